From an optimization exercise on the open Yosys and OpenROAD flow, aimed at small area; shortcuts taken in it are not production practice.
Only simulation tests tie the RTL to the original design; equivalence was not proved.
The runs stand in the order in which they began. Some may have run side by side, so a run need not build on the results above it, and the first need not be the original design.
Not every run is shown, and edits may drop behaviour that the tests do not exercise.
Power is estimated from default activity; no workload was simulated.

**flow/run.sh**
```bash
#!/bin/bash
# synth_recipe.tcl (not shown) runs the flow's synth.tcl, then flattens the netlist and writes it again
# the make line also repeats each setting of config.mk as NAME=value (left out here)
make -C /OpenROAD-flow-scripts/flow DESIGN_CONFIG=/design/flow/config.mk WORK_HOME=/design/flow/orfs CLKGATE_MAP_FILE= SYNTH_SCRIPT=/design/flow/synth_recipe.tcl finish
```
**flow/config.mk**
```make
export PLATFORM = sky130hd
export DESIGN_NAME = regfile_scoreboard
export DESIGN_NICKNAME = regfile_scoreboard
export VERILOG_FILES = /design/flow/design.v
export SDC_FILE = /design/flow/constraint.sdc
export NUM_CORES = 4
export LEC_CHECK = 0
export CAP_MARGIN = 20
export CORE_MARGIN = 2
export CORE_UTILIZATION = 40
export SLEW_MARGIN = 20
```
**flow/constraint.sdc**
```tcl
create_clock -name core_clock -period 6.0 [get_ports {clk}]
set_input_delay 1.2000 -clock core_clock [delete_from_list [all_inputs] [get_ports {clk}]]
set_output_delay 1.2000 -clock core_clock [all_outputs]
set_load 0.01 [all_outputs]
```
**flow/design.v**
```verilog
module regfile_scoreboard #(
  parameter int unsigned nregs = 32,
  parameter int unsigned nbits = 32
) (
  input  logic                     clk,
  input  logic                     rst,
  input  logic [$clog2(nregs)-1:0] rs1_addr,
  input  logic                     rs1_en,
  output logic [nbits-1:0]         rs1_data,
  input  logic [$clog2(nregs)-1:0] rs2_addr,
  input  logic                     rs2_en,
  output logic [nbits-1:0]         rs2_data,
  input  logic                     issue_val,
  input  logic [$clog2(nregs)-1:0] issue_waddr,
  input  logic                     wb_en,
  input  logic [$clog2(nregs)-1:0] wb_addr,
  input  logic [nbits-1:0]         wb_data,
  output logic                     stall,
  output logic [nregs-1:0]         pending
);
  localparam int unsigned aw = $clog2(nregs);
  logic [nbits-1:0] regs [nregs];
  logic [nregs-1:0] pending_nxt;
  logic             raw1;
  logic             raw2;
  logic             waw;
  logic             issue_fire;
  always_comb begin
    rs1_data = regs[rs1_addr];
    rs2_data = regs[rs2_addr];
    if (wb_en && (wb_addr == rs1_addr) && (rs1_addr != aw'(0))) rs1_data = wb_data;
    if (wb_en && (wb_addr == rs2_addr) && (rs2_addr != aw'(0))) rs2_data = wb_data;
  end
  always_comb begin
    raw1  = rs1_en && (rs1_addr != aw'(0)) && pending[rs1_addr]
            && !(wb_en && (wb_addr == rs1_addr));
    raw2  = rs2_en && (rs2_addr != aw'(0)) && pending[rs2_addr]
            && !(wb_en && (wb_addr == rs2_addr));
    waw   = issue_val && (issue_waddr != aw'(0)) && pending[issue_waddr]
            && !(wb_en && (wb_addr == issue_waddr));
    stall = raw1 || raw2 || waw;
    issue_fire = issue_val && !stall;
  end
  always_comb begin
    pending_nxt = pending;
    if (wb_en) pending_nxt[wb_addr] = 1'b0;
    if (issue_fire && (issue_waddr != aw'(0))) pending_nxt[issue_waddr] = 1'b1;
  end
  always_ff @(posedge clk) begin
    if (rst) begin
      pending <= '0;
      for (int unsigned i = 0; i < nregs; i++) regs[i] <= '0;
    end else begin
      pending <= pending_nxt;
      if (wb_en && (wb_addr != aw'(0))) regs[wb_addr] <= wb_data;
    end
  end
endmodule
```
==> results.toml, run 1 <==
[outcome]
outcome = "no timing/DRC/antenna violations"

[placement]
gp_congestion = 0.872
place_ws_ps = 460
io_buffers = 154
post-dp-hpwl_um = 114000
placed_cells = 5521

[power]
p_leak_nw = 22.2
pwr_density_cell_nw_per_um2 = 271
vdd_drop_max_mv = 0.225

[sta]
fin_skew_ps = 29.5
max_freq_ghz = 0.178
whs_ps = 558
setup_viol = 0
tns_ps = 0
fin_crit_sh = 0.934
slew-limit-headroom = 0.283
tightest_slew_ps = 1060
hold_viol_final = 0
rsz0062_at_grt = "no"
final_max_slew_viol_count = 0
setup_ws_ps = 395
timing.final.crit_period_ps = 5610

[routing]
drt-met1-wl_um = 73500
viasPerCell = 6.13
vias = 35200
highest_layer = "met4"
drc = 0
wire_per_inst_um = 34.5
drt_iter0_drc = 5227
met3WireLength_um = 19400
routed_wl_um = 198000
drtPass1Iterations = 5
ant_nets = 0
wl_met2_um = 96600

[floorplan]
fp-row-count = 139
fp.dieW_um = 384
core-area_sq_um = 143000
ios = 155
start_util = 0.403
die_area_sq_um = 147000
die_h_um = 384

[cts]
clkLatencyLatePin_ps = 730
clockBufferDepth = 3
cts_resized = 0
cts.sinks = 1056
numCtsBuffers = 113
cts_setup_buffers = 0
cts_root_buffer = "clkbuf_16"
clk_pin_slew_ps = 60
hold_buffers = 0
htree_levels = 3
tritoncts = "built"

[layout]
seqCellArea_sq_um = 31400
area_growth_pct = 14.6
nNetsFinal = 3802
drive_above_1_share = 0.297
layout.cells.non_filler = 5736
fillers = 12200
multi_input_area_sq_um = 24900
fin_util = 0.461

[synthesis]
synth_area_sq_um = 57700
ys_seq_elements = 1056
synth_cells = 3640
syn_nets = 3709
ys_seq_area_frac = 0.544
synth_edf_count = 1024
synth_flop_cell = "edfxtp_1"
syn_area_per_cell_sq_um = 15.8
async_reset_ff_frac = 0
yosysWarnings = 1
synth_cell_types = 43

[critical_path]
worst_setup_path_start_kind = "input port"
path_class = "in2out"
end_kind = "primary output"
crit_fanout = 37
cp.arrival_ps = 4410
crit_required_ps = 4800

[grt]
grt_pass1_wl_um = 278000
grt_overflow = 0
grt_max_degree = 69
grt_pass1_vias = 35600
antenna_found_initial = 20
track_usage = 0.270

[worst_hold_path]
min_path_type = "reg2reg"

[job]
drv_cap = 0
through the flow:
stage	cell area (sq um)	power [mW]
floorplan	57700	10.2
CTS	66100	18.0
global placement	62700	11.3
detailed placement	62600	11.3
global route	66100	18.4
finish	66100	17.9
registers in the layout, summed over array words and instances, names as in the netlist:
name,cells
regs,1024
pending,32
layout by cell type (no fill, tap or decap), types with 59 or more instances in the layout:
cell type           n
buf_4             158
edfxtp_1         1024
clkdlybuf4s50_1   140
clkbuf_16         116
buf_12             59
mux4_2            664
o21ai_0            67
nand2_1           117
mux2i_1            67
and2_1           1026
power by group:
part	leakage [nW]	switching (mW)	internal, mW
sequential	10.0	0.189	8.47
clock	1.67	3.00	3.74
combinational	10.5	1.33	1.18
total	22.2	4.52	13.4
cell families (layout without fill, tap and decap cells):
kind of cell / count (synthesis) / in the layout / synth area share
other: 0 / 10 / 0
muxes: 733 / 733 / 0.271
buffers and inverters: 401 / 584 / 0.0281
AOI/OAI and AO/OA: 111 / 111 / 0.0154
adders and majority gates: 11 / 11 / 0.00239
xor gates and xnor gates: 22 / 22 / 0.00334
DFF: 1056 / 1056 / 0.544
and+or+nand+nor: 1306 / 1306 / 0.135
critical path, stage by stage:
cell and delay, ps:
buf_8 350, buf_4 330, mux4_2 540, mux4_2 540
mux2i_1 300, o21ai_0 440, clkdlybuf4s50_1 630
layout make-up:
cell class | instances | area share
sequential | 1056 | 0.475
multi-input combinational | 2183 | 0.377
clock buffer | 162 | 0.0468
clock inverter | 43 | 0.00521
inverter | 11 | 0.000644
timing repair buffer | 368 | 0.0586
tap | 1903 | 0.0360
antenna | 10 | 0.000379
cell usage after synthesis, drive strengths merged (11+ instances only):
cell	n	area, sq um
and2	1026	6420
edfxtp	1024	30700
mux4	664	15000
clkbuf	295	1110
nand2	117	439
buf	95	470
o21ai	68	340
mux2i	67	671
nor2	39	146
nand3b	38	285
or2	33	206
dfxtp	32	641
o41ai	28	433
nor3	15	75.1
xor2	13	114
ha	11	138
inv	11	41.3
routing by layer:
layer,vias up,global-route usage
li1,14300,-
met1,18500,0.355
met2,2021,0.444
met3,371,0.0499
met4,0,0.108
met5,-,0
worst paths after layout:
check / start / endpoint / slack [ps] / cells past startpoint
worst min register to register: pending[31]$_SDFF_PP0_ / pending[31]$_SDFF_PP0_ / 560 / 2
worst max register to register: pending[5]$_SDFF_PP0_ / pending[20]$_SDFF_PP0_ / 3420 / 7
worst max-delay path: rs2_addr[0] / rs2_data[29] / 390 / 7
worst min-delay path: pending[31]$_SDFF_PP0_ / pending[31]$_SDFF_PP0_ / 560 / 2
==> run 2: changes to the inputs <==
==> flow/design.v (replaced) <==
module regfile_scoreboard #(
  parameter int unsigned nregs = 32,
  parameter int unsigned nbits = 32
) (
  input  logic                     clk,
  input  logic                     rst,
  input  logic [$clog2(nregs)-1:0] rs1_addr,
  input  logic                     rs1_en,
  output logic [nbits-1:0]         rs1_data,
  input  logic [$clog2(nregs)-1:0] rs2_addr,
  input  logic                     rs2_en,
  output logic [nbits-1:0]         rs2_data,
  input  logic                     issue_val,
  input  logic [$clog2(nregs)-1:0] issue_waddr,
  input  logic                     wb_en,
  input  logic [$clog2(nregs)-1:0] wb_addr,
  input  logic [nbits-1:0]         wb_data,
  output logic                     stall,
  output logic [nregs-1:0]         pending
);
  localparam int unsigned ngrp = (nregs + 2) / 3;   
  logic [nbits-1:0] q [1:nregs-1];    
  logic             ph;
  logic [nregs-1:1] pend;
  logic [nregs-1:1] wb_dec, rs1_dec, rs2_dec, iss_dec;
  logic [nregs-1:1] row_w, row_wn;
  logic [nregs-1:1] sel1, sel2;
  logic [nbits-1:0] wb_x;
  logic             byp1, byp2;
  logic             phx1, phx2;
  logic             busy1, busy2, busy_w;
  logic             issue_fire;
  always_comb begin
    for (int unsigned i = 1; i < nregs; i++) begin
      wb_dec[i]  = wb_en && (wb_addr == i);
      rs1_dec[i] = (rs1_addr == i);
      rs2_dec[i] = (rs2_addr == i);
      iss_dec[i] = (issue_waddr == i);
    end
    row_w  = wb_dec | {(nregs-1){rst}};
    row_wn = ~wb_dec | {(nregs-1){rst}};
    wb_x   = wb_data ^ {nbits{ph}};
  end
  for (genvar i = 1; i < nregs; i++) begin : g_row
    for (genvar b = 0; b < nbits; b++) begin : g_bit
      logic d;
      rf_hold_cell u_hold (.q(q[i][b]), .w(row_w[i]), .wn(row_wn[i]), .c(wb_x[b]), .d(d));
      always_ff @(posedge clk) q[i][b] <= d;
    end
  end
  always_ff @(posedge clk) begin
    if (rst) ph <= 1'b0;
    else     ph <= ~ph;
  end
  always_comb begin
    byp1 = wb_en && (rs1_addr == wb_addr) && (rs1_addr != '0);
    byp2 = wb_en && (rs2_addr == wb_addr) && (rs2_addr != '0);
    sel1 = rs1_dec & ~wb_dec;
    sel2 = rs2_dec & ~wb_dec;
    phx1 = ph && (rs1_addr != '0);
    phx2 = ph && (rs2_addr != '0);
  end
  for (genvar b = 0; b < nbits; b++) begin : g_rd
    logic [3*ngrp-1:0] t1, s1, t2, s2;
    logic [ngrp-1:0]   n1, n2;
    always_comb begin
      t1 = '0; s1 = '0; t2 = '0; s2 = '0;
      for (int unsigned i = 1; i < nregs; i++) begin
        t1[i-1] = q[i][b]; s1[i-1] = sel1[i];
        t2[i-1] = q[i][b]; s2[i-1] = sel2[i];
      end
      t1[nregs-1] = wb_x[b]; s1[nregs-1] = byp1;
      t2[nregs-1] = wb_x[b]; s2[nregs-1] = byp2;
    end
    for (genvar g = 0; g < ngrp-1; g++) begin : g_grp
      rf_aoi222 u1 (.a0(t1[3*g]), .s0(s1[3*g]), .a1(t1[3*g+1]), .s1(s1[3*g+1]),
                    .a2(t1[3*g+2]), .s2(s1[3*g+2]), .y(n1[g]));
      rf_aoi222 u2 (.a0(t2[3*g]), .s0(s2[3*g]), .a1(t2[3*g+1]), .s1(s2[3*g+1]),
                    .a2(t2[3*g+2]), .s2(s2[3*g+2]), .y(n2[g]));
    end
    rf_rdfin u_f1 (.n(n1[ngrp-2:0]), .a0(t1[3*ngrp-3]), .s0(s1[3*ngrp-3]),
                   .a1(t1[3*ngrp-2]), .s1(s1[3*ngrp-2]), .phx(phx1), .y(rs1_data[b]));
    rf_rdfin u_f2 (.n(n2[ngrp-2:0]), .a0(t2[3*ngrp-3]), .s0(s2[3*ngrp-3]),
                   .a1(t2[3*ngrp-2]), .s1(s2[3*ngrp-2]), .phx(phx2), .y(rs2_data[b]));
  end
  always_comb begin
    busy1      = |(sel1 & pend);
    busy2      = |(sel2 & pend);
    busy_w     = |(iss_dec & pend & ~wb_dec);
    stall      = (rs1_en && busy1) || (rs2_en && busy2) || (issue_val && busy_w);
    issue_fire = issue_val && !stall;
    pending    = {pend, 1'b0};
  end
  always_ff @(posedge clk) begin
    if (rst) pend <= '0;
    else     pend <= (pend & ~wb_dec) | (iss_dec & {(nregs-1){issue_fire}});
  end
endmodule
module rf_hold_cell (
  input  logic q,
  input  logic w,
  input  logic wn,
  input  logic c,
  output logic d
);
  assign d = ~((q | w) & (wn | c));
endmodule
module rf_aoi222 (
  input  logic a0, s0, a1, s1, a2, s2,
  output logic y
);
  assign y = ~((a0 & s0) | (a1 & s1) | (a2 & s2));
endmodule
module rf_rdfin (
  input  logic [9:0] n,
  input  logic       a0, s0, a1, s1,
  input  logic       phx,
  output logic       y
);
  logic n10, o0, o1, o2, m_n;
  rf_aoi22 u_p  (.a0(a0), .s0(s0), .a1(a1), .s1(s1), .y(n10));
  rf_nand4 u_o0 (.a(n[0]), .b(n[1]), .c(n[2]), .d(n[3]), .y(o0));
  rf_nand4 u_o1 (.a(n[4]), .b(n[5]), .c(n[6]), .d(n[7]), .y(o1));
  rf_nand3 u_o2 (.a(n[8]), .b(n[9]), .c(n10), .y(o2));
  rf_nor3  u_m  (.a(o0), .b(o1), .c(o2), .y(m_n));
  rf_xnor2 u_y  (.a(m_n), .b(phx), .y(y));
endmodule
module rf_aoi22 (
  input  logic a0, s0, a1, s1,
  output logic y
);
  assign y = ~((a0 & s0) | (a1 & s1));
endmodule
module rf_nand4 (
  input  logic a, b, c, d,
  output logic y
);
  assign y = ~(a & b & c & d);
endmodule
module rf_nand3 (
  input  logic a, b, c,
  output logic y
);
  assign y = ~(a & b & c);
endmodule
module rf_nor3 (
  input  logic a, b, c,
  output logic y
);
  assign y = ~(a | b | c);
endmodule
module rf_xnor2 (
  input  logic a, b,
  output logic y
);
  assign y = ~(a ^ b);
endmodule
==> flow/flow/run.sh (new file) <==
#!/bin/bash
# Own layout flow: the standard ORFS flow (standard.sh, synthesis included),
# with two changes to how the layout is made:
#  - the input and output ports are buffered by buf_2 cells instead of the
#    resizer's default delay-buffer choice;
#  - clock tree synthesis clusters up to 28 flip-flops within 70 um per
#    clkbuf_16 leaf buffer and inserts no dummy loads.
set -euo pipefail
bash standard.sh \
  "BUFFER_PORTS_ARGS=-buffer_cell sky130_fd_sc_hd__buf_2" \
  "CTS_ARGS=-sink_clustering_enable -repair_clock_nets -dont_use_dummy_load -buf_list sky130_fd_sc_hd__clkbuf_16 -sink_clustering_size 28 -sink_clustering_max_diameter 70" \
  finish > standard_flow.log 2>&1
==> flow/standard.sh (new file) <==
#!/bin/bash
# synth_recipe.tcl (not shown) runs the flow's synth.tcl, then flattens the netlist and writes it again
# the make line also repeats each setting of config.mk as NAME=value (left out here)
make -C /OpenROAD-flow-scripts/flow DESIGN_CONFIG=/design/flow/config.mk WORK_HOME=/design/flow/orfs CLKGATE_MAP_FILE= SYNTH_SCRIPT=/design/flow/synth_recipe.tcl "${@:-finish}"
--- a/flow/config.mk
+++ b/flow/config.mk
@@ -6,6 +6,8 @@
 export NUM_CORES = 4
 export LEC_CHECK = 0
-export CAP_MARGIN = 20
+export CAP_MARGIN = 0
 export CORE_MARGIN = 2
-export CORE_UTILIZATION = 40
-export SLEW_MARGIN = 20
+export CORE_UTILIZATION = 50
+export SLEW_MARGIN = 0
+export SYNTH_HIERARCHICAL = 1
+export SYNTH_MINIMUM_KEEP_SIZE = 0
removed: flow/run.sh
==> run 2 against run 1 <==
First-iteration DRC count grew 120%. Area after synthesis is 30% lower. Maximum frequency shrank 7.5%. The layout now fails its checks (max-capacitance violations, max-slew violations, negative setup slack). Largest cell class unchanged. Register-to-register slack got worse by 390 ps. Largest power group unchanged. Setup slack got worse by 450 ps. Via count grew 29%. Total power down 23%. Routed wire length increased by 13%. Hold slack worse by 85 ps. Combinational power down 8.0%. Sequential share of layout area is 2.8 points lower.
==> results.toml, run 2 <==
[floorplan]
die_area_sq_um = 82600
ios = 155
fp.dieW_um = 287
core-area_sq_um = 79300
fp-row-count = 103
die_h_um = 287
start_util = 0.507

[outcome]
violations = "max-capacitance violations, max-slew violations, negative setup slack"
outcome = "finished with violations"

[layout]
seqCellArea_sq_um = 20500
final_common_cell = "dfxtp_1"
drive_above_1_share = 0.174
layout.cells.non_filler = 5057
top_regs = "q x992, pend x31, ph x1"
regMostFlops = "q"
fillers = 6869
area_growth_pct = 14.2
nNetsFinal = 4067
n_antenna_cell = 0
multi_input_area_sq_um = 20200
largest_reg_flops = 992
final_cell_mix = "dfxtp_1, o22ai_1, a222oi_1"

[routing]
drt_iter0_drc = 11600
drc = 0
routed_wl_um = 223000
wire_per_inst_um = 44.1
viasPerCell = 8.95
drtPass1Iterations = 13
ant_nets = 0
vias = 45300

[critical_path]
worst_setup_path_start_kind = "input port"
end_kind = "primary output"
cp_cell_sequence = "buf_2 -> nor2b_1 -> nand3_1 -> nor2_1 -> nor3_2 -> buf_4 -> a222oi_1 -> nand4_1 -> nor3_2 -> xnor2_1 -> buf_4 -> buf_2"
cp_slowest_stage_delay_ps = 550
rrSetupSlack_ps = 3030
crit_fanout = 32
path_delay_family = "simple AND/OR/NAND/NOR gates"
crit_required_ps = 4800
cp_slowest_cell = "nand4_1"
crit_buf_inv = 4
cp.arrival_ps = 4860
path_class = "in2out"

[power]
p_switching_mw = 4.27
pwr-share-comb = 0.167
seq_power_share = 0.562
internal-power_mw = 9.60
vdd_drop_max_mv = 0.296
p_leak_nw = 15.5
pwr_density_cell_nw_per_um2 = 302
p_clk_frac = 0.271
sw_frac_of_total = 0.308

[cts]
htree_levels = 2
clkLatencyLatePin_ps = 700
cts_setup_buffers = 0
cts.sinks = 1024
cts_root_buffer = "clkbuf_16"
cts_resized = 0
clockBufferDepth = 3
numCtsBuffers = 51
tritoncts = "built"
hold_buffers = 0
clk_pin_slew_ps = 40

[job]
drv_cap = 3

[sta]
final_max_slew_viol_count = 28
tns_ps = -59.6
timing.final.crit_period_ps = 6060
fin_skew_ps = 122
rsz0062_at_grt = "no"
max_freq_ghz = 0.165
setup_ws_ps = -59.6
fin_crit_sh = 1.01
hold_viol_final = 0
setup_viol = 1
tightest_slew_ps = 1580
slew-limit-headroom = -0.0566

[synthesis]
synth_top_area_frac = 0.510
synth_cells = 3683
ys_top_cells_by_count = "dfxtp_1, o22ai_1, a222oi_1"
yosys.area_share.simple = 0.0951
synth_most_common_cell = "dfxtp_1"
yosysTopAreaCell = "dfxtp_1"
synth_area_sq_um = 40200
synth_compound_area_frac = 0.360
synth_comb_area_leader = "compound AO/OA/AOI/OAI gates"
synth_xor_area_frac = 0.0229
async_reset_ff_frac = 0
synth-adder-area-share = 0
ys_seq_area_frac = 0.510
syn_nets = 3741
synth_cell_types = 60
synthMuxAreaShare = 0
syn_area_per_cell_sq_um = 10.9
ys_seq_elements = 1024
yosysWarnings = 9
synth_flop_cell = "dfxtp_1"
synth_edf_count = 0
ys_top_cells_by_area = "dfxtp_1, a222oi_1, o22ai_1"

[grt]
track_usage = 0.516
antenna_found_initial = 2
grt_pass1_vias = 43800
grt_pass1_wl_um = 310000
grt_max_degree = 49
grt_overflow = 0

[placement]
io_buffers = 153
gp_congestion = 1.01
post-dp-hpwl_um = 130000
placed_cells = 5006

[worst_hold_path]
min_path_type = "reg2reg"
[run 2: changes by cell type after synthesis, sizes merged, moves of 115 or more]
| cell | previous run | this run |
|---|---|---|
| mux4 | 664 | 0 |
| o22ai | 3 | 1003 |
| a222oi | 0 | 640 |
| nor3 | 15 | 130 |
| clkbuf | 295 | 43 |
| nand4 | 1 | 138 |
| dfxtp | 32 | 1024 |
| edfxtp | 1024 | 0 |
| and2 | 1026 | 4 |
[run 2: power groups by stage]
stage | clock, mW | combinational, mW | sequential (mW)
after global placement | 0 | 2.11 | 7.88
after CTS | 3.72 | 2.16 | 7.77
after detailed placement | 0 | 2.16 | 7.93
after global routing | 3.96 | 2.32 | 7.85
final | 3.76 | 2.31 | 7.79
after floorplan | 0 | 1.18 | 7.80
[run 2: kinds of logic (layout without fill, tap and decap cells)]
logic type,after synthesis,after routing
AOI/OAI and AO/OA,1821,1821
xor gates and xnor gates,105,105
DFF,1024,1024
and+or+nand+nor,629,629
buffers and inverters,103,427
other,1,1
[run 2: modules after synthesis, one instance, submodules excluded, excerpt]
| module | copies in the design | area [sq um] |
|---|---|---|
| regfile_scoreboard | 1 | 24400 |
| rf_nor3 | 64 | 10.0 |
| rf_nand4 | 128 | 6.26 |
| rf_hold_cell | 992 | 6.26 |
| rf_aoi22 | 64 | 12.5 |
| rf_nand3 | 64 | 5.00 |
[run 2: area by class of cell]
type                       count  area share
clock buffer                  51      0.0278
inverter                      26     0.00213
multi-input combinational   2556       0.440
sequential                  1024       0.447
tap                         1050      0.0286
timing repair buffer         350      0.0544
[run 2: worst paths after layout]
check | from | endpoint | cells past startpoint
worst min-delay path | q[2][9]$_DFF_P_ | q[2][9]$_DFF_P_ | 1
worst max-delay path | wb_addr[3] | rs1_data[9] | 12
worst max register to register | ph$_SDFF_PP0_ | q[9][10]$_DFF_P_ | 4
worst min register to register | q[2][9]$_DFF_P_ | q[2][9]$_DFF_P_ | 1
[run 2: metal layers]
layer	track usage	routed length, um
met1	0.612	73100
met2	0.712	87900
met3	0.244	40100
met4	0.402	21600
met5	0.0262	297
[run 2: worst register-to-register path, stage by stage (launching register included)]
cell and delay (ps):
dfxtp_4 950, buf_4 450, xor2_4 840, buf_4 470, o22ai_1 170
[run 2: stage by stage]
stage | hold slack (ps) | power (mW) | util | worst slack (ps) | area [sq um]
5_1_grt | 486 | 14.1 | 0.579 | 78.6 | 45900
4_1_cts | 471 | 13.6 | 0.579 | 239 | 45900
2_1_floorplan | 443 | 8.98 | - | 392 | 40200
3_5_place_dp | 459 | 10.1 | 0.563 | 255 | 44600
3_3_place_gp | 451 | 9.99 | 0.563 | 241 | 44600
6_report | 473 | 13.9 | 0.579 | -59.6 | 45900
==> run 3: changes to the inputs <==
--- a/flow/config.mk
+++ b/flow/config.mk
@@ -6,8 +6,9 @@
 export NUM_CORES = 4
 export LEC_CHECK = 0
-export CAP_MARGIN = 0
+export CAP_MARGIN = 15
 export CORE_MARGIN = 2
 export CORE_UTILIZATION = 50
-export SLEW_MARGIN = 0
+export SETUP_SLACK_MARGIN = 0.15
+export SLEW_MARGIN = 15
 export SYNTH_HIERARCHICAL = 1
 export SYNTH_MINIMUM_KEEP_SIZE = 0
==> run 3 against run 2 <==
The layout fails its checks (negative setup slack). Sequential share of layout area fell by 0.091 points. Largest power group unchanged. Clock power barely moved. Final cell count barely moved. Sequential power barely moved. Flip-flop and latch count did not move. Critical path depth fell by 3.
==> results.toml, run 3 <==
[outcome]
outcome = "finished with violations"
violations = "negative setup slack"

[grt]
antenna_found_initial = 5
grt_pass1_wl_um = 310000
grt_pass1_vias = 43500
grt_max_degree = 49
track_usage = 0.515
grt_overflow = 0

[synthesis]
synth_cell_types = 60
synth_most_common_cell = "dfxtp_1"
syn_area_per_cell_sq_um = 10.9
yosysWarnings = 9
synth_cells = 3683
ys_top_cells_by_count = "dfxtp_1, o22ai_1, a222oi_1"
async_reset_ff_frac = 0
ys_seq_area_frac = 0.510
synth_area_sq_um = 40200
synth_flop_cell = "dfxtp_1"
ys_seq_elements = 1024
yosysTopAreaCell = "dfxtp_1"
ys_top_cells_by_area = "dfxtp_1, a222oi_1, o22ai_1"
synth_edf_count = 0
synth_top_area_frac = 0.510
syn_nets = 3741

[layout]
final_cell_mix = "dfxtp_1, o22ai_1, a222oi_1"
layout.cells.non_filler = 5060
fillers = 6854
nNetsFinal = 4070
regMostFlops = "q"
drive_above_1_share = 0.175
top_regs = "q x992, pend x31, ph x1"
n_antenna_cell = 0
final_common_cell = "dfxtp_1"
largest_reg_flops = 992
fin_util = 0.580
area_growth_pct = 14.5

[placement]
placed_cells = 5009
gp_congestion = 1.01
io_buffers = 153
post-dp-hpwl_um = 130000

[sta]
final_max_slew_viol_count = 0
fin_crit_sh = 1.01
setup_ws_ps = -35.0
setup_viol = 1
timing.final.crit_period_ps = 6040
slew-limit-headroom = 0.0598
rsz0062_at_grt = "no"
max_freq_ghz = 0.166
hold_viol_final = 0
fin_skew_ps = 87.1
tightest_slew_ps = 1410

[power]
pwr_density_cell_nw_per_um2 = 302
p_leak_nw = 15.6
vdd_drop_max_mv = 0.249
total_power_mw = 13.9

[cts]
cts_root_buffer = "clkbuf_16"
cts.sinks = 1024
tritoncts = "built"
clkLatencyLatePin_ps = 690
clk_pin_slew_ps = 70
numCtsBuffers = 51
cts_resized = 0
cts_setup_buffers = 0
clockBufferDepth = 3
hold_buffers = 0
htree_levels = 2

[critical_path]
path_delay_family = "simple AND/OR/NAND/NOR gates"
rr_worst_depth = 4
crit_fanout = 16
cp_slowest_cell = "a222oi_1"
worstReg2RegStart = "ph$_SDFF_PP0_"
cp_slowest_stage_delay_ps = 910
rrSetupSlack_ps = 3040
path_class = "in2out"
crit_buf_inv = 2
worstReg2RegEnd = "q[1][10]$_DFF_P_"
crit_required_ps = 4800
end_kind = "primary output"
cp.arrival_ps = 4840
cp_cell_sequence = "buf_2 -> nand4_1 -> nor2_1 -> nor3_2 -> a222oi_1 -> nand3_1 -> nor3_2 -> xnor2_1 -> buf_2"
worst_setup_path_start_kind = "input port"

[floorplan]
ios = 155
fp-row-count = 103
start_util = 0.507
fp.dieW_um = 287
core-area_sq_um = 79300
die_h_um = 287
die_area_sq_um = 82600

[routing]
ant_nets = 0
vias = 45200
viasPerCell = 8.93
drt_iter0_drc = 11800
routed_wl_um = 223000
drc = 0
wire_per_inst_um = 44.0
drtPass1Iterations = 15

[worst_hold_path]
whs_path_depth = 1
min_from = "q[27][18]$_DFF_P_"
worstHoldEndpoint = "q[27][18]$_DFF_P_"
min_path_type = "reg2reg"

[job]
drv_cap = 0
-- run 3: worst max path at each step --
stage                           start      endpoint  slack, ps  cells after the start
after floorplan           rs2_addr[2]   rs2_data[0]        390                      8
after global placement    rs2_addr[4]  rs2_data[11]        240                      9
after detailed placement   wb_addr[3]   rs1_data[8]        230                     12
after CTS                  wb_addr[3]   rs1_data[8]        210                     12
after global routing       wb_addr[3]   rs1_data[8]        180                     12
final                           wb_en  rs2_data[22]        -40                      9
-- run 3: kinds of logic (layout without fill, tap and decap cells) --
group | count (synthesis) | count (layout) | synth area share
compound gates | 1821 | 1821 | 0.360
xor+xnor | 105 | 105 | 0.0229
buf+inv | 103 | 430 | 0.0115
flops | 1024 | 1024 | 0.510
other cells | 1 | 1 | 0.0000934
simple gates | 629 | 629 | 0.0951
-- run 3: layout make-up --
cell class | count | area [sq um] | share of cell area
multi-input combinational | 2556 | 20200 | 0.440
tap | 1050 | 1310 | 0.0286
sequential | 1024 | 20500 | 0.446
clock buffer | 51 | 1280 | 0.0278
timing repair buffer | 353 | 2540 | 0.0552
inverter | 26 | 97.6 | 0.00212
-- run 3: per-module statistics from Yosys, one instance, submodules excluded, a selection --
module	cell area, sq um	times used
rf_nand3	5.00	64
rf_nor3	10.0	64
regfile_scoreboard	24400	1
rf_xnor2	8.76	64
rf_nand4	6.26	128
rf_hold_cell	6.26	992
rf_aoi222	10.0	640
rf_aoi22	12.5	64
-- run 3: where the power goes --
part / internal [mW] / total (mW) / switching [mW]
Combinational: 0.742 / 2.31 / 1.57
Clock: 1.51 / 3.76 / 2.24
Sequential: 7.34 / 7.80 / 0.454
-- run 3: per-layer routing --
layer  GRT usage  vias up  part of all wire
met2       0.708     4869              0.40
met4       0.411       12             0.098
met5      0.0128        -           0.00077
li1            -    17400                 -
met1       0.613    21600              0.33
met3       0.239     1338              0.18
-- run 3: stage by stage --
step	instance area [sq um]	hold WS (ps)	TNS, ps	setup slack, ps
after floorplan	40200	443	0	392
after global placement	44600	451	0	241
after detailed placement	44700	459	0	230
after CTS	45900	474	0	213
after global routing	46000	482	0	180
final	46000	477	-35.0	-35.0
==> run 4: changes to the inputs <==
--- a/flow/design.v
+++ b/flow/design.v
@@ -118,17 +118,17 @@
   output logic       y
 );
-  logic n10, o0, o1, o2, m_n;
-  rf_aoi22 u_p  (.a0(a0), .s0(s0), .a1(a1), .s1(s1), .y(n10));
+  logic g, o0, o1, o2, m;
+  rf_ao22  u_p  (.a0(a0), .s0(s0), .a1(a1), .s1(s1), .y(g));
   rf_nand4 u_o0 (.a(n[0]), .b(n[1]), .c(n[2]), .d(n[3]), .y(o0));
   rf_nand4 u_o1 (.a(n[4]), .b(n[5]), .c(n[6]), .d(n[7]), .y(o1));
-  rf_nand3 u_o2 (.a(n[8]), .b(n[9]), .c(n10), .y(o2));
-  rf_nor3  u_m  (.a(o0), .b(o1), .c(o2), .y(m_n));
-  rf_xnor2 u_y  (.a(m_n), .b(phx), .y(y));
+  rf_nand2 u_o2 (.a(n[8]), .b(n[9]), .y(o2));
+  rf_or4   u_m  (.a(o0), .b(o1), .c(o2), .d(g), .y(m));
+  rf_xor2  u_y  (.a(m), .b(phx), .y(y));
 endmodule
-module rf_aoi22 (
+module rf_ao22 (
   input  logic a0, s0, a1, s1,
   output logic y
 );
-  assign y = ~((a0 & s0) | (a1 & s1));
+  assign y = (a0 & s0) | (a1 & s1);
 endmodule
 module rf_nand4 (
@@ -138,20 +138,20 @@
   assign y = ~(a & b & c & d);
 endmodule
-module rf_nand3 (
-  input  logic a, b, c,
-  output logic y
-);
-  assign y = ~(a & b & c);
-endmodule
-module rf_nor3 (
-  input  logic a, b, c,
-  output logic y
-);
-  assign y = ~(a | b | c);
-endmodule
-module rf_xnor2 (
+module rf_nand2 (
   input  logic a, b,
   output logic y
 );
-  assign y = ~(a ^ b);
+  assign y = ~(a & b);
 endmodule
+module rf_or4 (
+  input  logic a, b, c, d,
+  output logic y
+);
+  assign y = a | b | c | d;
+endmodule
+module rf_xor2 (
+  input  logic a, b,
+  output logic y
+);
+  assign y = a ^ b;
+endmodule
--- a/flow/flow/run.sh
+++ b/flow/flow/run.sh
@@ -1,5 +1,7 @@
 #!/bin/bash
 # Own layout flow: the standard ORFS flow (standard.sh, synthesis included),
-# with two changes to how the layout is made:
+# with three changes to how the layout is made:
+#  - after floorplanning, gates that synthesis upsized beyond what timing needs
+#    are downsized (flow/post_floorplan.tcl);
 #  - the input and output ports are buffered by buf_2 cells instead of the
 #    resizer's default delay-buffer choice;
@@ -8,4 +10,5 @@
 set -euo pipefail
 bash standard.sh \
+  "POST_FLOORPLAN_TCL=$PWD/flow/post_floorplan.tcl" \
   "BUFFER_PORTS_ARGS=-buffer_cell sky130_fd_sc_hd__buf_2" \
   "CTS_ARGS=-sink_clustering_enable -repair_clock_nets -dont_use_dummy_load -buf_list sky130_fd_sc_hd__clkbuf_16 -sink_clustering_size 28 -sink_clustering_max_diameter 70" \
==> flow/flow/post_floorplan.tcl (new file) <==
# Downsize gates that have timing slack to spare (before placement; the
# placement and routing repairs that follow fix slew, capacitance and timing).
repair_timing -recover_power 100 -verbose
==> run 4 against run 3 <==
The layout still fails its checks (negative setup slack). Die area is 1.2% lower. Critical path depth is 1 higher. Critical endpoint is now rs2_data[26]. Clock skew hardly changed. Critical path type unchanged. Final cell count is 0.42% higher. Hold slack worse by 1.8 ps. Final area is 1.4% lower. Largest power group unchanged. Combinational power is 8% lower. Global-route usage is 4.4 points lower. Routed wire length is 9.3% lower.
==> results.toml, run 4 <==
[critical_path]
path_class = "in2out"
rrSetupSlack_ps = 2660
worst_setup_path_start_kind = "input port"
cp.arrival_ps = 4820
crit_required_ps = 4800
crit_fanout = 32
end_kind = "primary output"

[cts]
clockBufferDepth = 3
cts.sinks = 1024
clkLatencyLatePin_ps = 650
cts_setup_buffers = 0
numCtsBuffers = 51
clk_pin_slew_ps = 50
tritoncts = "built"
cts_root_buffer = "clkbuf_16"
htree_levels = 2

[power]
vdd_drop_max_mv = 0.221
pwr_density_cell_nw_per_um2 = 301
p_leak_nw = 16.2
total_power_mw = 13.6

[synthesis]
ys_top_cells_by_area = "dfxtp_1, a222oi_1, o22ai_1"
synth_cell_types = 59
synth_area_sq_um = 39700
syn_nets = 3741
synth_cells = 3683
synth_edf_count = 0
syn_area_per_cell_sq_um = 10.8
yosysTopAreaCell = "dfxtp_1"
synth_top_area_frac = 0.517
synth_flop_cell = "dfxtp_1"
ys_seq_area_frac = 0.517
synth_most_common_cell = "dfxtp_1"
ys_seq_elements = 1024
yosysWarnings = 9
async_reset_ff_frac = 0
ys_top_cells_by_count = "dfxtp_1, o22ai_1, a222oi_1"

[grt]
antenna_found_initial = 12
track_usage = 0.471
grt_max_degree = 62
grt_overflow = 0
grt_pass1_wl_um = 288000
grt_pass1_vias = 41400

[layout]
final_cell_mix = "dfxtp_1, o22ai_1, a222oi_1"
largest_reg_flops = 992
finalInstanceArea_sq_um = 45400
top_regs = "q x992, pend x31, ph x1"
drive_above_1_share = 0.149
area_growth_pct = 14.3
layout.cells.non_filler = 5081
regMostFlops = "q"
final_common_cell = "dfxtp_1"
nNetsFinal = 4084
fin_util = 0.576

[floorplan]
die_h_um = 286
ios = 155
fp.dieW_um = 286
die_area_sq_um = 81600
core-area_sq_um = 78700
start_util = 0.504
fp-row-count = 103

[sta]
fin_crit_sh = 1.00
max_freq_ghz = 0.166
setup_ws_ps = -21.6
final_max_slew_viol_count = 0
timing.final.crit_period_ps = 6020
hold_viol_final = 0
tns_ps = -21.6
setup_viol = 1
fin_skew_ps = 87.1
rsz0062_at_grt = "yes"
whs_ps = 476
tightest_slew_ps = 1300
slew-limit-headroom = 0.128

[worst_hold_path]
min_path_type = "reg2reg"

[placement]
place_ws_ps = -104
placed_cell_area_sq_um = 43900
io_buffers = 153
post-dp-hpwl_um = 124000
gp_congestion = 1.13
placed_cells = 5020

[routing]
ant_nets = 0
routed_wl_um = 202000
drt_iter0_drc = 10600
wire_per_inst_um = 39.7
viasPerCell = 8.61
drc = 0
drtPass1Iterations = 14
vias = 43700

[outcome]
violations = "negative setup slack"
outcome = "finished with violations"

[job]
drv_cap = 0
==> run 4: final cells by class <==
cell class / count / area, sq um
fillers: 6817 / 33400
flip-flops and latches: 1024 / 20500
multi-input cells: 2556 / 19400
repair buffers: 367 / 2730
well taps: 1050 / 1310
clock buffers: 51 / 1280
inverters: 26 / 97.6
diodes: 7 / 17.5
==> run 4: worst max-delay path, cell delays in order <==
cell      delay (ps)
buf_2            140
nand2b_1         630
buf_4            290
nor3_2            60
buf_4            330
a222oi_1         400
nand4_1          640
or4_4            750
xor2_1           160
buf_2            200
==> run 4: final timing paths <==
path                                          start            endpoint  depth (start not counted)
worst max-delay path                    rs2_addr[0]        rs2_data[26]                         10
worst max register to register  pend[22]$_SDFF_PP0_  pend[3]$_SDFF_PP0_                          7
worst min-delay path               q[5][31]$_DFF_P_    q[5][31]$_DFF_P_                          1
worst min register to register     q[5][31]$_DFF_P_    q[5][31]$_DFF_P_                          1
==> run 4: what timing repair did <==
| action | in CTS | in global routing |
|---|---|---|
| setup endpoints to repair | 24 | 23 |
| resized for setup | 2 | 18 |
| hold buffers | 0 | 0 |
| pin swaps | 1 | 10 |
==> run 4: cell families (layout without fill, tap and decap cells) <==
family	after synthesis	count (layout)	synth area share
AOI/OAI and AO/OA	1821	1821	0.358
other	1	8	0.0000945
buffers and inverters	103	444	0.0117
DFF	1024	1024	0.517
xor gates and xnor gates	105	105	0.0232
and+or+nand+nor	629	629	0.0902
==> run 4: modules after synthesis, one instance, submodules excluded, excerpt <==
module	cell area, sq um	flops+latches
rf_hold_cell	6.26	0
rf_xor2	8.76	0
rf_nand4	6.26	0
rf_aoi222	10.0	0
regfile_scoreboard	24400	1024
rf_ao22	8.76	0
rf_nand2	3.75	0
==> run 4: where the power goes <==
part / total [mW] / internal [mW] / switching [mW]
sequential: 7.79 / 7.34 / 0.446
clock: 3.72 / 1.51 / 2.21
combinational: 2.13 / 0.705 / 1.43
total: 13.6 / 9.56 / 4.08
==> run 4: layer usage <==
layer	vias up	GRT usage	part of all wire
met5	-	0	0.00019
met4	6	0.343	0.092
met3	958	0.141	0.16
met2	4448	0.669	0.40
met1	20900	0.607	0.35
li1	17400	-	-
==> run 5: changes to the inputs <==
--- a/flow/design.v
+++ b/flow/design.v
@@ -23,5 +23,5 @@
   logic             ph;
   logic [nregs-1:1] pend;
-  logic [nregs-1:1] wb_dec, rs1_dec, rs2_dec, iss_dec;
+  logic [nregs-1:1] wb_dec, iss_dec;
   logic [nregs-1:1] row_w, row_wn;
   logic [nregs-1:1] sel1, sel2;
@@ -31,14 +31,32 @@
   logic             busy1, busy2, busy_w;
   logic             issue_fire;
+  logic [3:0] wb_lo, rs1_lo, rs2_lo, iss_lo;
+  logic [7:0] wb_hi, rs1_hi, rs2_hi, iss_hi;
+  logic [nregs-1:1] wb_dec_n;
+  logic             rst_n;
   always_comb begin
-    for (int unsigned i = 1; i < nregs; i++) begin
-      wb_dec[i]  = wb_en && (wb_addr == i);
-      rs1_dec[i] = (rs1_addr == i);
-      rs2_dec[i] = (rs2_addr == i);
-      iss_dec[i] = (issue_waddr == i);
+    for (int unsigned k = 0; k < 4; k++) begin
+      wb_lo[k]  = wb_en && (wb_addr[1:0] == k);
+      rs1_lo[k] = (rs1_addr[1:0] == k);
+      rs2_lo[k] = (rs2_addr[1:0] == k);
+      iss_lo[k] = (issue_waddr[1:0] == k);
     end
-    row_w  = wb_dec | {(nregs-1){rst}};
-    row_wn = ~wb_dec | {(nregs-1){rst}};
+    for (int unsigned k = 0; k < 8; k++) begin
+      wb_hi[k]  = (wb_addr[4:2] == k);
+      rs1_hi[k] = (rs1_addr[4:2] == k);
+      rs2_hi[k] = (rs2_addr[4:2] == k);
+      iss_hi[k] = (issue_waddr[4:2] == k);
+    end
+    rst_n  = ~rst;
+    wb_dec = ~wb_dec_n;
     wb_x   = wb_data ^ {nbits{ph}};
+  end
+  for (genvar i = 1; i < nregs; i++) begin : g_dec
+    rf_nand2 u_wd  (.a(wb_lo[i%4]), .b(wb_hi[i/4]), .y(wb_dec_n[i]));
+    rf_nand2 u_w   (.a(wb_dec_n[i]), .b(rst_n), .y(row_w[i]));
+    rf_or2   u_wn  (.a(wb_dec_n[i]), .b(rst), .y(row_wn[i]));
+    rf_and3  u_s1  (.a(rs1_lo[i%4]), .b(rs1_hi[i/4]), .c(wb_dec_n[i]), .y(sel1[i]));
+    rf_and3  u_s2  (.a(rs2_lo[i%4]), .b(rs2_hi[i/4]), .c(wb_dec_n[i]), .y(sel2[i]));
+    rf_and2  u_is  (.a(iss_lo[i%4]), .b(iss_hi[i/4]), .y(iss_dec[i]));
   end
   for (genvar i = 1; i < nregs; i++) begin : g_row
@@ -56,6 +74,4 @@
     byp1 = wb_en && (rs1_addr == wb_addr) && (rs1_addr != '0);
     byp2 = wb_en && (rs2_addr == wb_addr) && (rs2_addr != '0);
-    sel1 = rs1_dec & ~wb_dec;
-    sel2 = rs2_dec & ~wb_dec;
     phx1 = ph && (rs1_addr != '0);
     phx2 = ph && (rs2_addr != '0);
@@ -144,4 +160,22 @@
   assign y = ~(a & b);
 endmodule
+module rf_or2 (
+  input  logic a, b,
+  output logic y
+);
+  assign y = a | b;
+endmodule
+module rf_and2 (
+  input  logic a, b,
+  output logic y
+);
+  assign y = a & b;
+endmodule
+module rf_and3 (
+  input  logic a, b, c,
+  output logic y
+);
+  assign y = a & b & c;
+endmodule
 module rf_or4 (
   input  logic a, b, c, d,
--- a/flow/config.mk
+++ b/flow/config.mk
@@ -9,5 +9,5 @@
 export CORE_MARGIN = 2
 export CORE_UTILIZATION = 50
-export SETUP_SLACK_MARGIN = 0.15
+export SETUP_SLACK_MARGIN = 0.3
 export SLEW_MARGIN = 15
 export SYNTH_HIERARCHICAL = 1
==> run 5 against run 4 <==
The run now finishes clean. Via count about the same. Largest cell class unchanged. Clock-buffer cell count up 1. Register-to-register slack better by 180 ps. Area after synthesis decreased by 3.1%. Largest power group unchanged. First-iteration DRC count is 9.7% higher. Sequential share of layout area is 0.83 points higher. Critical endpoint is now rs1_data[9].
==> results.toml, run 5 <==
[cts]
cts_root_buffer = "clkbuf_16"
clkLatencyLatePin_ps = 690
cts.sinks = 1024
clk_pin_slew_ps = 80
hold_buffers = 0
htree_levels = 2
numCtsBuffers = 52
tritoncts = "built"
clockBufferDepth = 3

[worst_hold_path]
worstHoldEndpoint = "q[2][9]$_DFF_P_"
min_from = "q[2][9]$_DFF_P_"
whs_path_depth = 1
min_path_type = "reg2reg"

[layout]
final_common_cell = "dfxtp_1"
n_antenna_cell = 0
fillers = 6504
nNetsFinal = 3993
largest_reg_flops = 992
area_growth_pct = 15.8
top_regs = "q x992, pend x31, ph x1"
regMostFlops = "q"
final_cell_mix = "dfxtp_1, o22ai_1, a222oi_1"
drive_above_1_share = 0.150

[grt]
gr-usage-met1 = 0.618
track_usage = 0.501
busiest_layer = "met2"
grt_max_degree = 63
antenna_found_initial = 3
grt_pass1_vias = 41300
grt_overflow = 0
grt_pass1_wl_um = 289000
grt_use_met2 = 0.680
grt_use_met3 = 0.205

[routing]
drt_iter0_drc = 11600
routed_wl_um = 209000
drtPass1Iterations = 14
ant_nets = 0
vias = 43700
wire_per_inst_um = 42.0
drc = 0
viasPerCell = 8.81

[critical_path]
cp.arrival_ps = 4610
crit_buf_inv = 3
startpoint = "rs1_addr[1]"
path_class = "in2out"
rrSetupSlack_ps = 2840
cpMostUsedCell = "buf_2"
end_kind = "primary output"
rr_worst_depth = 4
worst_setup_path_start_kind = "input port"
cp_cell_sequence = "buf_2 -> nor2_1 -> nand2_1 -> and3_2 -> a22o_1 -> or4_1 -> xor2_1 -> buf_4 -> buf_2"
worstReg2RegEnd = "q[18][10]$_DFF_P_"
crit_required_ps = 4800
cp_slowest_cell = "nor2_1"
worstReg2RegStart = "ph$_SDFF_PP0_"
cp_slowest_stage_delay_ps = 750
crit_fanout = 32
path_delay_family = "simple AND/OR/NAND/NOR gates"

[floorplan]
core-area_sq_um = 76100
start_util = 0.506
ios = 155
fp-row-count = 101
die_area_sq_um = 79200
die_h_um = 281
fp.dieW_um = 281

[synthesis]
ys_seq_elements = 1024
yosysWarnings = 9
synth_top_area_frac = 0.533
synth_flop_cell = "dfxtp_1"
ys_seq_area_frac = 0.533
synth_most_common_cell = "dfxtp_1"
ys_top_cells_by_area = "dfxtp_1, a222oi_1, o22ai_1"
syn_nets = 3528
syn_area_per_cell_sq_um = 11.1
ys_top_cells_by_count = "dfxtp_1, o22ai_1, a222oi_1"
synth_edf_count = 0
yosysTopAreaCell = "dfxtp_1"
synth_cells = 3470
synth_cell_types = 30
synth_area_sq_um = 38500
async_reset_ff_frac = 0

[outcome]
outcome = "no timing/DRC/antenna violations"

[sta]
setup_viol = 0
tightest_slew_ps = 1300
max_freq_ghz = 0.172
hold_viol_final = 0
timing.final.crit_period_ps = 5810
whs_ps = 477
final_max_slew_viol_count = 0
setup_ws_ps = 190
tns_ps = 0
fin_skew_ps = 54.2
rsz0062_at_grt = "yes"
fin_crit_sh = 0.968
slew-limit-headroom = 0.134

[power]
pwr_density_cell_nw_per_um2 = 307
vdd_drop_max_mv = 0.271
p_leak_nw = 16.7

[job]
drv_cap = 0

[placement]
io_buffers = 153
place_ws_ps = 175
gp_congestion = 1.16
post-dp-hpwl_um = 128000
-- run 5: worst max-delay path by stage --
| stage | cells after the start | slack (ps) | end |
|---|---|---|---|
| floorplan | 8 | 1060 | rs1_data[0] |
| global placement | 12 | 170 | rs1_data[9] |
| detailed placement | 11 | 180 | rs1_data[31] |
| CTS | 12 | 230 | rs1_data[31] |
| global route | 9 | 230 | rs1_data[9] |
| finish | 9 | 190 | rs1_data[9] |
-- run 5: through the flow --
step	std cells	power, mW	cell area, sq um	util
after floorplan	3470	8.85	38500	-
after global placement	4888	9.77	42800	0.563
after detailed placement	4888	9.87	42800	0.563
after CTS	4940	13.5	44200	0.581
after global routing	4963	13.9	44500	0.585
final	4963	13.7	44500	0.585
-- run 5: modules after synthesis (local to each module, per instance), excerpt --
module | copies in the design | flops+latches
regfile_scoreboard | 1 | 1024
rf_and2 | 31 | 0
rf_and3 | 62 | 0
rf_ao22 | 64 | 0
rf_aoi222 | 640 | 0
rf_hold_cell | 992 | 0
rf_nand2 | 126 | 0
rf_nand4 | 128 | 0
rf_or2 | 31 | 0
rf_or4 | 64 | 0
rf_xor2 | 64 | 0
-- run 5: logic make-up after synthesis --
| group | share of synthesized area |
|---|---|
| AOI/OAI and AO/OA | 0.359 |
| xor gates and xnor gates | 0.0228 |
| buffers and inverters | 0.00302 |
| DFF | 0.533 |
| other | 0.0000975 |
| and+or+nand+nor | 0.0827 |
-- run 5: final cells by class --
| cell class | count | area [sq um] | share of cell area |
|---|---|---|---|
| tap | 1030 | 1290 | 0.0289 |
| inverter | 5 | 22.5 | 0.000506 |
| clock buffer | 52 | 1300 | 0.0292 |
| timing repair buffer | 427 | 3090 | 0.0693 |
| sequential | 1024 | 20500 | 0.460 |
| multi-input combinational | 2425 | 18300 | 0.412 |
-- run 5: where the power goes --
part           switching (mW)  leakage (nW)  internal, mW
registers               0.458          8.58          7.34
clock network            2.22         0.641          1.54
logic                    1.39          7.51         0.705
-- run 5: metal layers --
layer / wire length, um / vias to the layer above
met5: 138 / -
met4: 21000 / 6
met3: 36600 / 1117
met2: 80900 / 4810
met1: 70000 / 20900
li1: - / 16900
-- run 5: timing repair --
item,CTS,global route
pin swaps,2,12
setup buffers,0,20
cloned,0,2
setup endpoints to repair,4,64
resized for setup,5,55
-- run 5: worst reg2reg max path, stage by stage, from the launching register on --
cell and delay [ps]:
dfxtp_4 960, buf_4 450, xor2_2 920, buf_4 480
o22ai_1 180
==> run 6: changes to the inputs <==
--- a/flow/config.mk
+++ b/flow/config.mk
@@ -9,5 +9,5 @@
 export CORE_MARGIN = 2
 export CORE_UTILIZATION = 50
-export SETUP_SLACK_MARGIN = 0.3
+export SETUP_SLACK_MARGIN = 0.45
 export SLEW_MARGIN = 15
 export SYNTH_HIERARCHICAL = 1
==> run 6 against run 5 <==
Still clean on timing, DRC and antenna. Via count hardly changed. Non-clock buffer count is 11 higher. First-iteration DRC count is 2.3% higher. Sequential share of layout area is 0.27 points lower. Final area is 0.60% higher. Register-to-register slack hardly changed. Sequential power hardly changed. Clock-buffer cell count stayed put. Largest power group unchanged.
==> results.toml, run 6 <==
[synthesis]
ys_seq_area_frac = 0.533
yosysTopAreaCell = "dfxtp_1"
synth_flop_cell = "dfxtp_1"
synth_top_area_frac = 0.533
ys_top_cells_by_area = "dfxtp_1, a222oi_1, o22ai_1"
synth_most_common_cell = "dfxtp_1"
ys_seq_elements = 1024
syn_area_per_cell_sq_um = 11.1
synth_cells = 3470
synth_edf_count = 0
synth_cell_types = 30
ys_top_cells_by_count = "dfxtp_1, o22ai_1, a222oi_1"
synth_area_sq_um = 38500
async_reset_ff_frac = 0
syn_nets = 3528
yosysWarnings = 9

[placement]
gp_congestion = 1.16
placed_cell_area_sq_um = 42800
post-dp-hpwl_um = 128000
io_buffers = 153
place_ws_ps = 175

[routing]
ant_nets = 0
drc = 0
routed_wl_um = 209000
wire_per_inst_um = 41.9
drt_iter0_drc = 11900
viasPerCell = 8.78
vias = 43800
drtPass1Iterations = 17

[power]
pwr_density_cell_nw_per_um2 = 305
p_leak_nw = 16.8
vdd_drop_max_mv = 0.270

[layout]
fin_util = 0.589
final_cell_mix = "dfxtp_1, o22ai_1, a222oi_1"
final_common_cell = "dfxtp_1"
top_regs = "q x992, pend x31, ph x1"
nNetsFinal = 4004
drive_above_1_share = 0.155
largest_reg_flops = 992
regMostFlops = "q"
finalInstanceArea_sq_um = 44800
area_growth_pct = 16.5

[cts]
htree_levels = 2
clockBufferDepth = 3
clkLatencyLatePin_ps = 680
numCtsBuffers = 52
cts.sinks = 1024
cts_root_buffer = "clkbuf_16"
clk_pin_slew_ps = 100
tritoncts = "built"
hold_buffers = 0

[sta]
fin_skew_ps = 56.2
final_max_slew_viol_count = 0
setup_ws_ps = 287
tns_ps = 0
setup_viol = 0
tightest_slew_ps = 1300
fin_crit_sh = 0.952
hold_viol_final = 0
rsz0062_at_grt = "yes"
timing.final.crit_period_ps = 5710
max_freq_ghz = 0.175
whs_ps = 476
slew-limit-headroom = 0.134

[critical_path]
cp.arrival_ps = 4510
rrSetupSlack_ps = 2830
crit_fanout = 15
rr_worst_depth = 4
worstReg2RegEnd = "q[15][10]$_DFF_P_"
worstReg2RegStart = "ph$_SDFF_PP0_"
end_kind = "primary output"
path_class = "in2out"
crit_required_ps = 4800
worst_setup_path_start_kind = "input port"

[grt]
grt_pass1_wl_um = 290000
grt_overflow = 0
antenna_found_initial = 3
grt_pass1_vias = 41300
grt_max_degree = 63
track_usage = 0.501

[job]
drv_cap = 0

[floorplan]
core-area_sq_um = 76100
fp-row-count = 101
die_h_um = 281
die_area_sq_um = 79200
ios = 155
fp.dieW_um = 281
start_util = 0.506

[outcome]
outcome = "no timing/DRC/antenna violations"

[worst_hold_path]
min_path_type = "reg2reg"
min_from = "q[28][11]$_DFF_P_"
whs_path_depth = 1
worstHoldEndpoint = "q[28][11]$_DFF_P_"
run 6: cell counts after synthesis:
No cell type changed its count.
run 6: per-stage QoR:
stage	instances	power, mW
4_1_cts	4944	13.5
3_5_place_dp	4888	9.87
2_1_floorplan	3470	8.85
3_3_place_gp	4888	9.77
6_report	4981	13.7
5_1_grt	4974	13.9
run 6: cells by family (layout without fill, tap and decap cells):
kind of cell / Yosys count / count (layout) / share of synthesized area
flops: 1024 / 1024 / 0.533
other cells: 1 / 8 / 0.0000975
xor+xnor: 100 / 100 / 0.0228
buf+inv: 23 / 495 / 0.00302
compound gates: 1765 / 1765 / 0.359
simple gates: 557 / 559 / 0.0827
run 6: worst max-delay path, stage by stage:
cell and delay [ps]:
buf_6 150, nor3b_2 260, buf_4 190, nand2_1 160
and3_4 360, a222oi_1 480, nand4_1 540, or4_4 690
xor2_1 160, buf_4 170, buf_2 130
run 6: final cells by class:
class / instances / area [sq um]
fillers: 6491 / 31300
flip-flops and latches: 1024 / 20500
multi-input cells: 2425 / 18400
repair buffers: 438 / 3250
clock buffers: 52 / 1300
well taps: 1030 / 1290
inverters: 5 / 22.5
diodes: 7 / 17.5
run 6: worst max-delay path by stage:
stage / startpoint / endpoint / slack, ps / cells after the start
floorplan: wb_addr[1] / rs1_data[0] / 1060 / 8
global placement: wb_addr[3] / rs1_data[9] / 170 / 12
detailed placement: wb_addr[2] / rs1_data[31] / 180 / 11
CTS: wb_addr[0] / rs1_data[31] / 420 / 12
global route: wb_addr[3] / rs1_data[31] / 310 / 12
finish: wb_addr[4] / rs1_data[28] / 290 / 11
run 6: layer usage:
layer,vias up,global-route usage,part of all wire
met3,1171,0.207,0.17
li1,16900,-,-
met1,20900,0.617,0.34
met2,4771,0.681,0.38
met5,-,0,0.00093
met4,4,0.410,0.10
run 6: timing repair:
| action | 4_1_cts | 5_1_grt |
|---|---|---|
| setup buffers | 4 | 27 |
| gates cloned | 0 | 2 |
| gates resized for setup | 22 | 77 |
| pin swaps | 7 | 28 |
| setup endpoints to repair | 51 | 65 |
run 6: Yosys stat by module, one instance, submodules excluded, a selection:
module / flip-flops and latches / cells / cell area, sq um / copies in the design
regfile_scoreboard: 1024 / 1268 / 22200 / 1
rf_and2: 0 / 1 / 6.26 / 31
rf_ao22: 0 / 1 / 8.76 / 64
rf_aoi222: 0 / 1 / 10.0 / 640
rf_hold_cell: 0 / 1 / 6.26 / 992
rf_nand2: 0 / 1 / 3.75 / 126
rf_or2: 0 / 1 / 6.26 / 31
rf_or4: 0 / 1 / 7.51 / 64
rf_xor2: 0 / 1 / 8.76 / 64
run 6: power by group:
group | leakage (nW) | switching [mW] | total [mW] | internal (mW)
combinational | 7.58 | 1.39 | 2.11 | 0.716
clock | 0.641 | 2.21 | 3.76 | 1.54
sequential | 8.58 | 0.458 | 7.80 | 7.34
total | 16.8 | 4.06 | 13.7 | 9.60
==> run 7: changes to the inputs <==
--- a/flow/design.v
+++ b/flow/design.v
@@ -134,10 +134,12 @@
   output logic       y
 );
-  logic g, o0, o1, o2, m;
+  logic g, o0, o1, o2, p0, p1, m;
   rf_ao22  u_p  (.a0(a0), .s0(s0), .a1(a1), .s1(s1), .y(g));
   rf_nand4 u_o0 (.a(n[0]), .b(n[1]), .c(n[2]), .d(n[3]), .y(o0));
   rf_nand4 u_o1 (.a(n[4]), .b(n[5]), .c(n[6]), .d(n[7]), .y(o1));
   rf_nand2 u_o2 (.a(n[8]), .b(n[9]), .y(o2));
-  rf_or4   u_m  (.a(o0), .b(o1), .c(o2), .d(g), .y(m));
+  rf_nor2  u_p0 (.a(o0), .b(o1), .y(p0));
+  rf_nor2  u_p1 (.a(o2), .b(g), .y(p1));
+  rf_nand2 u_m  (.a(p0), .b(p1), .y(m));
   rf_xor2  u_y  (.a(m), .b(phx), .y(y));
 endmodule
@@ -178,9 +180,9 @@
   assign y = a & b & c;
 endmodule
-module rf_or4 (
-  input  logic a, b, c, d,
+module rf_nor2 (
+  input  logic a, b,
   output logic y
 );
-  assign y = a | b | c | d;
+  assign y = ~(a | b);
 endmodule
 module rf_xor2 (
--- a/flow/config.mk
+++ b/flow/config.mk
@@ -9,5 +9,5 @@
 export CORE_MARGIN = 2
 export CORE_UTILIZATION = 50
-export SETUP_SLACK_MARGIN = 0.45
+export SETUP_SLACK_MARGIN = 0.3
 export SLEW_MARGIN = 15
 export SYNTH_HIERARCHICAL = 1
==> run 7 against run 6 <==
Still clean on timing, DRC and antenna. Sequential power about the same. Area after synthesis is 0.62% higher. Flip-flop and latch count is the same. Register-to-register slack better by 220 ps. Clock skew fell by 8.2 ps. Final area is 0.56% lower. Critical path type unchanged. Largest cell class unchanged.
==> results.toml, run 7 <==
[outcome]
outcome = "no timing/DRC/antenna violations"

[sta]
tightest_slew_ps = 1320
fin_skew_ps = 48.0
slew-limit-headroom = 0.118
rsz0062_at_grt = "yes"
whs_ps = 477
hold_viol_final = 0
final_max_slew_viol_count = 0
fin_crit_sh = 0.971
setup_viol = 0
max_freq_ghz = 0.172
tns_ps = 0
timing.final.crit_period_ps = 5820

[layout]
drive_above_1_share = 0.122
nNetsFinal = 4072
area_growth_pct = 15.1
regMostFlops = "q"
top_regs = "q x992, pend x31, ph x1"
largest_reg_flops = 992
final_common_cell = "dfxtp_1"
final_cell_mix = "dfxtp_1, o22ai_1, a222oi_1"

[floorplan]
ios = 155
core-area_sq_um = 77100
die_h_um = 282
fp.dieW_um = 282
fp-row-count = 102
die_area_sq_um = 79700
start_util = 0.502

[cts]
clockBufferDepth = 3
cts_setup_buffers = 0
tritoncts = "built"
htree_levels = 2
clk_pin_slew_ps = 80
cts_root_buffer = "clkbuf_16"
clkLatencyLatePin_ps = 680
hold_buffers = 0
numCtsBuffers = 51
cts.sinks = 1024

[power]
vdd_drop_max_mv = 0.238
total_power_mw = 13.8
p_leak_nw = 16.7
pwr_density_cell_nw_per_um2 = 309

[routing]
wl_met2_um = 84000
highest_layer = "met5"
ant_nets = 0
drc = 0
routed_wl_um = 217000
wire_per_inst_um = 42.9
drt_iter0_drc = 11500
vias = 44100
drt-met1-wl_um = 71500
met3WireLength_um = 39700
drtPass1Iterations = 17
viasPerCell = 8.72

[synthesis]
syn_area_per_cell_sq_um = 10.8
ys_top_cells_by_count = "dfxtp_1, o22ai_1, a222oi_1"
ys_seq_elements = 1024
async_reset_ff_frac = 0
synth_edf_count = 0
synth_area_sq_um = 38700
synth_cells = 3598
synth_cell_types = 29
ys_top_cells_by_area = "dfxtp_1, a222oi_1, o22ai_1"
ys_seq_area_frac = 0.530
syn_nets = 3656
synth_top_area_frac = 0.530
yosysTopAreaCell = "dfxtp_1"
synth_flop_cell = "dfxtp_1"
yosysWarnings = 9
synth_most_common_cell = "dfxtp_1"

[critical_path]
path_class = "in2out"
end_kind = "primary output"
rrSetupSlack_ps = 3050
crit_fanout = 14
crit_required_ps = 4800
cp.arrival_ps = 4620
worst_setup_path_start_kind = "input port"

[job]
drv_cap = 0

[grt]
grt_max_degree = 42
antenna_found_initial = 21
track_usage = 0.521
grt_pass1_wl_um = 299000
grt_overflow = 0
grt_pass1_vias = 40900

[worst_hold_path]
min_path_type = "reg2reg"

[placement]
io_buffers = 153
post-dp-hpwl_um = 129000
gp_congestion = 1.03
run 7: metal layers:
metal / up-vias / track usage
met5: - / 0.0195
li1: 17100 / -
met4: 18 / 0.397
met3: 1249 / 0.247
met1: 21200 / 0.629
met2: 4622 / 0.711
run 7: repair_timing:
| item | CTS | global route |
|---|---|---|
| resized for setup | 3 | 7 |
| endpoints found under the hold margin | 0 | 0 |
| endpoints found under the setup margin | 6 | 22 |
| pin swaps | 0 | 1 |
| cloned | 0 | 0 |
run 7: layout make-up:
type                    instances  area, sq um
inverters                       5         18.8
clock buffers                  51         1280
flip-flops and latches       1024        20500
multi-input cells            2551        18700
diodes                         13         32.5
repair buffers                381         2690
fillers                      6670        32500
well taps                    1040         1300
run 7: cells by family after synthesis:
family,count (synthesis),synth area share
other cells,1,0.0000969
compound gates,1765,0.356
xor+xnor,100,0.0226
buf+inv,23,0.00301
flops,1024,0.530
simple gates,685,0.0884
run 7: final timing paths:
| kind | start | cells past startpoint | end |
|---|---|---|---|
| max | wb_addr[1] | 12 | rs2_data[24] |
| min | q[2][23]$_DFF_P_ | 1 | q[2][23]$_DFF_P_ |
| max reg2reg | ph$_SDFF_PP0_ | 4 | q[17][16]$_DFF_P_ |
| min reg2reg | q[2][23]$_DFF_P_ | 1 | q[2][23]$_DFF_P_ |
run 7: Yosys stat by module, one instance, submodules excluded, excerpt:
| module | times used | area, sq um | flip-flops and latches |
|---|---|---|---|
| rf_hold_cell | 992 | 6.26 | 0 |
| rf_aoi222 | 640 | 10.0 | 0 |
| rf_nand2 | 190 | 3.75 | 0 |
| regfile_scoreboard | 1 | 22200 | 1024 |
| rf_nand4 | 128 | 6.26 | 0 |
| rf_xor2 | 64 | 8.76 | 0 |
| rf_and2 | 31 | 6.26 | 0 |
| rf_or2 | 31 | 6.26 | 0 |
| rf_nor2 | 128 | 3.75 | 0 |
| rf_ao22 | 64 | 8.76 | 0 |
| rf_and3 | 62 | 6.26 | 0 |
run 7: stage by stage:
| step | utilization | cells | worst slack, ps | cell area [sq um] |
|---|---|---|---|---|
| finish | 0.578 | 5065 | 176 | 44600 |
| global placement | 0.560 | 5000 | 186 | 43200 |
| detailed placement | 0.560 | 5000 | 215 | 43200 |
| floorplan | - | 3598 | 1260 | 38700 |
| global route | 0.578 | 5063 | 215 | 44500 |
| CTS | 0.577 | 5051 | 329 | 44500 |
run 7: worst max-delay path, cell delays in order:
cell,delay (ps)
buf_2,100
inv_1,90
nor3b_1,210
buf_4,220
nand2_1,400
and3_1,810
a222oi_1,530
nand2_1,90
nor2_1,110
nand2_1,80
xor2_1,510
buf_2,250
run 7: power by group:
group	total, mW	switching (mW)	internal [mW]	leakage, nW
Combinational	2.24	1.56	0.680	7.44
Clock	3.75	2.23	1.51	0.629
Sequential	7.79	0.446	7.34	8.58
==> run 8: changes to the inputs <==
--- a/flow/config.mk
+++ b/flow/config.mk
@@ -8,5 +8,5 @@
 export CAP_MARGIN = 15
 export CORE_MARGIN = 2
-export CORE_UTILIZATION = 50
+export CORE_UTILIZATION = 58
 export SETUP_SLACK_MARGIN = 0.3
 export SLEW_MARGIN = 15
==> run 8 against run 7 <==
Sequential share of layout area increased by 0.18 points. Largest power group unchanged. Total power shrank 1.0%. Hold slack got worse by 1.6 ps. Maximum frequency down 1.0%. Final area down 0.39%. Global-route usage increased by 3.6 points. Non-clock buffer count is 18 higher. Combinational power hardly changed.
==> results.toml, run 8 <==
[layout]
finalInstanceArea_sq_um = 44400
area_growth_pct = 14.6
regMostFlops = "q"
nNetsFinal = 4087
final_common_cell = "dfxtp_1"
largest_reg_flops = 992
seqCellArea_sq_um = 20500
multi_input_area_sq_um = 18600
drive_above_1_share = 0.128
fillers = 5172
final_cell_mix = "dfxtp_1, o22ai_1, a222oi_1"
top_regs = "q x992, pend x31, ph x1"

[grt]
grt_pass1_wl_um = 287000
grt_overflow = 0
antenna_found_initial = 13
grt_max_degree = 39
grt_pass1_vias = 41900
track_usage = 0.557

[sta]
tns_ps = 0
setup_viol = 0
tightest_slew_ps = 1280
rsz0062_at_grt = "yes"
max_freq_ghz = 0.170
fin_skew_ps = 60.3
slew-limit-headroom = 0.145
timing.final.crit_period_ps = 5880
fin_crit_sh = 0.981
setup_ws_ps = 116
final_max_slew_viol_count = 0
hold_viol_final = 0
whs_ps = 476

[outcome]
outcome = "no timing/DRC/antenna violations"

[floorplan]
start_util = 0.588
ios = 155
fp-row-count = 94
die_h_um = 262
fp.dieW_um = 262
core-area_sq_um = 65900
die_area_sq_um = 68800

[synthesis]
synth_edf_count = 0
ys_seq_elements = 1024
ys_seq_area_frac = 0.530
yosysTopAreaCell = "dfxtp_1"
synth_area_sq_um = 38700
ys_top_cells_by_area = "dfxtp_1, a222oi_1, o22ai_1"
synth_top_area_frac = 0.530
synth_flop_cell = "dfxtp_1"
ys_top_cells_by_count = "dfxtp_1, o22ai_1, a222oi_1"
synth_cell_types = 29
async_reset_ff_frac = 0
syn_area_per_cell_sq_um = 10.8
synth_cells = 3598
syn_nets = 3656
yosysWarnings = 9
synth_most_common_cell = "dfxtp_1"

[power]
vdd_drop_max_mv = 0.240
pwr_density_cell_nw_per_um2 = 307
p_leak_nw = 16.7
total_power_mw = 13.6

[routing]
viasPerCell = 9.10
ant_nets = 0
wire_per_inst_um = 41.8
drt_iter0_drc = 13100
drc = 0
vias = 44500
drtPass1Iterations = 20
routed_wl_um = 205000

[critical_path]
path_class = "in2out"
cp.arrival_ps = 4680
crit_fanout = 31
worst_setup_path_start_kind = "input port"
crit_required_ps = 4800
end_kind = "primary output"

[placement]
place_ws_ps = 279
post-dp-hpwl_um = 123000
gp_congestion = 0.998
io_buffers = 153
placed_cell_area_sq_um = 42800

[cts]
cts_root_buffer = "clkbuf_16"
clockBufferDepth = 3
cts.sinks = 1024
numCtsBuffers = 48
clkLatencyLatePin_ps = 690
tritoncts = "built"
htree_levels = 2
clk_pin_slew_ps = 80

[job]
drv_cap = 0

[worst_hold_path]
min_path_type = "reg2reg"
==> run 8: final timing paths <==
kind | from | cells after the start | end | slack, ps
worst max-delay path | wb_addr[1] | 14 | rs2_data[28] | 120
worst min-delay path | q[10][18]$_DFF_P_ | 1 | q[10][18]$_DFF_P_ | 480
worst max register to register | ph$_SDFF_PP0_ | 3 | q[31][17]$_DFF_P_ | 3260
worst min register to register | q[10][18]$_DFF_P_ | 1 | q[10][18]$_DFF_P_ | 480
==> run 8: cell families (layout without fill, tap and decap cells) <==
logic type	count (synthesis)	in the layout	share of synthesized area
flip-flops	1024	1024	0.530
buffers and inverters	23	452	0.00301
AO/OA/AOI/OAI	1765	1765	0.356
AND/OR/NAND/NOR	685	685	0.0884
other	1	5	0.0000969
XOR/XNOR	100	100	0.0226
==> run 8: through the flow <==
stage	instances	utilization
global route	4892	0.674
detailed placement	4827	0.650
CTS	4875	0.668
global placement	4827	0.650
finish	4895	0.674
floorplan	3598	-
==> run 8: area by class of cell <==
cell class	count	area share
well taps	864	0.0244
clock buffers	48	0.0271
multi-input cells	2551	0.420
flip-flops and latches	1024	0.462
inverters	5	0.000507
diodes	4	0.000226
repair buffers	399	0.0658
==> run 8: per-layer routing <==
layer | routed length (um) | vias to the layer above | GRT usage
li1 | - | 17100 | -
met2 | 78000 | 5068 | 0.753
met1 | 64200 | 20900 | 0.663
met5 | 223 | - | 0.00277
met3 | 41200 | 1453 | 0.295
met4 | 21200 | 24 | 0.424
==> run 8: what timing repair did <==
action                     in CTS  in global routing
gates cloned                    0                  3
hold buffers                    0                  0
setup endpoints to repair       3                 35
resized for setup               2                 70
setup buffers                   0                 13
pin swaps                       0                 15
==> run 8: Yosys stat by module, one instance, submodules excluded, a selection <==
module | area [sq um] | cells | flops+latches | copies in the design
rf_hold_cell | 6.26 | 1 | 0 | 992
rf_nand2 | 3.75 | 1 | 0 | 190
rf_nand4 | 6.26 | 1 | 0 | 128
rf_or2 | 6.26 | 1 | 0 | 31
regfile_scoreboard | 22200 | 1268 | 1024 | 1
rf_and2 | 6.26 | 1 | 0 | 31
==> run 8: critical path, cell delays in order <==
cell      delay (ps)
buf_2            100
inv_1            100
nor3b_1          190
buf_4            220
buf_4            140
nand2_1          370
and3_1           510
buf_4            360
a222oi_1         360
nand2_1          100
nor2_1           230
nand2_1          120
xor2_1           430
buf_2            230
==> run 8: where the power goes <==
group / switching [mW] / internal, mW / total (mW)
clock network: 2.19 / 1.43 / 3.62
logic: 1.53 / 0.680 / 2.21
registers: 0.457 / 7.34 / 7.80
==> run 9: changes to the inputs <==
==> flow/flow/run.sh (replaced) <==
#!/bin/bash
# Own layout flow: the standard ORFS flow (standard.sh, synthesis included),
# with three changes to how the layout is made:
#  - after floorplanning, gates that synthesis upsized beyond what timing needs
#    are downsized (flow/post_floorplan.tcl);
#  - the input and output ports are buffered by buf_1 cells (the resizer upsizes them where timing needs it) instead of the
#    resizer's default delay-buffer choice;
#  - clock tree synthesis clusters up to 28 flip-flops within 70 um per
#    clkbuf_16 leaf buffer and inserts no dummy loads.
set -euo pipefail
bash standard.sh \
  "POST_FLOORPLAN_TCL=$PWD/flow/post_floorplan.tcl" \
  "BUFFER_PORTS_ARGS=-buffer_cell sky130_fd_sc_hd__buf_1" \
  "CTS_ARGS=-sink_clustering_enable -repair_clock_nets -dont_use_dummy_load -buf_list sky130_fd_sc_hd__clkbuf_16 -sink_clustering_size 28 -sink_clustering_max_diameter 70" \
  finish > standard_flow.log 2>&1
==> run 9 against run 8 <==
First-iteration DRC count increased by 0.95%. Still clean. Critical endpoint is now rs1_data[23]. Sequential power about the same. Largest power group unchanged. Final area shrank 0.29%. Clock skew fell by 2.7 ps. Clock-buffer cell count is 2 higher.
==> results.toml, run 9 <==
[sta]
setup_ws_ps = 156
final_max_slew_viol_count = 0
rsz0062_at_grt = "yes"
hold_viol_final = 0
setup_viol = 0
tightest_slew_ps = 1290
fin_crit_sh = 0.974
max_freq_ghz = 0.171
tns_ps = 0
slew-limit-headroom = 0.138
timing.final.crit_period_ps = 5840
whs_ps = 472
fin_skew_ps = 57.7

[synthesis]
synth_cells = 3598
synth_compound_area_frac = 0.356
synth_edf_count = 0
yosys.area_share.simple = 0.0884
async_reset_ff_frac = 0
synth_cell_types = 29
synth_xor_area_frac = 0.0226
ys_top_cells_by_area = "dfxtp_1, a222oi_1, o22ai_1"
synth_comb_area_leader = "compound AO/OA/AOI/OAI gates"
yosysWarnings = 9
synthMuxAreaShare = 0
synth_area_sq_um = 38700
syn_area_per_cell_sq_um = 10.8
synth_most_common_cell = "dfxtp_1"
ys_seq_area_frac = 0.530
syn_nets = 3656
synth_top_area_frac = 0.530
ys_top_cells_by_count = "dfxtp_1, o22ai_1, a222oi_1"
ys_seq_elements = 1024
synth-adder-area-share = 0
synth_flop_cell = "dfxtp_1"
yosysTopAreaCell = "dfxtp_1"

[layout]
fillers = 5155
finalInstanceArea_sq_um = 44200
fin_util = 0.672
regMostFlops = "q"
drive_above_1_share = 0.0878
multi_input_area_sq_um = 18600
layout.cells.non_filler = 4889
top_regs = "q x992, pend x31, ph x1"
seqCellArea_sq_um = 20500
nNetsFinal = 4079
final_common_cell = "dfxtp_1"
largest_reg_flops = 992
area_growth_pct = 14.3
final_cell_mix = "dfxtp_1, o22ai_1, a222oi_1"

[routing]
drc = 0
routed_wl_um = 206000
wire_per_inst_um = 42.2
ant_nets = 0
drt_iter0_drc = 13200
vias = 45000
drtPass1Iterations = 22
viasPerCell = 9.20

[floorplan]
fp.dieW_um = 262
die_area_sq_um = 68800
start_util = 0.588
die_h_um = 262
core-area_sq_um = 65900
ios = 155
fp-row-count = 94

[cts]
hold_buffers = 0
cts_root_buffer = "clkbuf_16"
clk_pin_slew_ps = 50
cts.sinks = 1024
clockBufferDepth = 3
htree_levels = 2
tritoncts = "built"
numCtsBuffers = 50
clkLatencyLatePin_ps = 700

[placement]
post-dp-hpwl_um = 122000
placed_cells = 4831
place_ws_ps = 313
placed_cell_area_sq_um = 42900
io_buffers = 153
gp_congestion = 1.10

[grt]
grt_max_degree = 63
grt_pass1_vias = 42400
track_usage = 0.566
antenna_found_initial = 11
grt_pass1_wl_um = 290000
grt_overflow = 0

[critical_path]
cp.arrival_ps = 4640
crit_fanout = 13
path_class = "in2out"
end_kind = "primary output"
worst_setup_path_start_kind = "input port"
crit_required_ps = 4800

[power]
pwr_density_cell_nw_per_um2 = 309
vdd_drop_max_mv = 0.247
p_leak_nw = 16.2
total_power_mw = 13.7

[job]
drv_cap = 0

[outcome]
outcome = "no timing/DRC/antenna violations"

[worst_hold_path]
min_path_type = "reg2reg"
[run 9: cell count changes in the layout (fill, tap and decap cells not counted), sizes merged]
cell      previous run  this run
buf                395       384
clkbuf              52        55
diode                4         6
clkinvlp             1         0
inv                  3         4
[run 9: path summary, 6_finish.rpt]
kind               startpoint          endpoint  slack (ps)  cells past startpoint
max                wb_addr[3]      rs1_data[23]         160                     12
min reg2reg  q[3][26]$_DFF_P_  q[3][26]$_DFF_P_         470                      1
min          q[3][26]$_DFF_P_  q[3][26]$_DFF_P_         470                      1
max reg2reg     ph$_SDFF_PP0_  q[5][15]$_DFF_P_        3050                      4
[run 9: modules after synthesis, one instance, submodules excluded, excerpt]
| module | flip-flops and latches | cell area (sq um) | cells inside |
|---|---|---|---|
| rf_or2 | 0 | 6.26 | 1 |
| rf_and2 | 0 | 6.26 | 1 |
| regfile_scoreboard | 1024 | 22200 | 1268 |
| rf_hold_cell | 0 | 6.26 | 1 |
| rf_xor2 | 0 | 8.76 | 1 |
| rf_aoi222 | 0 | 10.0 | 1 |
| rf_nor2 | 0 | 3.75 | 1 |
| rf_and3 | 0 | 6.26 | 1 |
| rf_ao22 | 0 | 8.76 | 1 |
| rf_nand4 | 0 | 6.26 | 1 |
| rf_nand2 | 0 | 3.75 | 1 |
[run 9: power by group]
part / switching, mW / internal, mW
Sequential: 0.456 / 7.34
Combinational: 1.52 / 0.644
Clock: 2.21 / 1.49
[run 9: layout make-up]
class / instances / share of cell area
timing repair buffer: 389 / 0.0619
multi-input combinational: 2551 / 0.421
antenna: 6 / 0.000339
clock buffer: 50 / 0.0283
tap: 864 / 0.0244
sequential: 1024 / 0.463
inverter: 5 / 0.000424
[run 9: kinds of logic (layout without fill, tap and decap cells)]
family | after synthesis | count (layout)
buf+inv | 23 | 444
compound gates | 1765 | 1765
xor+xnor | 100 | 100
flops | 1024 | 1024
other cells | 1 | 7
simple gates | 685 | 685
[run 9: worst max-delay path: stages]
cell,delay (ps)
clkbuf_2,130
inv_1,210
and3_1,310
nand2_1,150
and3_2,400
buf_4,240
a222oi_1,320
nand4_1,800
nor2_1,370
nand2_1,140
xor2_1,140
buf_1,210
[run 9: timing repair]
item                       4_1_cts  5_1_grt
setup buffers                    0        2
gates resized for setup          0       39
setup endpoints to repair        0       45
[run 9: per-layer routing]
layer / wire (um) / track usage / vias to the layer above
met3: 41700 / 0.327 / 1610
li1: - / - / 17100
met5: 260 / 0.0249 / -
met2: 76600 / 0.744 / 5288
met4: 23200 / 0.466 / 14
met1: 64700 / 0.657 / 21000

[static timing again, ports no longer ideal]
In the flow no input, the clock included, has a driving cell. The finished layouts below were timed again as built, in two steps.
Step 1 sets driving cells, clkbuf_16 on the clock port and buf_2 on the other inputs (assumed; they add their load-dependent delay and slew).
Step 2 adds t to the input delays and takes it off the output delays; t is the mean of the earliest and latest rising clock arrival at the registers after step 1. Input paths then give back, and output paths get back, about the clock's delay inside the block.
Slacks: ideal ports / drivers / drivers and shift; pairs: ideal ports / drivers.
run	shift t [ns]	setup slack, ns	hold slack, ns	slew at the worst register clock pin (ns)	cell pins on the clock port's net
run 1	0.799	0.395 / 0.338 / 0.338	0.558 / 0.558 / 0.558	0.06 / 0.06	1
run 2	0.708	-0.060 / -0.084 / -0.084	0.473 / 0.473 / 0.473	0.12 / 0.12	1
run 3	0.723	-0.035 / -0.071 / -0.071	0.477 / 0.477 / 0.477	0.11 / 0.11	1
run 4	0.692	-0.022 / -0.049 / -0.049	0.476 / 0.476 / 0.476	0.11 / 0.11	1
run 5	0.715	0.190 / 0.167 / 0.167	0.477 / 0.477 / 0.477	0.11 / 0.11	1
run 6	0.711	0.287 / 0.242 / 0.242	0.476 / 0.476 / 0.476	0.11 / 0.11	1
run 7	0.730	0.176 / 0.073 / 0.073	0.477 / 0.477 / 0.477	0.11 / 0.11	1
run 8	0.707	0.116 / 0.089 / 0.089	0.476 / 0.476 / 0.476	0.11 / 0.11	1
run 9	0.720	0.156 / 0.131 / 0.131	0.472 / 0.472 / 0.472	0.11 / 0.11	1
For run 7, which loses most, drivers alone change the setup slack by -0.103 ns; drivers and shift together by -0.103 ns.
